From an optimization exercise on the open Yosys and OpenROAD flow, aimed at small area and a short achievable clock period; shortcuts taken in it are not production practice. At most, simulation tests tie the RTL to the original design; equivalence was not proved. Order is by start time. A run may have started before the one above it ended, and the first run may already hold edits. The series may have gaps, and a smaller design here may also do less where the tests do not look. For run 2, only the layout was checked, not whether the RTL still works. Power and IR drop assume default switching activity.

$ cat flow/design.v
`timescale 1ns/100ps
package wb_pkg;
  localparam logic [1:0] size_byte  = 2'd0;
  localparam logic [1:0] size_word  = 2'd1;
  localparam logic [1:0] size_dword = 2'd2;
  localparam int unsigned cf_bit = 0;
  localparam int unsigned pf_bit = 2;
  localparam int unsigned af_bit = 4;
  localparam int unsigned zf_bit = 6;
  localparam int unsigned sf_bit = 7;
  localparam int unsigned df_bit = 10;
  localparam int unsigned of_bit = 11;
  localparam logic [31:0] flags_write_mask = (32'd1 << cf_bit) |
                                             (32'd1 << pf_bit) |
                                             (32'd1 << af_bit) |
                                             (32'd1 << zf_bit) |
                                             (32'd1 << sf_bit) |
                                             (32'd1 << df_bit) |
                                             (32'd1 << of_bit);
  typedef union packed {
    logic [31:0] raw;
    struct packed {
      logic [19:0] rsvd_hi;
      logic        of;
      logic        df;
      logic [1:0]  rsvd_9_8;
      logic        sf;
      logic        zf;
      logic        rsvd_5;
      logic        af;
      logic        rsvd_3;
      logic        pf;
      logic        rsvd_1;
      logic        cf;
    } named;
  } eflags_u;
endpackage
`timescale 1ns/100ps
module cmps_repne_unit
(
  input  logic        clk,
  input  logic        rst,
  input  logic        v,
  input  logic        is_cmps_first,
  input  logic        is_cmps_second,
  input  logic        is_repne_first,
  input  logic        ld_count,
  input  logic        dir_flag,
  input  logic        zero_flag,
  input  logic [1:0]  datasize,
  input  logic [31:0] pointer,
  input  logic [31:0] count,
  output logic [31:0] next_pointer,
  output logic [31:0] first_pointer,
  output logic [31:0] next_count,
  output logic        repne_done
);
  logic [31:0] step;
  logic [31:0] count_q;
  logic [31:0] count_base;
  always_comb begin
    case (datasize)
      wb_pkg::size_byte: step = 32'd1;
      wb_pkg::size_word: step = 32'd2;
      default:   step = 32'd4;
    endcase
  end
  assign next_pointer = dir_flag ? (pointer - step) : (pointer + step);
  always_ff @(posedge clk) begin
    if (rst) begin
      first_pointer <= '0;
    end else if (v && is_cmps_first) begin
      first_pointer <= next_pointer;
    end
  end
  assign count_base = is_repne_first ? count : count_q;
  assign next_count = count_base - 32'd1;
  always_ff @(posedge clk) begin
    if (rst) begin
      count_q <= '0;
    end else if (v && ld_count) begin
      count_q <= next_count;
    end
  end
  assign repne_done = v && is_cmps_second && (zero_flag || (next_count == 32'd0));
endmodule
`timescale 1ns/100ps
module writeback_stage
#(
  parameter int ADDR_W = 3
) (
  input  logic              clk,
  input  logic              rst,
  input  logic              wb_v,
  input  logic              ld_gpr1,
  input  logic              ld_gpr2,
  input  logic              ld_gpr3,
  input  logic              dcache_write,
  input  logic              ld_flags,
  input  logic [31:0]       flags_affected,
  input  logic [31:0]       new_flags,
  input  logic              is_cmps_first,
  input  logic              is_cmps_second,
  input  logic              is_repne_first,
  input  logic [1:0]        datasize,
  input  logic [31:0]       alu_result,
  input  logic [31:0]       cmps_pointer,
  input  logic [31:0]       count,
  input  logic [31:0]       address,
  input  logic [ADDR_W-1:0] dr1,
  input  logic [ADDR_W-1:0] dr2,
  input  logic [ADDR_W-1:0] dr3,
  output logic              we1,
  output logic              we2,
  output logic              we3,
  output logic [ADDR_W-1:0] wa1,
  output logic [ADDR_W-1:0] wa2,
  output logic [ADDR_W-1:0] wa3,
  output logic [31:0]       wd1,
  output logic [31:0]       wd2,
  output logic [31:0]       wd3,
  output logic [31:0]       flags,
  output logic              dcache_we,
  output logic [31:0]       dcache_data,
  output logic [31:0]       dcache_addr,
  output logic [1:0]        dcache_size,
  output logic              repne_done
);
  logic [31:0] next_pointer;
  logic [31:0] first_pointer;
  logic [31:0] next_count;
  logic [31:0] flag_mask;
  wb_pkg::eflags_u     flags_q;
  cmps_repne_unit cmps_repne_unit_i (
    .clk            (clk),
    .rst            (rst),
    .v              (wb_v),
    .is_cmps_first  (is_cmps_first),
    .is_cmps_second (is_cmps_second),
    .is_repne_first (is_repne_first),
    .ld_count       (ld_gpr3),
    .dir_flag       (flags_q.named.df),
    .zero_flag      (flags_q.named.zf),
    .datasize       (datasize),
    .pointer        (cmps_pointer),
    .count          (count),
    .next_pointer   (next_pointer),
    .first_pointer  (first_pointer),
    .next_count     (next_count),
    .repne_done     (repne_done)
  );
  assign we1 = wb_v && ld_gpr1;
  assign we2 = wb_v && ld_gpr2;
  assign we3 = wb_v && ld_gpr3;
  assign wa1 = dr1;
  assign wa2 = dr2;
  assign wa3 = dr3;
  assign wd1 = is_cmps_first ? first_pointer : alu_result;
  assign wd2 = next_pointer;
  assign wd3 = next_count;
  assign dcache_we   = wb_v && dcache_write;
  assign dcache_data = wd1;
  assign dcache_addr = address;
  assign dcache_size = datasize;
  assign flag_mask = flags_affected & wb_pkg::flags_write_mask;
  assign flags     = flags_q.raw;
  always_ff @(posedge clk) begin
    if (rst) begin
      flags_q.raw <= '0;
    end else if (wb_v && ld_flags) begin
      flags_q.raw <= (flags_q.raw & ~flag_mask) | (new_flags & flag_mask);
    end
  end
endmodule
`timescale 1ns/100ps
module gpr_slice
#(
  parameter int IDX    = 0,
  parameter int ADDR_W = 3
) (
  input  logic              clk,
  input  logic              rst,
  input  logic              we1,
  input  logic              we2,
  input  logic              we3,
  input  logic [ADDR_W-1:0] wa1,
  input  logic [ADDR_W-1:0] wa2,
  input  logic [ADDR_W-1:0] wa3,
  input  logic [31:0]       wd1,
  input  logic [31:0]       wd2,
  input  logic [31:0]       wd3,
  input  logic [1:0]        datasize,
  output logic [31:0]       q
);
  localparam logic [ADDR_W-1:0] MY_ADDR = ADDR_W'(IDX);
  logic        hit1;
  logic        hit2;
  logic        hit3;
  logic [31:0] merged1;
  assign hit1 = we1 && (wa1 == MY_ADDR);
  assign hit2 = we2 && (wa2 == MY_ADDR);
  assign hit3 = we3 && (wa3 == MY_ADDR);
  always_comb begin
    case (datasize)
      wb_pkg::size_byte: merged1 = {q[31:8], wd1[7:0]};
      wb_pkg::size_word: merged1 = {q[31:16], wd1[15:0]};
      default:   merged1 = wd1;
    endcase
  end
  always_ff @(posedge clk) begin
    if (rst) begin
      q <= '0;
    end else if (hit3) begin
      q <= wd3;
    end else if (hit2) begin
      q <= wd2;
    end else if (hit1) begin
      q <= merged1;
    end
  end
endmodule
`timescale 1ns/100ps
module gpr_read_port #(
  parameter int ADDR_W = 3
) (
  input  logic [2**ADDR_W-1:0][31:0] reg_q,
  input  logic [ADDR_W-1:0]          rd_addr_a,
  input  logic [ADDR_W-1:0]          rd_addr_b,
  output logic [31:0]                rd_data_a,
  output logic [31:0]                rd_data_b
);
  localparam int NREG = 2**ADDR_W;
  always_comb begin
    rd_data_a = '0;
    rd_data_b = '0;
    for (int i = 0; i < NREG; i++) begin
      if (rd_addr_a == ADDR_W'(i)) begin
        rd_data_a = reg_q[i];
      end
      if (rd_addr_b == ADDR_W'(i)) begin
        rd_data_b = reg_q[i];
      end
    end
  end
endmodule
`timescale 1ns/100ps
module wb_regfile_top #(
  parameter int ADDR_W = 3
) (
  input  logic              clk,
  input  logic              rst,
  input  logic              wb_v,
  input  logic              ld_gpr1,
  input  logic              ld_gpr2,
  input  logic              ld_gpr3,
  input  logic              dcache_write,
  input  logic              ld_flags,
  input  logic [31:0]       flags_affected,
  input  logic [31:0]       new_flags,
  input  logic              is_cmps_first,
  input  logic              is_cmps_second,
  input  logic              is_repne_first,
  input  logic [1:0]        datasize,
  input  logic [31:0]       alu_result,
  input  logic [31:0]       cmps_pointer,
  input  logic [31:0]       count,
  input  logic [31:0]       address,
  input  logic [ADDR_W-1:0] dr1,
  input  logic [ADDR_W-1:0] dr2,
  input  logic [ADDR_W-1:0] dr3,
  input  logic [ADDR_W-1:0] rd_addr_a,
  input  logic [ADDR_W-1:0] rd_addr_b,
  output logic [31:0]       rd_data_a,
  output logic [31:0]       rd_data_b,
  output logic [31:0]       flags,
  output logic              dcache_we,
  output logic [31:0]       dcache_data,
  output logic [31:0]       dcache_addr,
  output logic [1:0]        dcache_size,
  output logic              repne_done
);
  localparam int NREG = 2**ADDR_W;
  logic                   we1;
  logic                   we2;
  logic                   we3;
  logic [ADDR_W-1:0]      wa1;
  logic [ADDR_W-1:0]      wa2;
  logic [ADDR_W-1:0]      wa3;
  logic [31:0]            wd1;
  logic [31:0]            wd2;
  logic [31:0]            wd3;
  logic [NREG-1:0][31:0]  reg_q;
  writeback_stage #(
    .ADDR_W(ADDR_W)
  ) writeback_stage_i (
    .clk            (clk),
    .rst            (rst),
    .wb_v           (wb_v),
    .ld_gpr1        (ld_gpr1),
    .ld_gpr2        (ld_gpr2),
    .ld_gpr3        (ld_gpr3),
    .dcache_write   (dcache_write),
    .ld_flags       (ld_flags),
    .flags_affected (flags_affected),
    .new_flags      (new_flags),
    .is_cmps_first  (is_cmps_first),
    .is_cmps_second (is_cmps_second),
    .is_repne_first (is_repne_first),
    .datasize       (datasize),
    .alu_result     (alu_result),
    .cmps_pointer   (cmps_pointer),
    .count          (count),
    .address        (address),
    .dr1            (dr1),
    .dr2            (dr2),
    .dr3            (dr3),
    .we1            (we1),
    .we2            (we2),
    .we3            (we3),
    .wa1            (wa1),
    .wa2            (wa2),
    .wa3            (wa3),
    .wd1            (wd1),
    .wd2            (wd2),
    .wd3            (wd3),
    .flags          (flags),
    .dcache_we      (dcache_we),
    .dcache_data    (dcache_data),
    .dcache_addr    (dcache_addr),
    .dcache_size    (dcache_size),
    .repne_done     (repne_done)
  );
  for (genvar i = 0; i < NREG; i++) begin : g_gpr
    gpr_slice #(
      .IDX    (i),
      .ADDR_W (ADDR_W)
    ) gpr_slice_i (
      .clk      (clk),
      .rst      (rst),
      .we1      (we1),
      .we2      (we2),
      .we3      (we3),
      .wa1      (wa1),
      .wa2      (wa2),
      .wa3      (wa3),
      .wd1      (wd1),
      .wd2      (wd2),
      .wd3      (wd3),
      .datasize (datasize),
      .q        (reg_q[i])
    );
  end
  gpr_read_port #(
    .ADDR_W(ADDR_W)
  ) gpr_read_port_i (
    .reg_q     (reg_q),
    .rd_addr_a (rd_addr_a),
    .rd_addr_b (rd_addr_b),
    .rd_data_a (rd_data_a),
    .rd_data_b (rd_data_b)
  );
endmodule
$ cat flow/run.sh
#!/bin/bash
# synth_recipe.tcl (not shown) runs the flow's synth.tcl, then flattens the netlist and writes it again
# the make line also repeats each setting of config.mk as NAME=value (left out here)
make -C /OpenROAD-flow-scripts/flow DESIGN_CONFIG=/design/flow/config.mk WORK_HOME=/design/flow/orfs CLKGATE_MAP_FILE= SYNTH_SCRIPT=/design/flow/synth_recipe.tcl finish
$ cat flow/config.mk
export PLATFORM = sky130hd
export DESIGN_NAME = wb_regfile_top
export DESIGN_NICKNAME = wb_regfile_top
export VERILOG_FILES = /design/flow/design.v
export SDC_FILE = /design/flow/constraint.sdc
export NUM_CORES = 4
export LEC_CHECK = 0
export CAP_MARGIN = 20
export CORE_MARGIN = 2
export CORE_UTILIZATION = 40
export SLEW_MARGIN = 20
$ cat flow/constraint.sdc
create_clock -name core_clock -period 5.5 [get_ports {clk}]
set_input_delay 1.1000 -clock core_clock [delete_from_list [all_inputs] [get_ports {clk}]]
set_output_delay 1.1000 -clock core_clock [all_outputs]
set_load 0.01 [all_outputs]
==> results of run 1 <==
==> synth_stat cells (11+ instances only) <==
| library cell | n | area (um^2) |
|---|---|---|
| mux2_2 | 36 | 405 |
| nor4_1 | 15 | 93.8 |
| o221ai_1 | 38 | 333 |
| o211ai_1 | 70 | 526 |
| o21ai_0 | 134 | 671 |
| o22ai_1 | 49 | 307 |
| a2111oi_0 | 87 | 762 |
| a221o_1 | 14 | 140 |
| a311o_1 | 17 | 170 |
| o21ai_1 | 15 | 75.1 |
| nand2b_1 | 14 | 87.6 |
| a21o_1 | 11 | 82.6 |
| a221oi_1 | 49 | 429 |
| a211o_1 | 18 | 158 |
| buf_4 | 64 | 480 |
| nor3_1 | 91 | 455 |
| buf_1 | 22 | 82.6 |
| ha_1 | 34 | 425 |
| mux2i_1 | 111 | 1110 |
| xnor2_1 | 36 | 315 |
| nand2_1 | 358 | 1340 |
| inv_1 | 40 | 150 |
| nor2b_1 | 19 | 119 |
| clkbuf_1 | 199 | 747 |
| xor2_1 | 25 | 219 |
| a211oi_1 | 129 | 968 |
| mux4_2 | 43 | 968 |
| dfxtp_1 | 327 | 6550 |
| nand3_1 | 37 | 185 |
| a21oi_1 | 266 | 1330 |
| nor2_1 | 543 | 2040 |
| a22o_1 | 34 | 298 |
==> report_power, final <==
part           leakage (nW)  switching [W]  internal (W)
Clock                 0.683        0.00116       0.00172
Combinational          7.57        0.00113      0.000692
Sequential             2.66      0.0000889       0.00248
Total                  10.9        0.00238       0.00489
==> sequential cells by signal (all words and copies together), names as in the netlist, named ones only <==
name and count:
g_gpr.gpr_slice_i.q 256, writeback_stage_i.cmps_repne_unit_i.count_q 32, writeback_stage_i.cmps_repne_unit_i.first_pointer 32
==> what timing repair did <==
| item | CTS | global route |
|---|---|---|
| endpoints found under the setup margin | 1 | 1 |
| pin swaps | 6 | 10 |
| resized for setup | 16 | 15 |
==> area by class of cell <==
cell class	instances	area, um^2
Tap cell	765	957
Fill cell	5608	28700
Sequential cell	327	6550
Clock inverter	11	159
Clock buffer	60	1220
Multi-Input combinational cell	2442	15400
Inverter	40	150
Timing Repair Buffer	483	4300
==> critical path, cell delays in order <==
cell	delay [ns]
buf_6	0.14
or4_4	0.44
nor4_4	0.24
o21ai_2	0.10
or4_4	0.44
nand2b_4	0.17
xor2_2	0.19
nor4_2	0.32
nand4_1	0.17
or4b_4	0.58
o31ai_4	0.23
buf_2	0.16
==> metal layers <==
layer	global-route usage [%]	vias up	part of all wire [%]
met4	18.7	2	5.7
met5	0	-	0.011
met2	55.2	2023	41
met3	11.2	413	14
met1	50.7	12900	40
li1	-	11800	-
==> cell families after synthesis <==
| family | Yosys count | share of synthesized area [%] |
|---|---|---|
| flops | 327 | 28.4 |
| xor+xnor | 64 | 2.53 |
| mux | 190 | 10.8 |
| other cells | 1 | 0.0162 |
| simple gates | 1147 | 21.0 |
| buf+inv | 330 | 6.46 |
| compound gates | 981 | 28.9 |
| fa+ha+maj | 35 | 1.93 |
==> per-stage QoR <==
stage / hold slack, ns / utilization [%] / power, W / instances / worst slack (ns)
3_5_place_dp: 0.443 / 47.5 / 0.00436 / 4057 / -0.413
6_report: 0.448 / 50.0 / 0.00727 / 4128 / 0.110
4_1_cts: 0.451 / 49.9 / 0.00719 / 4128 / 0.000156
2_1_floorplan: 0.432 / - / 0.00355 / 3099 / -0.414
5_1_grt: 0.475 / 50.0 / 0.00747 / 4128 / 0.0122
3_3_place_gp: 0.441 / 47.4 / 0.00434 / 4057 / -0.382
==> final timing paths <==
check / slack [ns] / end / depth (start not counted)
setup / recovery: 0.11 / repne_done / 12
hold reg to reg: 0.45 / register / 2
hold / removal: 0.45 / register / 2
setup reg to reg: 1.48 / g_gpr[6].gpr_slice_i.q[22]$_SDFFE_PP0P_ / 13
==> flow_summary.json, run 1 <==
{
  "place.gp.congestion": 1.03,
  "ys.warnings.count": 11,
  "grt_pass1_vias": 25500,
  "postCtsSetupBuffers": 0,
  "initialDrtViolationCount": 3910,
  "layout_commonest_cell": "nor2_1",
  "routedWlPerCell_um": 28.4,
  "via_per_inst": 6.57,
  "die-area_mm2": 0.0597,
  "ios": 384,
  "clock_latency_ns": 0.59,
  "critical_path_class": "in -> out",
  "final_nets": 3591,
  "layout_common_cells": "nor2_1 (533), nand2_1 (356), dfxtp_1 (327), a21oi_1 (266), buf_4 (234)",
  "cts_tree": "built",
  "start_util_pct": 40.2,
  "power_density_mw_per_mm2": 253,
  "crit_fanout": 12,
  "drv_slew": 0,
  "max_slew_margin_pct": 15.3,
  "area_growth_pct": 24.3,
  "outcome": "no timing/DRC/antenna violations",
  "cp.required_ns": 4.40,
  "vias": 27100,
  "placed_area_mm2": 0.0272,
  "final_layout_size_suffix_gt1_share_pct": 13.5,
  "postSynth.asyncResetShare_pct": 0,
  "die_w_um": 244,
  "antenna_found_initial": 2,
  "synth-main-ff-cell": "dfxtp_1",
  "drc": 0,
  "synth_seq_area_share_pct": 28.4,
  "clockBufferDepth": 3,
  "synth_cell_types": 75,
  "cts_inserted_buffers": 42,
  "rsz0062_at_grt": "false",
  "fin_skew_ns": 0.0269,
  "overflow": 0,
  "dieHeight_um": 244,
  "syn_avg_cell_area_um2": 7.51,
  "design_area_mm2": 0.0287,
  "clk_pin_slew_ns": 0.06,
  "ant_nets": 0,
  "min_period_ns": 5.39,
  "grt_use_total_pct": 37.9,
  "finalWirelength_um": 117000,
  "arrival_ns": 4.29,
  "min_period_over_period_pct": 98.0,
  "start_kind": "primary input",
  "tightest_slew_ns": 1.27,
  "peakVddDrop_uv": 182,
  "crit_start": "is_repne_first",
  "dp_hpwl_um": 81700,
  "netlist_area_mm2": 0.0231,
  "drv_cap": 0,
  "synth_edf_count": 0,
  "dr.pass1.iters": 6,
  "grt_pass1_wl_um": 169000,
  "portBuffers": 244,
  "setup_viol": 0,
  "cts-root-buf": "clkbuf_16",
  "hold_violations": 0,
  "tns_ns": 0,
  "htreeDepth": 2,
  "row_count": 88,
  "core_area_mm2": 0.0574,
  "endpoint_kind": "output port",
  "synth-seq-cells": 327,
  "antenna_cells": 0,
  "synthCells": 3075,
  "p_leak_nw": 10.9,
  "fmax_ghz": 0.186,
  "cts.sinks": 327,
  "cts_hold_buf": 0,
  "grt_max_degree": 199,
  "hp-class": "reg -> reg"
}
==> run 2: changes to the inputs <==
==> flow/design.v (replaced) <==
`timescale 1ns/100ps
package wb_pkg;
  localparam logic [1:0] size_byte  = 2'd0;
  localparam logic [1:0] size_word  = 2'd1;
  localparam logic [1:0] size_dword = 2'd2;
  localparam int unsigned cf_bit = 0;
  localparam int unsigned pf_bit = 2;
  localparam int unsigned af_bit = 4;
  localparam int unsigned zf_bit = 6;
  localparam int unsigned sf_bit = 7;
  localparam int unsigned df_bit = 10;
  localparam int unsigned of_bit = 11;
  localparam logic [31:0] flags_write_mask = (32'd1 << cf_bit) |
                                             (32'd1 << pf_bit) |
                                             (32'd1 << af_bit) |
                                             (32'd1 << zf_bit) |
                                             (32'd1 << sf_bit) |
                                             (32'd1 << df_bit) |
                                             (32'd1 << of_bit);
  typedef union packed {
    logic [31:0] raw;
    struct packed {
      logic [19:0] rsvd_hi;
      logic        of;
      logic        df;
      logic [1:0]  rsvd_9_8;
      logic        sf;
      logic        zf;
      logic        rsvd_5;
      logic        af;
      logic        rsvd_3;
      logic        pf;
      logic        rsvd_1;
      logic        cf;
    } named;
  } eflags_u;
endpackage
`timescale 1ns/100ps
module and_prefix #(
  parameter int N = 32
) (
  input  logic [N-1:0] x,
  output logic [N-1:0] p
);
  localparam int LV = $clog2(N);
  logic [LV:0][N-1:0] t;
  assign t[0] = x;
  for (genvar l = 0; l < LV; l++) begin : g_lv
    for (genvar i = 0; i < N; i++) begin : g_i
      if ((i >> l) & 1) begin : g_m
        assign t[l+1][i] = t[l][i] & t[l][((i >> l) << l) - 1];
      end else begin : g_k
        assign t[l+1][i] = t[l][i];
      end
    end
  end
  assign p = {t[LV][N-2:0], 1'b1};
endmodule
module cmps_repne_unit
(
  input  logic        clk,
  input  logic        rst,
  input  logic        v,
  input  logic        is_cmps_first,
  input  logic        is_cmps_second,
  input  logic        is_repne_first,
  input  logic        ld_count,
  input  logic        dir_flag,
  input  logic        zero_flag,
  input  logic [1:0]  datasize,
  input  logic [31:0] pointer,
  input  logic [31:0] count,
  output logic [31:0] next_pointer,
  output logic [31:0] first_pointer,
  output logic [31:0] next_count,
  output logic        repne_done
);
  logic [3:0]  lo;
  logic [2:0]  addend;
  logic        t;
  logic [28:0] g, gp;
  always_comb begin
    case (datasize)
      wb_pkg::size_byte: addend = dir_flag ? 3'b111 : 3'b001;
      wb_pkg::size_word: addend = dir_flag ? 3'b110 : 3'b010;
      default:           addend = 3'b100;
    endcase
  end
  assign lo = {1'b0, pointer[2:0]} + {1'b0, addend};
  assign t  = lo[3] ^ dir_flag;
  assign g  = pointer[31:3] ^ {29{dir_flag}};
  and_prefix #(.N(29)) ptr_pfx_i (.x(g), .p(gp));
  assign next_pointer = {pointer[31:3] ^ ({29{t}} & gp), lo[2:0]};
  logic [31:0] count_q;
  logic [31:0] count_base;
  logic [31:0] zp;
  always_ff @(posedge clk) begin
    if (rst) begin
      first_pointer <= '0;
    end else if (v && is_cmps_first) begin
      first_pointer <= next_pointer;
    end
  end
  assign count_base = is_repne_first ? count : count_q;
  and_prefix #(.N(32)) cnt_pfx_i (.x(~count_base), .p(zp));
  assign next_count = count_base ^ zp;
  always_ff @(posedge clk) begin
    if (rst) begin
      count_q <= '0;
    end else if (v && ld_count) begin
      count_q <= next_count;
    end
  end
  logic in_one, held_one;
  assign in_one   = (count == 32'd1);
  assign held_one = (count_q == 32'd1);
  assign repne_done = v && is_cmps_second &&
                      (zero_flag || (is_repne_first ? in_one : held_one));
endmodule
`timescale 1ns/100ps
module writeback_stage
(
  input  logic        clk,
  input  logic        rst,
  input  logic        wb_v,
  input  logic        ld_gpr1,
  input  logic        ld_gpr2,
  input  logic        ld_gpr3,
  input  logic        ld_flags,
  input  logic [31:0] flags_affected,
  input  logic [31:0] new_flags,
  input  logic [1:0]  datasize,
  input  logic [2:0]  dr1,
  input  logic [2:0]  dr2,
  input  logic [2:0]  dr3,
  output logic [7:0]  s3,
  output logic [7:0]  s2,
  output logic [7:0][2:0] s1,
  output logic [7:0][2:0] w,
  output logic [6:0]  fl_q       
);
  logic [2:0] lane;
  assign lane = {datasize[1], datasize != 2'd0, 1'b1};
  for (genvar r = 0; r < 8; r++) begin : g_sel
    logic h1, h2, h3;
    assign h3 = wb_v && ld_gpr3 && (dr3 == 3'(r));
    assign h2 = wb_v && ld_gpr2 && (dr2 == 3'(r));
    assign h1 = wb_v && ld_gpr1 && (dr1 == 3'(r));
    assign s3[r] = rst || h3;
    assign s2[r] = !rst && !h3 && h2;
    assign s1[r] = {3{!rst && !h3 && !h2 && h1}} & lane;
    assign w[r]  = {3{s3[r] | s2[r]}} | s1[r];
  end
  logic [6:0] fa, nf;
  assign fa = {flags_affected[11], flags_affected[10], flags_affected[7], flags_affected[6],
               flags_affected[4], flags_affected[2], flags_affected[0]};
  assign nf = {new_flags[11], new_flags[10], new_flags[7], new_flags[6],
               new_flags[4], new_flags[2], new_flags[0]};
  for (genvar f = 0; f < 7; f++) begin : g_fl
    always_ff @(posedge clk) begin
      if (rst) begin
        fl_q[f] <= 1'b0;
      end else if (wb_v && ld_flags && fa[f]) begin
        fl_q[f] <= nf[f];
      end
    end
  end
endmodule
`timescale 1ns/100ps
module gpr_wbit
(
  input  logic s1,
  input  logic s2,
  input  logic s3,
  input  logic w,
  input  logic d1n,
  input  logic d2n,
  input  logic d3n,
  input  logic q,
  output logic d
);
  assign d = (q | w) & ~((s1 & d1n) | (s2 & d2n) | (s3 & d3n));
endmodule
module gpr_slice
(
  input  logic        clk,
  input  logic        s3,       
  input  logic        s2,       
  input  logic [2:0]  s1,       
  input  logic [2:0]  w,        
  input  logic [31:0] d3n,
  input  logic [31:0] d2n,
  input  logic [31:0] d1n,
  output logic [31:0] q
);
  logic [31:0] d;
  for (genvar b = 0; b < 32; b++) begin : g_bit
    localparam int L = (b < 8) ? 0 : (b < 16) ? 1 : 2;
    gpr_wbit wbit_i (
      .s1  (s1[L]),
      .s2  (s2),
      .s3  (s3),
      .w   (w[L]),
      .d1n (d1n[b]),
      .d2n (d2n[b]),
      .d3n (d3n[b]),
      .q   (q[b]),
      .d   (d[b])
    );
  end
  always_ff @(posedge clk) begin
    q <= d;
  end
endmodule
`timescale 1ns/100ps
module gpr_rgrp3
(
  input  logic [2:0] sel,
  input  logic [2:0] d,
  output logic       y_n
);
  assign y_n = ~|(sel & d);
endmodule
module gpr_rgrp2
(
  input  logic [1:0] sel,
  input  logic [1:0] d,
  output logic       y_n
);
  assign y_n = ~|(sel & d);
endmodule
module gpr_rbit
(
  input  logic [7:0] sel,
  input  logic [7:0] d,
  output logic       y
);
  logic [2:0] g_n;
  gpr_rgrp3 grp0_i (.sel(sel[2:0]), .d(d[2:0]), .y_n(g_n[0]));
  gpr_rgrp3 grp1_i (.sel(sel[5:3]), .d(d[5:3]), .y_n(g_n[1]));
  gpr_rgrp2 grp2_i (.sel(sel[7:6]), .d(d[7:6]), .y_n(g_n[2]));
  assign y = ~&g_n;
endmodule
module gpr_read_port
(
  input  logic [7:0][31:0] reg_q,
  input  logic [7:0]       sel,
  output logic [31:0]      rd_data
);
  for (genvar b = 0; b < 32; b++) begin : g_bit
    gpr_rbit rbit_i (
      .sel (sel),
      .d   ({reg_q[7][b], reg_q[6][b], reg_q[5][b], reg_q[4][b],
             reg_q[3][b], reg_q[2][b], reg_q[1][b], reg_q[0][b]}),
      .y   (rd_data[b])
    );
  end
endmodule
`timescale 1ns/100ps
module wb_regfile_top #(
  parameter int ADDR_W = 3
) (
  input  logic              clk,
  input  logic              rst,
  input  logic              wb_v,
  input  logic              ld_gpr1,
  input  logic              ld_gpr2,
  input  logic              ld_gpr3,
  input  logic              dcache_write,
  input  logic              ld_flags,
  input  logic [31:0]       flags_affected,
  input  logic [31:0]       new_flags,
  input  logic              is_cmps_first,
  input  logic              is_cmps_second,
  input  logic              is_repne_first,
  input  logic [1:0]        datasize,
  input  logic [31:0]       alu_result,
  input  logic [31:0]       cmps_pointer,
  input  logic [31:0]       count,
  input  logic [31:0]       address,
  input  logic [ADDR_W-1:0] dr1,
  input  logic [ADDR_W-1:0] dr2,
  input  logic [ADDR_W-1:0] dr3,
  input  logic [ADDR_W-1:0] rd_addr_a,
  input  logic [ADDR_W-1:0] rd_addr_b,
  output logic [31:0]       rd_data_a,
  output logic [31:0]       rd_data_b,
  output logic [31:0]       flags,
  output logic              dcache_we,
  output logic [31:0]       dcache_data,
  output logic [31:0]       dcache_addr,
  output logic [1:0]        dcache_size,
  output logic              repne_done
);
  logic [7:0]       s3, s2;
  logic [7:0][2:0]  s1, w;
  logic [7:0]       sel_a, sel_b;
  logic [31:0]      d1n, d2n, d3n;
  logic [6:0]       fl_q;
  logic [31:0]      next_pointer, first_pointer, next_count;
  logic [31:0]      wd1, wz3;
  logic [7:0][31:0] reg_q;
  writeback_stage writeback_stage_i (
    .clk            (clk),
    .rst            (rst),
    .wb_v           (wb_v),
    .ld_gpr1        (ld_gpr1),
    .ld_gpr2        (ld_gpr2),
    .ld_gpr3        (ld_gpr3),
    .ld_flags       (ld_flags),
    .flags_affected (flags_affected),
    .new_flags      (new_flags),
    .datasize       (datasize),
    .dr1            (dr1),
    .dr2            (dr2),
    .dr3            (dr3),
    .s3             (s3),
    .s2             (s2),
    .s1             (s1),
    .w              (w),
    .fl_q           (fl_q)
  );
  cmps_repne_unit cmps_repne_unit_i (
    .clk            (clk),
    .rst            (rst),
    .v              (wb_v),
    .is_cmps_first  (is_cmps_first),
    .is_cmps_second (is_cmps_second),
    .is_repne_first (is_repne_first),
    .ld_count       (ld_gpr3),
    .dir_flag       (fl_q[5]),
    .zero_flag      (fl_q[3]),
    .datasize       (datasize),
    .pointer        (cmps_pointer),
    .count          (count),
    .next_pointer   (next_pointer),
    .first_pointer  (first_pointer),
    .next_count     (next_count),
    .repne_done     (repne_done)
  );
  assign wd1 = is_cmps_first ? first_pointer : alu_result;
  assign wz3 = rst ? 32'd0 : next_count;
  assign d1n = ~wd1;
  assign d2n = ~next_pointer;
  assign d3n = ~wz3;
  for (genvar i = 0; i < 8; i++) begin : g_gpr
    gpr_slice gpr_slice_i (
      .clk (clk),
      .s3  (s3[i]),
      .s2  (s2[i]),
      .s1  (s1[i]),
      .w   (w[i]),
      .d3n (d3n),
      .d2n (d2n),
      .d1n (d1n),
      .q   (reg_q[i])
    );
  end
  for (genvar i = 0; i < 8; i++) begin : g_sel
    assign sel_a[i] = (rd_addr_a == 3'(i));
    assign sel_b[i] = (rd_addr_b == 3'(i));
  end
  gpr_read_port read_a_i (.reg_q(reg_q), .sel(sel_a), .rd_data(rd_data_a));
  gpr_read_port read_b_i (.reg_q(reg_q), .sel(sel_b), .rd_data(rd_data_b));
  assign flags = {20'd0, fl_q[6], fl_q[5], 2'b00, fl_q[4], fl_q[3], 1'b0,
                  fl_q[2], 1'b0, fl_q[1], 1'b0, fl_q[0]};
  assign dcache_we   = wb_v && dcache_write;
  assign dcache_data = wd1;
  assign dcache_addr = address;
  assign dcache_size = datasize;
endmodule
==> flow/flow/run.sh (new file) <==
#!/bin/bash
# Layout flow: the standard flow, with two changes:
#  - synthesis runs synth_recipe.tcl unchanged except that abc maps the logic
#    with flow/abc.script (a plain area-recovering mapping) instead of ORFS's
#    speed script;
#  - the port buffers are the smallest buffer cell, left to the resizer to upsize.
set -euo pipefail
W=$PWD
cat > $W/my_synth.tcl <<EOS
proc abc {args} {
  set i [lsearch -exact \$args -script]
  if {\$i >= 0} { lset args [expr {\$i + 1}] $W/flow/abc.script }
  yosys abc {*}\$args
}
source $W/synth_recipe.tcl
EOS
ARGS=(SYNTH_SCRIPT=$W/my_synth.tcl "BUFFER_PORTS_ARGS=-buffer_cell sky130_fd_sc_hd__buf_1")
bash standard.sh "${ARGS[@]}" synth > $W/synth.log 2>&1
bash standard.sh "${ARGS[@]}" finish > $W/layout.log 2>&1
==> flow/flow/abc.script (new file) <==
&get -n
&st
&dch
&nf
&put
==> flow/standard.sh (new file) <==
#!/bin/bash
# synth_recipe.tcl (not shown) runs the flow's synth.tcl, then flattens the netlist and writes it again
# the make line also repeats each setting of config.mk as NAME=value (left out here)
make -C /OpenROAD-flow-scripts/flow DESIGN_CONFIG=/design/flow/config.mk WORK_HOME=/design/flow/orfs CLKGATE_MAP_FILE= SYNTH_SCRIPT=/design/flow/synth_recipe.tcl "${@:-finish}"
--- a/flow/config.mk
+++ b/flow/config.mk
@@ -8,4 +8,6 @@
 export CAP_MARGIN = 20
 export CORE_MARGIN = 2
-export CORE_UTILIZATION = 40
+export CORE_UTILIZATION = 50
+export SETUP_SLACK_MARGIN = 2.0
 export SLEW_MARGIN = 20
+export SYNTH_HIERARCHICAL = 1
removed: flow/run.sh
==> flow_summary.json, run 2 <==
{
  "crit_slowest_cell": "nor4_4",
  "clockBufferDepth": 3,
  "via_per_inst": 7.85,
  "critical_path_class": "in -> out",
  "cts.sinks": 327,
  "grt_pass1_wl_um": 129000,
  "clk_pin_slew_ns": 0.06,
  "start_util_pct": 50.6,
  "p_leak_nw": 8.76,
  "rsz0062_at_grt": "true",
  "grt_max_degree": 63,
  "layout_commonest_cell": "a222oi_1",
  "drv_slew": 0,
  "clock_latency_ns": 0.55,
  "outcome": "no timing/DRC/antenna violations",
  "top_regs": "g_gpr.gpr_slice_i.q x256, cmps_repne_unit_i.count_q x32, cmps_repne_unit_i.first_pointer x32",
  "hold_violations": 0,
  "place.gp.congestion": 0.909,
  "tns_ns": 0,
  "ys.warnings.count": 9,
  "die_w_um": 196,
  "drv_cap": 0,
  "cts_tree": "built",
  "row_count": 70,
  "fin_skew_ns": 0.0209,
  "worstPathCellList": "clkbuf_16 -> buf_12 -> mux2i_4 -> nand4_1 -> nor4_4 -> a21oi_2 -> nor2_1 -> buf_2",
  "htreeDepth": 2,
  "crit_fanout": 8,
  "finalWirelength_um": 93300,
  "layout_common_cells": "a222oi_1 (384), dfxtp_1 (326), o21a_1 (285), buf_1 (194), nor2_1 (120)",
  "max_slew_margin_pct": 10.4,
  "hp-class": "reg -> reg",
  "drc": 0,
  "ant_nets": 0,
  "grt_pass1_vias": 20300,
  "power_density_mw_per_mm2": 302,
  "synthCells": 1871,
  "ios": 384,
  "overflow": 0,
  "dp.cells": 2612,
  "fill_cells": 3039,
  "final_layout_size_suffix_gt1_share_pct": 17.0,
  "min_period_ns": 3.70,
  "fmax_ghz": 0.270,
  "start_kind": "primary input",
  "cp.required_ns": 4.40,
  "syn_avg_cell_area_um2": 9.87,
  "routedWlPerCell_um": 33.9,
  "cp_slowest_stage_delay_ns": 0.34,
  "peakVddDrop_uv": 221,
  "largest_register_ffs": 256,
  "cts_inserted_buffers": 38,
  "core_area_mm2": 0.0365,
  "final_cells": 2754,
  "max_flop_register": "g_gpr.gpr_slice_i.q",
  "dieHeight_um": 196,
  "endpoint_kind": "output port",
  "initialDrtViolationCount": 4580,
  "portBuffers": 244,
  "dr.pass1.iters": 17,
  "vias": 21600,
  "arrival_ns": 2.60,
  "antenna_found_initial": 7,
  "tightest_slew_ns": 1.33,
  "setup_viol": 0,
  "dp_hpwl_um": 51200,
  "area_growth_pct": 28.1,
  "die-area_mm2": 0.0385,
  "netlist_area_mm2": 0.0185,
  "grt_use_total_pct": 44.9,
  "r2r_slack_ns": 2.31,
  "min_period_over_period_pct": 67.3,
  "cts-root-buf": "clkbuf_16",
  "final_nets": 2482
}
run 2: timing repair:
action / 4_1_cts / 5_1_grt
resized for setup: 159 / 121
setup buffers: 35 / 26
pin swaps: 103 / 115
gates cloned: 7 / 6
endpoints found under the setup margin: 275 / 297
hold buffers: 0 / 0
run 2: final timing paths:
| check | start | endpoint | depth (start not counted) |
|---|---|---|---|
| max reg2reg | writeback_stage_i.fl_q[5]$_SDFFE_PP0P_ | g_gpr[0].gpr_slice_i.q[31]$_DFF_P_ | 11 |
| min reg2reg | cmps_repne_unit_i.first_pointer[2]$_SDFFE_PP0P_ | cmps_repne_unit_i.first_pointer[2]$_SDFFE_PP0P_ | 2 |
| max | is_repne_first | repne_done | 8 |
| min | cmps_repne_unit_i.first_pointer[2]$_SDFFE_PP0P_ | cmps_repne_unit_i.first_pointer[2]$_SDFFE_PP0P_ | 2 |
run 2: metal layers:
layer / up-vias / wire [um] / global-route usage [%]
met3: 532 / 15200 / 15.8
met5: - / 38 / 0
met2: 1960 / 39400 / 68.8
met4: 6 / 6550 / 25.5
met1: 10300 / 32000 / 54.9
li1: 8820 / - / -
run 2: layout make-up:
type | count | area [um^2] | area share [%]
Inverter | 45 | 193 | 0.815
Multi-Input combinational cell | 1460 | 12300 | 51.9
Timing Repair Buffer | 386 | 2760 | 11.7
Antenna cell | 3 | 7.51 | 0.0317
Sequential cell | 327 | 6550 | 27.7
Clock inverter | 7 | 114 | 0.481
Tap cell | 468 | 586 | 2.48
Clock buffer | 58 | 1170 | 4.93
run 2: power by group:
part / switching [W] / leakage, nW / internal (W)
combinational: 0.00101 / 5.39 / 0.000670
sequential: 0.000201 / 2.74 / 0.00263
clock: 0.00104 / 0.634 / 0.00160
run 2: per-stage QoR:
stage | setup WS, ns | cell area (um^2) | power, W | util, % | hold WS [ns]
2_1_floorplan | 2.00 | 18700 | 0.00375 | - | 0.436
3_3_place_gp | 0.870 | 20500 | 0.00426 | 56.0 | 0.452
3_5_place_dp | 0.811 | 20500 | 0.00430 | 56.1 | 0.462
4_1_cts | 1.80 | 22900 | 0.00698 | 62.6 | 0.469
5_1_grt | 1.73 | 23700 | 0.00735 | 64.8 | 0.491
6_report | 1.80 | 23700 | 0.00715 | 64.8 | 0.469
run 2: worst max-delay path: cells and delay by family:
| family | cells | cell delay [ns] |
|---|---|---|
| and+or+nand+nor | 3 | 0.61 |
| buffers and inverters | 3 | 0.48 |
| AOI/OAI and AO/OA | 1 | 0.09 |
| muxes | 1 | 0.30 |
==> run 3: changes to the inputs <==
--- a/flow/design.v
+++ b/flow/design.v
@@ -36,4 +36,10 @@
   } eflags_u;
 endpackage
+module g_nor2 (input logic a, input logic b, output logic y);
+  assign y = ~(a | b);
+endmodule
+module g_nand2 (input logic a, input logic b, output logic y);
+  assign y = ~(a & b);
+endmodule
 `timescale 1ns/100ps
 module and_prefix #(
@@ -43,5 +49,5 @@
   output logic [N-1:0] p
 );
-  localparam int LV = $clog2(N);
+  localparam int LV = (N > 16) ? 5 : (N > 8) ? 4 : (N > 4) ? 3 : (N > 2) ? 2 : 1;
   logic [LV:0][N-1:0] t;
   assign t[0] = x;
@@ -57,4 +63,55 @@
   assign p = {t[LV][N-2:0], 1'b1};
 endmodule
+module hold_bit
+(
+  input  logic s,
+  input  logic dn,
+  input  logic q,
+  output logic d
+);
+  assign d = (q | s) & ~(s & dn);
+endmodule
+module hold_bit_r
+(
+  input  logic s,
+  input  logic r,
+  input  logic dn,
+  input  logic q,
+  output logic d
+);
+  assign d = (q | s) & ~(s & dn) & ~r;
+endmodule
+module is_one
+(
+  input  logic [31:0] x,
+  output logic [1:0]  y_n
+);
+  logic [15:0] l1;
+  logic [7:0]  l2;
+  logic [3:0]  l3;
+  assign l1[0] = x[0] & ~x[1];
+  for (genvar i = 1; i < 16; i++) begin : g_l1
+    g_nor2 n_i (.a(x[2*i]), .b(x[2*i+1]), .y(l1[i]));
+  end
+  for (genvar i = 0; i < 8; i++) begin : g_l2
+    g_nand2 n_i (.a(l1[2*i]), .b(l1[2*i+1]), .y(l2[i]));
+  end
+  for (genvar i = 0; i < 4; i++) begin : g_l3
+    g_nor2 n_i (.a(l2[2*i]), .b(l2[2*i+1]), .y(l3[i]));
+  end
+  for (genvar i = 0; i < 2; i++) begin : g_l4
+    g_nand2 n_i (.a(l3[2*i]), .b(l3[2*i+1]), .y(y_n[i]));
+  end
+endmodule
+module repne_fin
+(
+  input  logic un,
+  input  logic wn,
+  input  logic p,
+  input  logic q,
+  output logic y
+);
+  assign y = ~((p | q | un) & wn);
+endmodule
 module cmps_repne_unit
 (
@@ -71,7 +128,7 @@
   input  logic [31:0] pointer,
   input  logic [31:0] count,
-  output logic [31:0] next_pointer,
+  output logic [31:0] next_pointer_n,   
   output logic [31:0] first_pointer,
-  output logic [31:0] next_count,
+  output logic [31:0] next_count_zn,    
   output logic        repne_done
 );
@@ -91,30 +148,41 @@
   assign g  = pointer[31:3] ^ {29{dir_flag}};
   and_prefix #(.N(29)) ptr_pfx_i (.x(g), .p(gp));
-  assign next_pointer = {pointer[31:3] ^ ({29{t}} & gp), lo[2:0]};
+  logic [31:0] next_pointer;
+  assign next_pointer   = {pointer[31:3] ^ ({29{t}} & gp), lo[2:0]};
+  assign next_pointer_n = ~next_pointer;
   logic [31:0] count_q;
   logic [31:0] count_base;
   logic [31:0] zp;
+  logic        ld_fp;
+  logic [31:0] fp_d;
+  assign ld_fp = v && is_cmps_first;
+  for (genvar b = 0; b < 32; b++) begin : g_fp
+    hold_bit_r fp_bit_i (.s(ld_fp), .r(rst), .dn(next_pointer_n[b]), .q(first_pointer[b]), .d(fp_d[b]));
+  end
   always_ff @(posedge clk) begin
-    if (rst) begin
-      first_pointer <= '0;
-    end else if (v && is_cmps_first) begin
-      first_pointer <= next_pointer;
-    end
+    first_pointer <= fp_d;
   end
   assign count_base = is_repne_first ? count : count_q;
   and_prefix #(.N(32)) cnt_pfx_i (.x(~count_base), .p(zp));
-  assign next_count = count_base ^ zp;
+  logic [31:0] next_count;
+  logic        ld_q;
+  assign next_count    = count_base ^ zp;
+  assign next_count_zn = ~next_count | {32{rst}};
+  assign ld_q = rst || (v && ld_count);
+  logic [31:0] cq_d;
+  for (genvar b = 0; b < 32; b++) begin : g_cq
+    hold_bit cq_bit_i (.s(ld_q), .dn(next_count_zn[b]), .q(count_q[b]), .d(cq_d[b]));
+  end
   always_ff @(posedge clk) begin
-    if (rst) begin
-      count_q <= '0;
-    end else if (v && ld_count) begin
-      count_q <= next_count;
-    end
+    count_q <= cq_d;
   end
-  logic in_one, held_one;
-  assign in_one   = (count == 32'd1);
-  assign held_one = (count_q == 32'd1);
-  assign repne_done = v && is_cmps_second &&
-                      (zero_flag || (is_repne_first ? in_one : held_one));
+  logic [1:0] in_one_n, held_one_n;
+  logic       u_n, w_n;
+  is_one in_one_i   (.x(count),   .y_n(in_one_n));
+  is_one held_one_i (.x(count_q), .y_n(held_one_n));
+  assign u_n = ~(v && is_cmps_second && is_repne_first);
+  assign w_n = ~(v && is_cmps_second &&
+                 (zero_flag || (!is_repne_first && held_one_n == 2'b00)));
+  repne_fin repne_fin_i (.un(u_n), .wn(w_n), .p(in_one_n[1]), .q(in_one_n[0]), .y(repne_done));
 endmodule
 `timescale 1ns/100ps
@@ -257,4 +325,20 @@
   end
 endmodule
+module wd1_mux
+(
+  input  logic        sel,
+  input  logic [31:0] a,
+  input  logic [31:0] b,
+  output logic [31:0] y
+);
+  assign y = sel ? a : b;
+endmodule
+module inv32
+(
+  input  logic [31:0] a,
+  output logic [31:0] y
+);
+  assign y = ~a;
+endmodule
 `timescale 1ns/100ps
 module wb_regfile_top #(
@@ -298,6 +382,6 @@
   logic [31:0]      d1n, d2n, d3n;
   logic [6:0]       fl_q;
-  logic [31:0]      next_pointer, first_pointer, next_count;
-  logic [31:0]      wd1, wz3;
+  logic [31:0]      next_pointer_n, first_pointer, next_count_zn;
+  logic [31:0]      wd1;
   logic [7:0][31:0] reg_q;
   writeback_stage writeback_stage_i (
@@ -334,14 +418,13 @@
     .pointer        (cmps_pointer),
     .count          (count),
-    .next_pointer   (next_pointer),
+    .next_pointer_n (next_pointer_n),
     .first_pointer  (first_pointer),
-    .next_count     (next_count),
+    .next_count_zn  (next_count_zn),
     .repne_done     (repne_done)
   );
-  assign wd1 = is_cmps_first ? first_pointer : alu_result;
-  assign wz3 = rst ? 32'd0 : next_count;
-  assign d1n = ~wd1;
-  assign d2n = ~next_pointer;
-  assign d3n = ~wz3;
+  wd1_mux wd1_mux_i (.sel(is_cmps_first), .a(first_pointer), .b(alu_result), .y(wd1));
+  inv32 wd1_inv_i (.a(wd1), .y(d1n));
+  assign d2n = next_pointer_n;
+  assign d3n = next_count_zn;
   for (genvar i = 0; i < 8; i++) begin : g_gpr
     gpr_slice gpr_slice_i (
--- a/flow/config.mk
+++ b/flow/config.mk
@@ -8,6 +8,7 @@
 export CAP_MARGIN = 20
 export CORE_MARGIN = 2
-export CORE_UTILIZATION = 50
-export SETUP_SLACK_MARGIN = 2.0
+export CORE_UTILIZATION = 45
+export CTS_BUF_LIST = sky130_fd_sc_hd__clkbuf_4 sky130_fd_sc_hd__clkbuf_8
+export SETUP_SLACK_MARGIN = 2.2
 export SLEW_MARGIN = 20
 export SYNTH_HIERARCHICAL = 1
==> flow_summary.json, run 3 <==
{
  "fmax_ghz": 0.275,
  "place.gp.congestion": 0.901,
  "area_growth_pct": 29.0,
  "preCtsSetupSlack_ns": 1.03,
  "routedWlPerCell_um": 31.1,
  "hold_violations": 0,
  "crit_fanout": 8,
  "dieHeight_um": 204,
  "fill_cells": 3520,
  "row_count": 73,
  "cts_hold_buf": 0,
  "vias": 21400,
  "fin_skew_ns": 0.0424,
  "grt_pass1_wl_um": 123000,
  "antenna_found_initial": 4,
  "largest_register_ffs": 256,
  "ant_nets": 0,
  "dp_hpwl_um": 50600,
  "overflow": 0,
  "outcome": "no timing/DRC/antenna violations",
  "ys.warnings.count": 9,
  "final_nets": 2516,
  "top_regs": "g_gpr.gpr_slice_i.q x256, cmps_repne_unit_i.count_q x32, cmps_repne_unit_i.first_pointer x32",
  "power_density_mw_per_mm2": 308,
  "tns_ns": 0,
  "cp.required_ns": 4.40,
  "dr.pass1.iters": 17,
  "layout_common_cells": "a222oi_1 (384), dfxtp_1 (326), o21a_1 (256), buf_1 (192), nor2_1 (128)",
  "p_leak_nw": 8.32,
  "grt_use_total_pct": 39.6,
  "portBuffers": 244,
  "worstPathCellList": "buf_12 -> and3b_4 -> buf_12 -> a222oi_1 -> nand3_1 -> buf_2",
  "clock_latency_ns": 0.70,
  "max_slew_margin_pct": 12.6,
  "crit_slowest_cell": "a222oi_1",
  "tightest_slew_ns": 1.31,
  "core_area_mm2": 0.0395,
  "critical_path_class": "in -> out",
  "final_util_pct": 58.5,
  "drv_slew": 0,
  "grt_pass1_vias": 19700,
  "cp_common_cell": "buf_12",
  "cts.sinks": 327,
  "hp-class": "reg -> reg",
  "arrival_ns": 2.53,
  "cts-root-buf": "clkbuf_8",
  "htreeDepth": 2,
  "die-area_mm2": 0.0415,
  "seq_area_mm2": 0.00655,
  "setup_ws_ns": 1.87,
  "start_kind": "primary input",
  "synthCells": 1888,
  "syn_avg_cell_area_um2": 9.50,
  "cts_inserted_buffers": 59,
  "initialDrtViolationCount": 4883,
  "clockBufferDepth": 3,
  "via_per_inst": 7.49,
  "start_util_pct": 45.3,
  "drv_cap": 0,
  "max_flop_register": "g_gpr.gpr_slice_i.q",
  "multi_input_area_mm2": 0.0116,
  "rsz0062_at_grt": "true",
  "drc": 0,
  "die_w_um": 204,
  "min_period_over_period_pct": 66.1,
  "layout_commonest_cell": "a222oi_1",
  "grt_max_degree": 57,
  "setup_viol": 0,
  "ios": 384,
  "cts_tree": "built",
  "min_period_ns": 3.63,
  "endpoint_kind": "output port",
  "clk_pin_slew_ns": 0.06,
  "finalWirelength_um": 88800,
  "final_layout_size_suffix_gt1_share_pct": 16.8,
  "peakVddDrop_uv": 230,
  "netlist_area_mm2": 0.0179,
  "cp_slowest_stage_delay_ns": 0.45
}
## run 3: timing repair
| action | CTS | global route |
|---|---|---|
| gates cloned | 5 | 6 |
| pin swaps | 100 | 88 |
| endpoints found under the setup margin | 355 | 270 |
| gates resized for setup | 143 | 115 |
| setup buffers | 11 | 24 |
| endpoints found under the hold margin | 0 | 0 |
## run 3: report_power, final
part	internal, W	switching [W]	leakage (nW)
Sequential	0.00267	0.000230	2.75
Combinational	0.000672	0.00100	4.89
Clock	0.00144	0.00111	0.673
## run 3: final timing paths
path / depth (start not counted) / slack, ns / start / endpoint
setup / recovery: 6 / 1.87 / rd_addr_b[0] / rd_data_b[4]
hold / removal: 1 / 0.48 / g_gpr[6].gpr_slice_i.q[9]$_DFF_P_ / g_gpr[6].gpr_slice_i.q[9]$_DFF_P_
setup reg to reg: 9 / 2.29 / writeback_stage_i.fl_q[5]$_SDFFE_PP0P_ / g_gpr[2].gpr_slice_i.q[31]$_DFF_P_
hold reg to reg: 1 / 0.48 / g_gpr[6].gpr_slice_i.q[9]$_DFF_P_ / g_gpr[6].gpr_slice_i.q[9]$_DFF_P_
## run 3: layer usage
layer	GRT usage, %	part of all wire [%]	vias to the layer above
li1	-	-	8895
met1	50.3	36	10200
met2	59.0	42	1896
met3	12.4	16	458
met4	23.1	6.4	8
met5	0.595	0.18	-
## run 3: layout make-up
class                           count  area share [%]
Tap cell                          525            2.84
Sequential cell                   327            28.3
Inverter                           75            1.22
Timing Repair Buffer              381            11.7
Clock inverter                      8           0.411
Antenna cell                        2          0.0216
Clock buffer                       94            5.11
Multi-Input combinational cell   1448            50.4
## run 3: critical path: cells and delay by family
kind	cells	cell delay, ns
buf+inv	3	0.48
compound gates	1	0.45
simple gates	2	0.48
## run 3: through the flow
stage               std cells  power (W)  hold WS (ns)  instance area (um^2)
floorplan                1912    0.00383         0.447                 18200
global placement         2707    0.00435         0.454                 20100
detailed placement       2709    0.00439         0.463                 20100
CTS                      2827    0.00697         0.478                 22200
global route             2858    0.00733         0.488                 23100
finish                   2860    0.00712         0.480                 23100
==> run 4: changes to the inputs <==
--- a/flow/design.v
+++ b/flow/design.v
@@ -42,4 +42,13 @@
   assign y = ~(a & b);
 endmodule
+module g_inv (input logic a, output logic y);
+  assign y = ~a;
+endmodule
+module g_nand3 (input logic a, input logic b, input logic c, output logic y);
+  assign y = ~(a & b & c);
+endmodule
+module g_mux2i (input logic s, input logic a1, input logic a0, output logic y);
+  assign y = ~(s ? a1 : a0);
+endmodule
 `timescale 1ns/100ps
 module and_prefix #(
@@ -133,8 +142,9 @@
   output logic        repne_done
 );
-  logic [3:0]  lo;
   logic [2:0]  addend;
+  logic [2:0]  lo;
+  logic [31:0] g;
+  logic [28:0] gp, x_hi;
   logic        t;
-  logic [28:0] g, gp;
   always_comb begin
     case (datasize)
@@ -144,11 +154,13 @@
     endcase
   end
-  assign lo = {1'b0, pointer[2:0]} + {1'b0, addend};
-  assign t  = lo[3] ^ dir_flag;
-  assign g  = pointer[31:3] ^ {29{dir_flag}};
-  and_prefix #(.N(29)) ptr_pfx_i (.x(g), .p(gp));
-  logic [31:0] next_pointer;
-  assign next_pointer   = {pointer[31:3] ^ ({29{t}} & gp), lo[2:0]};
-  assign next_pointer_n = ~next_pointer;
+  assign lo = pointer[2:0] + addend;
+  assign g  = pointer ^ {32{dir_flag}};
+  assign t  = g[2] & (datasize[1] | g[1]) & (datasize[1] | datasize[0] | g[0]);
+  and_prefix #(.N(29)) ptr_pfx_i (.x(g[31:3]), .p(gp));
+  assign x_hi = pointer[31:3] ^ gp;
+  for (genvar b = 0; b < 29; b++) begin : g_np
+    g_mux2i np_i (.s(t), .a1(x_hi[b]), .a0(pointer[b+3]), .y(next_pointer_n[b+3]));
+  end
+  assign next_pointer_n[2:0] = ~lo;
   logic [31:0] count_q;
   logic [31:0] count_base;
@@ -282,12 +294,4 @@
 endmodule
 `timescale 1ns/100ps
-module gpr_rgrp3
-(
-  input  logic [2:0] sel,
-  input  logic [2:0] d,
-  output logic       y_n
-);
-  assign y_n = ~|(sel & d);
-endmodule
 module gpr_rgrp2
 (
@@ -298,4 +302,11 @@
   assign y_n = ~|(sel & d);
 endmodule
+module gpr_nand4
+(
+  input  logic [3:0] a,
+  output logic       y
+);
+  assign y = ~&a;
+endmodule
 module gpr_rbit
 (
@@ -304,9 +315,9 @@
   output logic       y
 );
-  logic [2:0] g_n;
-  gpr_rgrp3 grp0_i (.sel(sel[2:0]), .d(d[2:0]), .y_n(g_n[0]));
-  gpr_rgrp3 grp1_i (.sel(sel[5:3]), .d(d[5:3]), .y_n(g_n[1]));
-  gpr_rgrp2 grp2_i (.sel(sel[7:6]), .d(d[7:6]), .y_n(g_n[2]));
-  assign y = ~&g_n;
+  logic [3:0] g_n;
+  for (genvar i = 0; i < 4; i++) begin : g_grp
+    gpr_rgrp2 grp_i (.sel(sel[2*i+1:2*i]), .d(d[2*i+1:2*i]), .y_n(g_n[i]));
+  end
+  gpr_nand4 or_i (.a(g_n), .y(y));
 endmodule
 module gpr_read_port
@@ -325,12 +336,12 @@
   end
 endmodule
-module wd1_mux
+module wd1_muxi
 (
   input  logic        sel,
   input  logic [31:0] a,
   input  logic [31:0] b,
-  output logic [31:0] y
+  output logic [31:0] y_n
 );
-  assign y = sel ? a : b;
+  assign y_n = ~(sel ? a : b);
 endmodule
 module inv32
@@ -341,5 +352,24 @@
   assign y = ~a;
 endmodule
-`timescale 1ns/100ps
+module rd_decode
+(
+  input  logic [2:0] a,
+  output logic [7:0] sel
+);
+  logic [2:0] a_n;
+  logic [7:0] sel_n;
+  for (genvar i = 0; i < 3; i++) begin : g_c
+    g_inv inv_i (.a(a[i]), .y(a_n[i]));
+  end
+  for (genvar r = 0; r < 8; r++) begin : g_r
+    g_nand3 nand_i (
+      .a (r[0] ? a[0] : a_n[0]),
+      .b (r[1] ? a[1] : a_n[1]),
+      .c (r[2] ? a[2] : a_n[2]),
+      .y (sel_n[r])
+    );
+    g_inv drv_i (.a(sel_n[r]), .y(sel[r]));
+  end
+endmodule
 module wb_regfile_top #(
   parameter int ADDR_W = 3
@@ -423,6 +453,6 @@
     .repne_done     (repne_done)
   );
-  wd1_mux wd1_mux_i (.sel(is_cmps_first), .a(first_pointer), .b(alu_result), .y(wd1));
-  inv32 wd1_inv_i (.a(wd1), .y(d1n));
+  wd1_muxi wd1_mux_i (.sel(is_cmps_first), .a(first_pointer), .b(alu_result), .y_n(d1n));
+  inv32 wd1_inv_i (.a(d1n), .y(wd1));
   assign d2n = next_pointer_n;
   assign d3n = next_count_zn;
@@ -440,8 +470,6 @@
     );
   end
-  for (genvar i = 0; i < 8; i++) begin : g_sel
-    assign sel_a[i] = (rd_addr_a == 3'(i));
-    assign sel_b[i] = (rd_addr_b == 3'(i));
-  end
+  rd_decode dec_a_i (.a(rd_addr_a), .sel(sel_a));
+  rd_decode dec_b_i (.a(rd_addr_b), .sel(sel_b));
   gpr_read_port read_a_i (.reg_q(reg_q), .sel(sel_a), .rd_data(rd_data_a));
   gpr_read_port read_b_i (.reg_q(reg_q), .sel(sel_b), .rd_data(rd_data_b));
--- a/flow/config.mk
+++ b/flow/config.mk
@@ -8,7 +8,10 @@
 export CAP_MARGIN = 20
 export CORE_MARGIN = 2
-export CORE_UTILIZATION = 45
+export CORE_UTILIZATION = 38
 export CTS_BUF_LIST = sky130_fd_sc_hd__clkbuf_4 sky130_fd_sc_hd__clkbuf_8
-export SETUP_SLACK_MARGIN = 2.2
+export CTS_CLUSTER_DIAMETER = 60
+export CTS_CLUSTER_SIZE = 12
+export SETUP_SLACK_MARGIN = 2.8
 export SLEW_MARGIN = 20
 export SYNTH_HIERARCHICAL = 1
+export TNS_END_PERCENT = 0
==> flow_summary.json, run 4 <==
{
  "htreeDepth": 2,
  "peakVddDrop_uv": 160,
  "preCtsSetupSlack_ns": 0.816,
  "syn_avg_cell_area_um2": 9.28,
  "clk_pin_slew_ns": 0.07,
  "hold_violations": 0,
  "holdWs_ns": 0.483,
  "initialDrtViolationCount": 5493,
  "setup_ws_ns": 1.92,
  "final_nets": 2634,
  "grt_use_total_pct": 37.9,
  "grt_max_degree": 65,
  "final_layout_size_suffix_gt1_share_pct": 17.4,
  "ys.warnings.count": 9,
  "final_cells": 3050,
  "core_area_mm2": 0.0476,
  "drv_slew": 0,
  "drv_cap": 0,
  "dr.pass1.iters": 17,
  "portBuffers": 244,
  "crit_fanout": 11,
  "synthCells": 1974,
  "die-area_mm2": 0.0500,
  "overflow": 0,
  "layout_common_cells": "dfxtp_1 (326), a222oi_1 (256), o21a_1 (256), a22oi_1 (239), buf_1 (220)",
  "fmax_ghz": 0.280,
  "start_kind": "primary input",
  "via_per_inst": 7.35,
  "tightest_slew_ns": 1.29,
  "cts_hold_buf": 0,
  "power_density_mw_per_mm2": 279,
  "endpoint_kind": "output port",
  "antenna_found_initial": 5,
  "grt_pass1_wl_um": 139000,
  "dp.cells": 2865,
  "die_w_um": 224,
  "fin_skew_ns": 0.0446,
  "cts_inserted_buffers": 38,
  "dp_hpwl_um": 53600,
  "place.gp.congestion": 0.897,
  "cts.sinks": 327,
  "routedWlPerCell_um": 32.8,
  "clock_latency_ns": 0.67,
  "rsz0062_at_grt": "true",
  "outcome": "no timing/DRC/antenna violations",
  "cts_tree": "built",
  "ant_nets": 0,
  "cts-root-buf": "clkbuf_8",
  "dieHeight_um": 224,
  "clockBufferDepth": 3,
  "ios": 384,
  "grt_pass1_vias": 20700,
  "min_period_ns": 3.58,
  "row_count": 80,
  "hp-class": "reg -> reg",
  "drc": 0,
  "setup_viol": 0,
  "critical_path_class": "in -> out",
  "max_slew_margin_pct": 13.4,
  "cp.required_ns": 4.40,
  "start_util_pct": 38.4,
  "p_leak_nw": 8.52,
  "netlist_area_mm2": 0.0183,
  "largest_register_ffs": 256,
  "finalWirelength_um": 100000,
  "top_regs": "g_gpr.gpr_slice_i.q x256, cmps_repne_unit_i.count_q x32, cmps_repne_unit_i.first_pointer x32",
  "arrival_ns": 2.48,
  "layout_commonest_cell": "dfxtp_1",
  "vias": 22400,
  "max_flop_register": "g_gpr.gpr_slice_i.q",
  "min_period_over_period_pct": 65.0,
  "area_growth_pct": 30.7,
  "tns_ns": 0
}
==> run 4: timing repair <==
item	CTS	global route
resized for setup	219	42
setup endpoints to repair	403	408
setup buffers	40	57
pin swaps	35	10
cloned	19	2
==> run 4: worst paths after layout <==
| check | startpoint | endpoint | slack (ns) | cells past startpoint |
|---|---|---|---|---|
| max | rd_addr_a[1] | rd_data_a[17] | 1.92 | 7 |
| min | g_gpr[4].gpr_slice_i.q[6]$_DFF_P_ | g_gpr[4].gpr_slice_i.q[6]$_DFF_P_ | 0.48 | 1 |
| max reg2reg | writeback_stage_i.fl_q[5]$_SDFFE_PP0P_ | g_gpr[0].gpr_slice_i.q[31]$_DFF_P_ | 2.18 | 9 |
| min reg2reg | g_gpr[4].gpr_slice_i.q[6]$_DFF_P_ | g_gpr[4].gpr_slice_i.q[6]$_DFF_P_ | 0.48 | 1 |
==> run 4: layout make-up <==
class | instances | area [um^2]
diodes | 4 | 10.0
clock buffers | 43 | 573
clock inverters | 16 | 209
fillers | 4464 | 23700
inverters | 98 | 623
multi-input cells | 1510 | 12100
flip-flops and latches | 327 | 6550
well taps | 615 | 769
repair buffers | 416 | 2700
repair inverters | 21 | 415
==> run 4: routing by layer <==
metal	vias to the layer above	GRT usage (%)	routed length, um
met4	8	23.7	7850
met2	2079	54.4	40800
met3	599	16.5	16300
met1	10600	46.2	35000
met5	-	2.35	115
li1	9121	-	-
==> run 4: critical path, stage by stage <==
cell	delay, ns
buf_12	0.11
clkinv_8	0.07
nand3_4	0.13
clkinv_8	0.12
a22oi_1	0.27
nand4_1	0.37
buf_2	0.28
==> run 4: stage by stage <==
stage | total power (W) | cell area, um^2 | utilization, %
final | 0.00668 | 23900 | 50.3
after global routing | 0.00687 | 23900 | 50.2
after CTS | 0.00651 | 23100 | 48.6
after detailed placement | 0.00449 | 20500 | 43.0
after global placement | 0.00444 | 20500 | 43.0
after floorplan | 0.00388 | 18600 | -
==> run 4: where the power goes <==
| part | internal, W | leakage [nW] | total, W | switching, W |
|---|---|---|---|---|
| combinational | 0.000713 | 5.38 | 0.00185 | 0.00114 |
| clock | 0.000895 | 0.392 | 0.00191 | 0.00102 |
| sequential | 0.00267 | 2.75 | 0.00292 | 0.000250 |
==> run 5: changes to the inputs <==
--- a/flow/design.v
+++ b/flow/design.v
@@ -51,4 +51,7 @@
   assign y = ~(s ? a1 : a0);
 endmodule
+module g_nor3 (input logic a, input logic b, input logic c, output logic y);
+  assign y = ~(a | b | c);
+endmodule
 `timescale 1ns/100ps
 module and_prefix #(
@@ -324,10 +327,10 @@
 (
   input  logic [7:0][31:0] reg_q,
-  input  logic [7:0]       sel,
+  input  logic [3:0][7:0]  sel,      
   output logic [31:0]      rd_data
 );
   for (genvar b = 0; b < 32; b++) begin : g_bit
     gpr_rbit rbit_i (
-      .sel (sel),
+      .sel (sel[b / 8]),
       .d   ({reg_q[7][b], reg_q[6][b], reg_q[5][b], reg_q[4][b],
              reg_q[3][b], reg_q[2][b], reg_q[1][b], reg_q[0][b]}),
@@ -355,19 +358,14 @@
 (
   input  logic [2:0] a,
+  input  logic [2:0] a_n,
   output logic [7:0] sel
 );
-  logic [2:0] a_n;
-  logic [7:0] sel_n;
-  for (genvar i = 0; i < 3; i++) begin : g_c
-    g_inv inv_i (.a(a[i]), .y(a_n[i]));
-  end
   for (genvar r = 0; r < 8; r++) begin : g_r
-    g_nand3 nand_i (
-      .a (r[0] ? a[0] : a_n[0]),
-      .b (r[1] ? a[1] : a_n[1]),
-      .c (r[2] ? a[2] : a_n[2]),
-      .y (sel_n[r])
+    g_nor3 nor_i (
+      .a (r[0] ? a_n[0] : a[0]),
+      .b (r[1] ? a_n[1] : a[1]),
+      .c (r[2] ? a_n[2] : a[2]),
+      .y (sel[r])
     );
-    g_inv drv_i (.a(sel_n[r]), .y(sel[r]));
   end
 endmodule
@@ -409,5 +407,5 @@
   logic [7:0]       s3, s2;
   logic [7:0][2:0]  s1, w;
-  logic [7:0]       sel_a, sel_b;
+  logic [3:0][7:0]  sel_a, sel_b;
   logic [31:0]      d1n, d2n, d3n;
   logic [6:0]       fl_q;
@@ -470,6 +468,13 @@
     );
   end
-  rd_decode dec_a_i (.a(rd_addr_a), .sel(sel_a));
-  rd_decode dec_b_i (.a(rd_addr_b), .sel(sel_b));
+  logic [2:0] rd_addr_a_n, rd_addr_b_n;
+  for (genvar i = 0; i < 3; i++) begin : g_ra_n
+    g_inv inv_a_i (.a(rd_addr_a[i]), .y(rd_addr_a_n[i]));
+    g_inv inv_b_i (.a(rd_addr_b[i]), .y(rd_addr_b_n[i]));
+  end
+  for (genvar k = 0; k < 4; k++) begin : g_dec
+    rd_decode dec_a_i (.a(rd_addr_a), .a_n(rd_addr_a_n), .sel(sel_a[k]));
+    rd_decode dec_b_i (.a(rd_addr_b), .a_n(rd_addr_b_n), .sel(sel_b[k]));
+  end
   gpr_read_port read_a_i (.reg_q(reg_q), .sel(sel_a), .rd_data(rd_data_a));
   gpr_read_port read_b_i (.reg_q(reg_q), .sel(sel_b), .rd_data(rd_data_b));
--- a/flow/config.mk
+++ b/flow/config.mk
@@ -12,5 +12,5 @@
 export CTS_CLUSTER_DIAMETER = 60
 export CTS_CLUSTER_SIZE = 12
-export SETUP_SLACK_MARGIN = 2.8
+export SETUP_SLACK_MARGIN = 2.5
 export SLEW_MARGIN = 20
 export SYNTH_HIERARCHICAL = 1
==> flow_summary.json, run 5 <==
{
  "peakVddDrop_uv": 123,
  "p_total_w": 0.00658,
  "antenna_found_initial": 6,
  "cp.required_ns": 4.40,
  "fill_cells": 4526,
  "htreeDepth": 2,
  "ios": 384,
  "min_period_ns": 3.51,
  "row_count": 80,
  "setup_viol": 0,
  "cts_inserted_buffers": 37,
  "clock_latency_ns": 0.63,
  "met2_length_um": 39700,
  "tns_ns": 0,
  "layout_commonest_cell": "dfxtp_1",
  "final_layout_size_suffix_gt1_share_pct": 20.5,
  "core_area_mm2": 0.0478,
  "grt_use_total_pct": 35.0,
  "critical_path_class": "in -> out",
  "fin_skew_ns": 0.0194,
  "holdWs_ns": 0.482,
  "crit_fanout": 8,
  "synthCells": 2006,
  "clk_pin_slew_ns": 0.07,
  "crit_slowest_cell": "nand4_1",
  "drc": 0,
  "finalWirelength_um": 92700,
  "cp_slowest_stage_delay_ns": 0.24,
  "clockBufferDepth": 3,
  "ys.warnings.count": 9,
  "place.gp.congestion": 0.960,
  "portBuffers": 244,
  "netlist_area_mm2": 0.0185,
  "power_density_mw_per_mm2": 275,
  "top_regs": "g_gpr.gpr_slice_i.q x256, cmps_repne_unit_i.count_q x32, cmps_repne_unit_i.first_pointer x32",
  "fmax_ghz": 0.285,
  "syn_avg_cell_area_um2": 9.22,
  "design_area_mm2": 0.0239,
  "met1Wirelength_um": 33700,
  "initialDrtViolationCount": 4195,
  "start_util_pct": 38.7,
  "tightest_slew_ns": 1.24,
  "endpoint_kind": "output port",
  "vias": 22100,
  "dr.pass1.iters": 14,
  "min_period_over_period_pct": 63.8,
  "largest_register_ffs": 256,
  "layout_common_cells": "dfxtp_1 (326), a222oi_1 (256), o21a_1 (256), a22oi_1 (204), buf_1 (190)",
  "outcome": "no timing/DRC/antenna violations",
  "rsz0062_at_grt": "true",
  "routed.top_layer": "met5",
  "drv_cap": 0,
  "cts_tree": "built",
  "dieHeight_um": 225,
  "die-area_mm2": 0.0504,
  "hold_depth": 1,
  "hold_violations": 0,
  "reg2reg_depth": 10,
  "cts-root-buf": "clkbuf_8",
  "grt_pass1_wl_um": 132000,
  "routedWlPerCell_um": 30.1,
  "die_w_um": 225,
  "dp_hpwl_um": 58700,
  "worstPathCellList": "clkbuf_2 -> buf_12 -> buf_12 -> nor3_2 -> buf_4 -> a22oi_1 -> nand4_1 -> buf_2",
  "drv_slew": 0,
  "via_per_inst": 7.18,
  "area_growth_pct": 29.4,
  "cp_common_cell": "buf_12",
  "grt_pass1_vias": 20900,
  "final_nets": 2662,
  "hp-class": "reg -> reg",
  "max_flop_register": "g_gpr.gpr_slice_i.q",
  "overflow": 0,
  "arrival_ns": 2.41,
  "p_leak_nw": 8.50,
  "cts_hold_buf": 0,
  "max_slew_margin_pct": 16.6,
  "ant_nets": 0,
  "grt_max_degree": 55,
  "placed_area_mm2": 0.0212,
  "met3_length_um": 13400,
  "cts.sinks": 327,
  "start_kind": "primary input"
}
-- run 5: worst max-delay path: cells and delay by family --
kind	cells	cell delay [ns]
simple gates	2	0.28
buf+inv	5	0.81
compound gates	1	0.19
-- run 5: power by group --
part,leakage (nW),switching [W],internal (W),total [W]
combinational,5.36,0.00110,0.000724,0.00182
sequential,2.75,0.000259,0.00267,0.00292
clock,0.392,0.000975,0.000861,0.00184
-- run 5: per-stage QoR --
step                      setup WS [ns]  util (%)  std cells
after CTS                          2.06      48.7       3065
after floorplan                    2.12         -       2030
after global routing               1.99      50.0       3080
after detailed placement          0.775      44.3       2977
after global placement            0.885      44.3       2977
final                              1.99      50.0       3080
-- run 5: final cells by class --
| type | instances | area [um^2] | area share (%) |
|---|---|---|---|
| inverter | 82 | 419 | 1.75 |
| multi-input combinational | 1558 | 12500 | 52.3 |
| tap | 615 | 769 | 3.22 |
| timing repair buffer | 433 | 2880 | 12.0 |
| clock buffer | 49 | 643 | 2.69 |
| sequential | 327 | 6550 | 27.4 |
| clock inverter | 11 | 120 | 0.502 |
| antenna | 4 | 10.0 | 0.0418 |
| timing repair inverter | 1 | 16.3 | 0.0680 |
-- run 5: worst paths after layout --
path | start | endpoint | slack, ns
max reg2reg | writeback_stage_i.fl_q[5]$_SDFFE_PP0P_ | g_gpr[2].gpr_slice_i.q[31]$_DFF_P_ | 2.33
min | g_gpr[4].gpr_slice_i.q[20]$_DFF_P_ | g_gpr[4].gpr_slice_i.q[20]$_DFF_P_ | 0.48
min reg2reg | g_gpr[4].gpr_slice_i.q[20]$_DFF_P_ | g_gpr[4].gpr_slice_i.q[20]$_DFF_P_ | 0.48
max | rd_addr_b[2] | rd_data_b[25] | 1.99
-- run 5: what timing repair did --
| item | 4_1_cts | 5_1_grt |
|---|---|---|
| resized for setup | 233 | 120 |
| endpoints found under the setup margin | 397 | 388 |
| hold endpoints to repair | 0 | 0 |
| pin swaps | 41 | 33 |
| setup buffers | 24 | 7 |
| gates cloned | 4 | 2 |
-- run 5: layer usage --
layer	global-route usage, %	up-vias
li1	-	9278
met1	44.3	10500
met2	52.9	1865
met3	10.2	424
met4	20.2	4
met5	0	-
==> run 6: changes to the inputs <==
==> flow/design.v: back to that of run 3 <==
==> flow_summary.json, run 6 <==
{
  "setup_viol": 0,
  "internal_power_w": 0.00418,
  "met3_length_um": 14000,
  "netlist_area_mm2": 0.0179,
  "drv_slew": 0,
  "drv_cap": 0,
  "drc": 0,
  "clk_pin_slew_ns": 0.08,
  "met1Wirelength_um": 31800,
  "grt_pass1_vias": 19600,
  "cts.sinks": 327,
  "critical_path_class": "in -> out",
  "fmax_ghz": 0.275,
  "power_frac_comb_pct": 24.9,
  "setup_ws_ns": 1.86,
  "overflow": 0,
  "outcome": "no timing/DRC/antenna violations",
  "min_period_over_period_pct": 66.2,
  "clockBufferDepth": 3,
  "crit_fanout": 32,
  "htreeDepth": 2,
  "start_util_pct": 38.5,
  "routed.top_layer": "met5",
  "r2r_slack_ns": 2.12,
  "power_density_mw_per_mm2": 297,
  "die_w_um": 221,
  "largest_register_ffs": 256,
  "cts_hold_buf": 0,
  "area_growth_pct": 19.8,
  "pwr-share-clk_pct": 29.7,
  "initialDrtViolationCount": 5354,
  "path_buf_inv": 4,
  "vias": 21000,
  "tightest_slew_ns": 1.24,
  "preCtsSetupSlack_ns": 0.882,
  "min_period_ns": 3.64,
  "fin_skew_ns": 0.0336,
  "swShare_pct": 34.3,
  "portBuffers": 244,
  "syn_avg_cell_area_um2": 9.50,
  "worstPathCellList": "buf_16 -> buf_4 -> nor3b_4 -> buf_6 -> a222oi_1 -> nand3_1 -> buf_1",
  "core_area_mm2": 0.0466,
  "peakVddDrop_uv": 140,
  "cp.required_ns": 4.40,
  "ant_nets": 0,
  "cp_slowest_stage_delay_ns": 0.40,
  "arrival_ns": 2.54,
  "p_switching_w": 0.00219,
  "die-area_mm2": 0.0489,
  "rsz0062_at_grt": "true",
  "met2_length_um": 37300,
  "endpoint_kind": "output port",
  "p_leak_nw": 7.45,
  "hold_violations": 0,
  "layout_common_cells": "a222oi_1 (384), dfxtp_1 (326), o21a_1 (256), buf_1 (230), nor2_1 (130)",
  "grt_use_total_pct": 34.0,
  "reg2reg_depth": 9,
  "tns_ns": 0,
  "place.gp.congestion": 0.906,
  "r2r-start": "writeback_stage_i.fl_q[5]$_SDFFE_PP0P_",
  "p_seq_share_pct": 45.4,
  "cts_inserted_buffers": 36,
  "grt_max_degree": 65,
  "crit_family": "buffers and inverters",
  "layout_commonest_cell": "a222oi_1",
  "cts-root-buf": "clkbuf_8",
  "grt_pass1_wl_um": 126000,
  "cts_tree": "built",
  "crit_slowest_cell": "buf_6",
  "finalWirelength_um": 89500,
  "row_count": 79,
  "synthCells": 1888,
  "top_regs": "g_gpr.gpr_slice_i.q x256, cmps_repne_unit_i.count_q x32, cmps_repne_unit_i.first_pointer x32",
  "ys.warnings.count": 9,
  "start_kind": "primary input",
  "rr_endpoint": "g_gpr[6].gpr_slice_i.q[29]$_DFF_P_",
  "ios": 384,
  "holdWs_ns": 0.483,
  "critical_path_depth": 7,
  "clock_latency_ns": 0.64,
  "final_nets": 2439,
  "dieHeight_um": 221,
  "crit_end": "rd_data_b[9]",
  "max_slew_margin_pct": 17.0,
  "max_flop_register": "g_gpr.gpr_slice_i.q",
  "crit_start": "rd_addr_b[1]",
  "via_per_inst": 7.39,
  "hp-class": "reg -> reg",
  "final_util_pct": 46.1,
  "routedWlPerCell_um": 31.5,
  "dr.pass1.iters": 15,
  "antenna_found_initial": 8,
  "final_layout_size_suffix_gt1_share_pct": 9.81,
  "dp_hpwl_um": 52000
}
==> run 6: worst min-delay path by stage <==
stage                                       startpoint                            endpoint  slack (ns)  cells after the start
global route        g_gpr[7].gpr_slice_i.q[18]$_DFF_P_  g_gpr[7].gpr_slice_i.q[18]$_DFF_P_        0.50                      1
finish              g_gpr[4].gpr_slice_i.q[18]$_DFF_P_  g_gpr[4].gpr_slice_i.q[18]$_DFF_P_        0.48                      1
floorplan            g_gpr[0].gpr_slice_i.q[0]$_DFF_P_   g_gpr[0].gpr_slice_i.q[0]$_DFF_P_        0.45                      1
global placement    g_gpr[3].gpr_slice_i.q[29]$_DFF_P_  g_gpr[3].gpr_slice_i.q[29]$_DFF_P_        0.45                      1
detailed placement  g_gpr[0].gpr_slice_i.q[18]$_DFF_P_  g_gpr[0].gpr_slice_i.q[18]$_DFF_P_        0.46                      1
CTS                 g_gpr[4].gpr_slice_i.q[18]$_DFF_P_  g_gpr[4].gpr_slice_i.q[18]$_DFF_P_        0.48                      1
==> run 6: what timing repair did <==
action                                  CTS  global route
gates resized for setup                  70            23
endpoints found under the setup margin  400           388
gates cloned                              8             2
pin swaps                                28            10
setup buffers                             2             2
==> run 6: stage by stage <==
stage               instances  power [W]  cell area (um^2)
detailed placement       2769    0.00441             20100
global placement         2768    0.00436             20100
floorplan                1912    0.00384             18300
global route             2839    0.00658             21500
finish                   2840    0.00637             21500
CTS                      2834    0.00630             21300
==> run 6: power groups by stage <==
stage | logic (W) | registers (W) | clock network (W)
after floorplan | 0.000957 | 0.00288 | 0
after global placement | 0.00144 | 0.00291 | 0
after detailed placement | 0.00147 | 0.00294 | 0
after CTS | 0.00151 | 0.00288 | 0.00190
after global routing | 0.00167 | 0.00292 | 0.00199
final | 0.00158 | 0.00289 | 0.00189
==> run 6: layout make-up <==
cell class              instances  area (um^2)
repair buffers                322         1760
clock buffers                  46          621
multi-input cells            1453        11400
clock inverters                 9          154
well taps                     607          759
flip-flops and latches        327         6550
fillers                      4528        25100
diodes                          1         2.50
inverters                      75          282
==> run 6: metal layers <==
| layer | track usage [%] | vias up |
|---|---|---|
| met4 | 20.6 | 10 |
| met2 | 50.3 | 1892 |
| met5 | 0 | - |
| li1 | - | 8742 |
| met1 | 43.1 | 9873 |
| met3 | 11.0 | 474 |
==> run 7: changes to the inputs <==
--- a/flow/design.v
+++ b/flow/design.v
@@ -282,12 +282,4 @@
 endmodule
 `timescale 1ns/100ps
-module gpr_rgrp3
-(
-  input  logic [2:0] sel,
-  input  logic [2:0] d,
-  output logic       y_n
-);
-  assign y_n = ~|(sel & d);
-endmodule
 module gpr_rgrp2
 (
@@ -298,4 +290,11 @@
   assign y_n = ~|(sel & d);
 endmodule
+module gpr_nand4
+(
+  input  logic [3:0] a,
+  output logic       y
+);
+  assign y = ~&a;
+endmodule
 module gpr_rbit
 (
@@ -304,9 +303,9 @@
   output logic       y
 );
-  logic [2:0] g_n;
-  gpr_rgrp3 grp0_i (.sel(sel[2:0]), .d(d[2:0]), .y_n(g_n[0]));
-  gpr_rgrp3 grp1_i (.sel(sel[5:3]), .d(d[5:3]), .y_n(g_n[1]));
-  gpr_rgrp2 grp2_i (.sel(sel[7:6]), .d(d[7:6]), .y_n(g_n[2]));
-  assign y = ~&g_n;
+  logic [3:0] g_n;
+  for (genvar i = 0; i < 4; i++) begin : g_grp
+    gpr_rgrp2 grp_i (.sel(sel[2*i+1:2*i]), .d(d[2*i+1:2*i]), .y_n(g_n[i]));
+  end
+  gpr_nand4 or_i (.a(g_n), .y(y));
 endmodule
 module gpr_read_port
@@ -325,12 +324,12 @@
   end
 endmodule
-module wd1_mux
+module wd1_muxi
 (
   input  logic        sel,
   input  logic [31:0] a,
   input  logic [31:0] b,
-  output logic [31:0] y
+  output logic [31:0] y_n
 );
-  assign y = sel ? a : b;
+  assign y_n = ~(sel ? a : b);
 endmodule
 module inv32
@@ -423,6 +422,6 @@
     .repne_done     (repne_done)
   );
-  wd1_mux wd1_mux_i (.sel(is_cmps_first), .a(first_pointer), .b(alu_result), .y(wd1));
-  inv32 wd1_inv_i (.a(wd1), .y(d1n));
+  wd1_muxi wd1_mux_i (.sel(is_cmps_first), .a(first_pointer), .b(alu_result), .y_n(d1n));
+  inv32 wd1_inv_i (.a(d1n), .y(wd1));
   assign d2n = next_pointer_n;
   assign d3n = next_count_zn;
--- a/flow/config.mk
+++ b/flow/config.mk
@@ -12,5 +12,5 @@
 export CTS_CLUSTER_DIAMETER = 60
 export CTS_CLUSTER_SIZE = 12
-export SETUP_SLACK_MARGIN = 2.5
+export SETUP_SLACK_MARGIN = 2.2
 export SLEW_MARGIN = 20
 export SYNTH_HIERARCHICAL = 1
==> flow_summary.json, run 7 <==
{
  "rr_endpoint": "g_gpr[7].gpr_slice_i.q[31]$_DFF_P_",
  "core_area_mm2": 0.0474,
  "clockBufferDepth": 3,
  "cts_inserted_buffers": 34,
  "top_regs": "g_gpr.gpr_slice_i.q x256, cmps_repne_unit_i.count_q x32, cmps_repne_unit_i.first_pointer x32",
  "cts_tree": "built",
  "crit_slowest_cell": "and3b_4",
  "initialDrtViolationCount": 4567,
  "holdPathEnd": "g_gpr[7].gpr_slice_i.q[4]$_DFF_P_",
  "largest_register_ffs": 256,
  "htreeDepth": 2,
  "start_util_pct": 38.2,
  "max_flop_register": "g_gpr.gpr_slice_i.q",
  "antenna_found_initial": 12,
  "dp.cells": 2879,
  "p_total_w": 0.00622,
  "holdWs_ns": 0.486,
  "hp-class": "reg -> reg",
  "row_count": 80,
  "place.gp.congestion": 0.939,
  "max_slew_margin_pct": 16.2,
  "start_kind": "primary input",
  "cp.required_ns": 4.40,
  "endpoint_kind": "output port",
  "cts_hold_buf": 0,
  "final_layout_size_suffix_gt1_share_pct": 13.4,
  "cts.sinks": 327,
  "layout_common_cells": "dfxtp_1 (326), a222oi_1 (256), o21a_1 (256), a22oi_1 (242), buf_1 (226)",
  "fmax_ghz": 0.283,
  "drv_cap": 0,
  "outcome": "no timing/DRC/antenna violations",
  "drv_slew": 0,
  "fin_skew_ns": 0.0378,
  "power_density_mw_per_mm2": 275,
  "layout_commonest_cell": "dfxtp_1",
  "die-area_mm2": 0.0495,
  "cp_slowest_stage_delay_ns": 0.44,
  "cts-root-buf": "clkbuf_8",
  "final_nets": 2551,
  "p_leak_nw": 7.71,
  "synthCells": 1952,
  "final_cells": 2957,
  "drc": 0,
  "r2r_slack_ns": 2.19,
  "setup_viol": 0,
  "min_period_over_period_pct": 64.2,
  "grt_pass1_vias": 20600,
  "tns_ns": 0,
  "hold_path_startpoint": "g_gpr[7].gpr_slice_i.q[4]$_DFF_P_",
  "overflow": 0,
  "reg2reg_depth": 9,
  "critical_path_class": "in -> out",
  "syn_avg_cell_area_um2": 9.29,
  "grt_use_total_pct": 34.6,
  "peakVddDrop_uv": 128,
  "clock_latency_ns": 0.65,
  "finalWirelength_um": 93000,
  "hold_violations": 0,
  "ios": 384,
  "die_w_um": 222,
  "clk_pin_slew_ns": 0.07,
  "crit_fanout": 16,
  "routedWlPerCell_um": 31.4,
  "grt_max_degree": 62,
  "rsz0062_at_grt": "true",
  "dr.pass1.iters": 15,
  "area_growth_pct": 24.5,
  "min_period_ns": 3.53,
  "vias": 21600,
  "crit_family": "buffers and inverters",
  "dieHeight_um": 222,
  "portBuffers": 244,
  "grt_pass1_wl_um": 129000,
  "r2r-start": "writeback_stage_i.fl_q[5]$_SDFFE_PP0P_",
  "placed_area_mm2": 0.0205,
  "arrival_ns": 2.43,
  "tightest_slew_ns": 1.25,
  "worstPathCellList": "buf_4 -> and3b_4 -> clkbuf_16 -> a22oi_1 -> nand4_1 -> buf_1",
  "path_buf_inv": 3,
  "via_per_inst": 7.29,
  "hold_depth": 1,
  "netlist_area_mm2": 0.0181,
  "dp_hpwl_um": 53700,
  "ys.warnings.count": 9,
  "ant_nets": 0,
  "design_area_mm2": 0.0226
}
-- run 7: per-layer routing --
| layer | GRT usage, % | share of wire [%] | vias up |
|---|---|---|---|
| met2 | 53.0 | 42 | 1903 |
| met1 | 43.3 | 35 | 10200 |
| met3 | 9.68 | 15 | 552 |
| met4 | 20.7 | 7.6 | 13 |
| li1 | - | - | 8909 |
| met5 | 0 | 0.14 | - |
-- run 7: area by class of cell --
cell class / instances / area [um^2]
clock buffer: 38 / 498
tap: 615 / 769
antenna: 5 / 12.5
multi-input combinational: 1511 / 11900
timing repair buffer: 378 / 2470
clock inverter: 8 / 98.8
fill: 4584 / 24900
sequential: 327 / 6550
inverter: 75 / 282
-- run 7: worst max path at each step --
stage,from,depth (start not counted),endpoint
6_report,rd_addr_a[2],6,rd_data_a[18]
5_1_grt,is_repne_first,13,g_gpr[5].gpr_slice_i.q[31]$_DFF_P_
4_1_cts,rd_addr_b[0],6,rd_data_b[29]
2_1_floorplan,rd_addr_b[2],3,rd_data_b[0]
3_5_place_dp,is_repne_first,12,g_gpr[6].gpr_slice_i.q[31]$_DFF_P_
3_3_place_gp,is_repne_first,12,g_gpr[4].gpr_slice_i.q[30]$_DFF_P_
-- run 7: per-stage QoR --
step                      util (%)  setup WS [ns]
final                         47.6           1.97
after global placement        43.3           1.05
after floorplan                  -           1.96
after detailed placement      43.3          0.946
after CTS                     46.1           2.01
after global routing          47.6           1.98
-- run 7: where the power goes --
part	internal, W	switching [W]	leakage, nW
clock	0.000695	0.000941	0.308
combinational	0.000655	0.00103	4.65
sequential	0.00266	0.000237	2.75
-- run 7: what timing repair did --
action / in CTS / in global routing
endpoints found under the setup margin: 334 / 341
pin swaps: 7 / 15
gates resized for setup: 124 / 87
setup buffers: 11 / 1
gates cloned: 1 / 11
==> run 8: changes to the inputs <==
--- a/flow/design.v
+++ b/flow/design.v
@@ -282,18 +282,19 @@
 endmodule
 `timescale 1ns/100ps
-module gpr_rgrp2
+module gpr_rgrp3
 (
-  input  logic [1:0] sel,
-  input  logic [1:0] d,
+  input  logic [2:0] sel,
+  input  logic [2:0] d,
   output logic       y_n
 );
   assign y_n = ~|(sel & d);
 endmodule
-module gpr_nand4
+module gpr_rgrp2
 (
-  input  logic [3:0] a,
-  output logic       y
+  input  logic [1:0] sel,
+  input  logic [1:0] d,
+  output logic       y_n
 );
-  assign y = ~&a;
+  assign y_n = ~|(sel & d);
 endmodule
 module gpr_rbit
@@ -303,9 +304,9 @@
   output logic       y
 );
-  logic [3:0] g_n;
-  for (genvar i = 0; i < 4; i++) begin : g_grp
-    gpr_rgrp2 grp_i (.sel(sel[2*i+1:2*i]), .d(d[2*i+1:2*i]), .y_n(g_n[i]));
-  end
-  gpr_nand4 or_i (.a(g_n), .y(y));
+  logic [2:0] g_n;
+  gpr_rgrp3 grp0_i (.sel(sel[2:0]), .d(d[2:0]), .y_n(g_n[0]));
+  gpr_rgrp3 grp1_i (.sel(sel[5:3]), .d(d[5:3]), .y_n(g_n[1]));
+  gpr_rgrp2 grp2_i (.sel(sel[7:6]), .d(d[7:6]), .y_n(g_n[2]));
+  assign y = ~&g_n;
 endmodule
 module gpr_read_port
@@ -324,12 +325,12 @@
   end
 endmodule
-module wd1_muxi
+module wd1_mux
 (
   input  logic        sel,
   input  logic [31:0] a,
   input  logic [31:0] b,
-  output logic [31:0] y_n
+  output logic [31:0] y
 );
-  assign y_n = ~(sel ? a : b);
+  assign y = sel ? a : b;
 endmodule
 module inv32
@@ -422,6 +423,6 @@
     .repne_done     (repne_done)
   );
-  wd1_muxi wd1_mux_i (.sel(is_cmps_first), .a(first_pointer), .b(alu_result), .y_n(d1n));
-  inv32 wd1_inv_i (.a(d1n), .y(wd1));
+  wd1_mux wd1_mux_i (.sel(is_cmps_first), .a(first_pointer), .b(alu_result), .y(wd1));
+  inv32 wd1_inv_i (.a(wd1), .y(d1n));
   assign d2n = next_pointer_n;
   assign d3n = next_count_zn;
==> flow/flow/abc.script (replaced) <==
&get -n
&st
&dch -f
&nf -R 1000
&put
--- a/flow/config.mk
+++ b/flow/config.mk
@@ -12,5 +12,5 @@
 export CTS_CLUSTER_DIAMETER = 60
 export CTS_CLUSTER_SIZE = 12
-export SETUP_SLACK_MARGIN = 2.2
+export SETUP_SLACK_MARGIN = 2.5
 export SLEW_MARGIN = 20
 export SYNTH_HIERARCHICAL = 1
==> flow_summary.json, run 8 <==
{
  "outcome": "no timing/DRC/antenna violations",
  "htreeDepth": 2,
  "min_period_over_period_pct": 67.0,
  "r2r-start": "writeback_stage_i.fl_q[5]$_SDFFE_PP0P_",
  "reg2reg_depth": 11,
  "crit_slowest_cell": "a222oi_1",
  "grt_pass1_vias": 19400,
  "r2r_slack_ns": 2.06,
  "die_w_um": 220,
  "dr.pass1.iters": 17,
  "start_util_pct": 38.4,
  "antenna_cells": 0,
  "initialDrtViolationCount": 4819,
  "drc": 0,
  "netlist_area_mm2": 0.0178,
  "power_density_mw_per_mm2": 291,
  "synthCells": 1868,
  "p_leak_nw": 7.45,
  "row_count": 79,
  "core_area_mm2": 0.0464,
  "final_layout_size_suffix_gt1_share_pct": 11.0,
  "final_nets": 2418,
  "endpoint_kind": "output port",
  "tightest_slew_ns": 1.24,
  "crit_start": "rd_addr_a[0]",
  "start_kind": "primary input",
  "final_cells": 2816,
  "path_buf_inv": 3,
  "hold_violations": 0,
  "cp.required_ns": 4.40,
  "max_flop_register": "g_gpr.gpr_slice_i.q",
  "critical_path_depth": 6,
  "dp_hpwl_um": 51000,
  "p_total_w": 0.00625,
  "ant_nets": 0,
  "ios": 384,
  "cts_inserted_buffers": 36,
  "rr_endpoint": "g_gpr[2].gpr_slice_i.q[31]$_DFF_P_",
  "finalWirelength_um": 87600,
  "clockBufferDepth": 3,
  "grt_use_total_pct": 34.4,
  "crit_family": "simple AND/OR/NAND/NOR gates",
  "final_util_pct": 46.3,
  "ys.warnings.count": 9,
  "cts-root-buf": "clkbuf_8",
  "top_regs": "g_gpr.gpr_slice_i.q x256, cmps_repne_unit_i.count_q x32, cmps_repne_unit_i.first_pointer x32",
  "area_growth_pct": 20.7,
  "crit_end": "rd_data_a[15]",
  "crit_fanout": 8,
  "drv_cap": 0,
  "layout_common_cells": "a222oi_1 (384), dfxtp_1 (326), o21a_1 (256), buf_1 (230), nor2_1 (136)",
  "arrival_ns": 2.59,
  "worstPathCellList": "buf_12 -> and3b_2 -> buf_12 -> a222oi_1 -> nand3_1 -> buf_2",
  "critical_path_class": "in -> out",
  "min_period_ns": 3.69,
  "syn_avg_cell_area_um2": 9.53,
  "cts.sinks": 327,
  "cp_common_cell": "buf_12",
  "routedWlPerCell_um": 31.1,
  "die-area_mm2": 0.0486,
  "dieHeight_um": 220,
  "peakVddDrop_uv": 149,
  "overflow": 0,
  "grt_pass1_wl_um": 124000,
  "grt_max_degree": 65,
  "via_per_inst": 7.22,
  "place.gp.congestion": 0.888,
  "drv_slew": 0,
  "portBuffers": 244,
  "cp_slowest_stage_delay_ns": 0.35,
  "fin_skew_ns": 0.0296,
  "setup_viol": 0,
  "clk_pin_slew_ns": 0.07,
  "placed_area_mm2": 0.0201,
  "rsz0062_at_grt": "true",
  "fmax_ghz": 0.271,
  "largest_register_ffs": 256,
  "vias": 20300,
  "max_slew_margin_pct": 17.2,
  "hp-class": "reg -> reg",
  "cts_tree": "built",
  "design_area_mm2": 0.0215,
  "layout_commonest_cell": "a222oi_1",
  "clock_latency_ns": 0.60,
  "tns_ns": 0,
  "dp.cells": 2733,
  "antenna_found_initial": 5
}
==> run 8: cell types whose count changed in the layout (fill, tap and decap cells not counted), sizes merged, moves of 18 or more <==
cell | before | now
a21oi | 64 | 46
a222oi | 256 | 384
a22oi | 256 | 64
buf | 363 | 318
clkinv | 78 | 55
mux2 | 0 | 32
mux2i | 71 | 32
nand2 | 42 | 90
nand2b | 2 | 40
nand3 | 48 | 79
nand4 | 69 | 8
o21ai | 48 | 8
xnor2 | 1 | 33
==> run 8: layer usage <==
layer / vias up / track usage, % / wire length (um)
li1: 8472 / - / -
met1: 9688 / 41.9 / 30900
met2: 1682 / 53.5 / 37900
met3: 470 / 9.57 / 12300
met4: 10 / 22.1 / 6380
met5: - / 0 / 65
==> run 8: layout make-up <==
class / count / area (um^2)
repair buffers: 323 / 1960
well taps: 607 / 759
inverters: 52 / 199
fillers: 4503 / 24900
flip-flops and latches: 327 / 6550
clock inverters: 10 / 118
clock buffers: 43 / 567
multi-input cells: 1454 / 11300
==> run 8: how the worst min path moves through the flow <==
| stage | from | to | slack [ns] | cells past startpoint |
|---|---|---|---|---|
| final | g_gpr[6].gpr_slice_i.q[10]$_DFF_P_ | g_gpr[6].gpr_slice_i.q[10]$_DFF_P_ | 0.49 | 1 |
| after global routing | g_gpr[1].gpr_slice_i.q[17]$_DFF_P_ | g_gpr[1].gpr_slice_i.q[17]$_DFF_P_ | 0.50 | 1 |
| after CTS | g_gpr[6].gpr_slice_i.q[10]$_DFF_P_ | g_gpr[6].gpr_slice_i.q[10]$_DFF_P_ | 0.49 | 1 |
| after detailed placement | g_gpr[3].gpr_slice_i.q[28]$_DFF_P_ | g_gpr[3].gpr_slice_i.q[28]$_DFF_P_ | 0.46 | 1 |
| after global placement | g_gpr[3].gpr_slice_i.q[7]$_DFF_P_ | g_gpr[3].gpr_slice_i.q[7]$_DFF_P_ | 0.45 | 1 |
| after floorplan | g_gpr[0].gpr_slice_i.q[0]$_DFF_P_ | g_gpr[0].gpr_slice_i.q[0]$_DFF_P_ | 0.45 | 1 |
==> run 8: timing repair <==
item                       CTS  global route
setup endpoints to repair  389           394
cloned                       6             2
setup buffers               14             6
gates resized for setup     63            38
hold buffers                 0             0
pin swaps                   32            13
==> run 8: worst reg2reg max path: stages, from the launching register on <==
cell,delay [ns]
dfxtp_4,0.56
xor2_1,0.27
and2_0,0.19
and3_1,0.19
buf_4,0.16
nand2_1,0.15
or3_4,0.56
nor4_2,0.35
nand2_1,0.18
xor2_4,0.23
a222oi_1,0.38
o21a_1,0.17
==> run 8: power by group <==
part           total, W  leakage [nW]  internal [W]  switching [W]
clock network   0.00174         0.349      0.000778       0.000958
logic           0.00161          4.35      0.000626       0.000988
registers       0.00290          2.75       0.00267       0.000233
total           0.00625          7.45       0.00408        0.00218
==> run 8: per-stage QoR <==
step / setup slack (ns) / hold slack, ns
after global placement: 0.945 / 0.454
after floorplan: 2.23 / 0.447
final: 1.81 / 0.485
after detailed placement: 0.873 / 0.462
after global routing: 1.83 / 0.497
after CTS: 1.92 / 0.486
==> run 9: changes to the inputs <==
==> flow/flow/abc.script (replaced) <==
&get -n
&st
&dch
&nf
&put
--- a/flow/config.mk
+++ b/flow/config.mk
@@ -11,5 +11,5 @@
 export CTS_BUF_LIST = sky130_fd_sc_hd__clkbuf_4 sky130_fd_sc_hd__clkbuf_8
 export CTS_CLUSTER_DIAMETER = 60
-export CTS_CLUSTER_SIZE = 12
+export CTS_CLUSTER_SIZE = 16
 export SETUP_SLACK_MARGIN = 2.5
 export SLEW_MARGIN = 20
==> flow_summary.json, run 9 <==
{
  "outcome": "no timing/DRC/antenna violations",
  "hold_violations": 0,
  "ant_nets": 0,
  "peakVddDrop_uv": 145,
  "r2r-start": "writeback_stage_i.fl_q[5]$_SDFFE_PP0P_",
  "gr-usage-met3_pct": 9.15,
  "grt_pass1_vias": 19500,
  "antenna_found_initial": 7,
  "ios": 384,
  "fmax_ghz": 0.271,
  "r2r_slack_ns": 2.07,
  "drc": 0,
  "tns_ns": 0,
  "max_flop_register": "g_gpr.gpr_slice_i.q",
  "dieHeight_um": 221,
  "htreeDepth": 1,
  "drv_cap": 0,
  "netlist_area_mm2": 0.0179,
  "grt_use_total_pct": 33.5,
  "start_kind": "primary input",
  "drv_slew": 0,
  "place.gp.congestion": 0.906,
  "crit_fanout": 32,
  "arrival_ns": 2.59,
  "p_leak_nw": 7.57,
  "routedWlPerCell_um": 31.8,
  "cts_inserted_buffers": 31,
  "cp.required_ns": 4.40,
  "endpoint_kind": "output port",
  "cts.sinks": 327,
  "tightest_slew_ns": 1.27,
  "clock_latency_ns": 0.68,
  "p_switching_w": 0.00222,
  "setup_viol": 0,
  "reg2reg_depth": 9,
  "layout_common_cells": "a222oi_1 (384), dfxtp_1 (326), o21a_1 (256), buf_1 (233), nor2_1 (130)",
  "dp_hpwl_um": 52000,
  "top_regs": "g_gpr.gpr_slice_i.q x256, cmps_repne_unit_i.count_q x32, cmps_repne_unit_i.first_pointer x32",
  "critical_path_class": "in -> out",
  "min_period_over_period_pct": 67.1,
  "area_growth_pct": 21.3,
  "die-area_mm2": 0.0489,
  "syn_avg_cell_area_um2": 9.50,
  "overflow": 0,
  "crit_start": "rd_addr_b[0]",
  "synthCells": 1888,
  "ys.warnings.count": 9,
  "min_period_ns": 3.69,
  "layout_commonest_cell": "a222oi_1",
  "grt_pass1_wl_um": 125000,
  "largest_register_ffs": 256,
  "pwr-share-clk_pct": 28.6,
  "portBuffers": 244,
  "final_nets": 2448,
  "die_w_um": 221,
  "grt_max_degree": 65,
  "power_density_mw_per_mm2": 290,
  "via_per_inst": 7.39,
  "power_frac_comb_pct": 25.5,
  "hp-class": "reg -> reg",
  "initialDrtViolationCount": 5221,
  "preCtsSetupSlack_ns": 0.882,
  "cts_tree": "built",
  "final_layout_size_suffix_gt1_share_pct": 10.3,
  "swShare_pct": 35.1,
  "max_slew_margin_pct": 15.3,
  "fin_skew_ns": 0.0492,
  "cts-root-buf": "clkbuf_8",
  "start_util_pct": 38.5,
  "busiest_layer": "met2",
  "row_count": 79,
  "crit_end": "rd_data_b[18]",
  "internal_power_w": 0.00409,
  "clk_pin_slew_ns": 0.09,
  "p_seq_share_pct": 45.8,
  "rsz0062_at_grt": "true",
  "finalWirelength_um": 90900,
  "rr_endpoint": "g_gpr[4].gpr_slice_i.q[29]$_DFF_P_",
  "use_met2_pct": 50.4,
  "grt_util_met1_pct": 43.2,
  "core_area_mm2": 0.0466,
  "dr.pass1.iters": 17,
  "setup_ws_ns": 1.81,
  "vias": 21100,
  "clockBufferDepth": 3
}
-- run 9: worst min path at each step --
| stage | depth (start not counted) | to | slack (ns) | start |
|---|---|---|---|---|
| floorplan | 1 | g_gpr[0].gpr_slice_i.q[0]$_DFF_P_ | 0.45 | g_gpr[0].gpr_slice_i.q[0]$_DFF_P_ |
| global placement | 1 | g_gpr[3].gpr_slice_i.q[29]$_DFF_P_ | 0.45 | g_gpr[3].gpr_slice_i.q[29]$_DFF_P_ |
| detailed placement | 1 | g_gpr[0].gpr_slice_i.q[18]$_DFF_P_ | 0.46 | g_gpr[0].gpr_slice_i.q[18]$_DFF_P_ |
| CTS | 1 | g_gpr[4].gpr_slice_i.q[18]$_DFF_P_ | 0.49 | g_gpr[4].gpr_slice_i.q[18]$_DFF_P_ |
| global route | 1 | g_gpr[7].gpr_slice_i.q[18]$_DFF_P_ | 0.50 | g_gpr[7].gpr_slice_i.q[18]$_DFF_P_ |
| finish | 1 | g_gpr[4].gpr_slice_i.q[18]$_DFF_P_ | 0.48 | g_gpr[4].gpr_slice_i.q[18]$_DFF_P_ |
-- run 9: what timing repair did --
action | CTS | global route
resized for setup | 54 | 51
gates cloned | 6 | 11
endpoints found under the setup margin | 398 | 386
pin swaps | 19 | 13
setup buffers | 3 | 9
hold buffers | 0 | 0
-- run 9: critical path: stages --
cell and delay, ns:
buf_16 0.13, buf_4 0.15, nor3b_4 0.20, buf_6 0.41, a222oi_1 0.14, nand3_1 0.25, buf_1 0.19
-- run 9: routing by layer --
layer | vias up | routed length [um] | share of wire [%]
li1 | 8759 | - | -
met1 | 9936 | 32400 | 36
met2 | 1901 | 37700 | 42
met3 | 506 | 14200 | 16
met4 | 8 | 6500 | 7.2
met5 | - | 53 | 0.058
-- run 9: per-stage QoR --
step                      hold WS, ns  util, %  std cells  area (um^2)  total power (W)
after detailed placement        0.462     43.2       2769        20100          0.00441
final                           0.485     46.7       2857        21800          0.00631
after floorplan                 0.447        -       1912        18300          0.00384
after CTS                       0.485     45.4       2835        21100          0.00620
after global routing            0.503     46.7       2855        21800          0.00652
after global placement          0.454     43.2       2768        20100          0.00436
-- run 9: final cells by class --
type | instances | area, um^2
Fill cell | 4492 | 24800
Multi-Input combinational cell | 1453 | 11300
Timing Repair Buffer | 336 | 2080
Clock inverter | 20 | 245
Tap cell | 607 | 759
Sequential cell | 327 | 6550
Antenna cell | 2 | 5.00
Clock buffer | 37 | 497
Inverter | 75 | 282
-- run 9: power groups by stage --
stage	combinational, W	sequential [W]	clock (W)
floorplan	0.000957	0.00288	0
global placement	0.00144	0.00291	0
detailed placement	0.00147	0.00294	0
CTS	0.00150	0.00288	0.00181
global route	0.00169	0.00292	0.00191
finish	0.00161	0.00289	0.00181

## static timing again, ports no longer ideal
No port has a modelled driver above. Below, the same layouts with a new extraction and two added sets of constraints. Step 1 (the two cells are an assumption about what drives the block):
set clk [get_ports {clk}]
set_driving_cell -lib_cell sky130_fd_sc_hd__clkbuf_16 $clk
set_driving_cell -lib_cell sky130_fd_sc_hd__buf_2 [delete_from_list [all_inputs] $clk]
Step 2 adds t to the input delays and takes it off the output delays; t is the mean of the earliest and latest rising clock arrival at the registers after step 1. Input paths then give back, and output paths get back, about the clock's delay inside the block. Slacks: ideal / step 1 / step 2; pairs: ideal / step 1.
| run | t (ns) | setup WS [ns] | worst register clock-pin slew, ns | pins driven straight from the clock port |
|---|---|---|---|---|
| run 1 | 0.641 | 0.110 / 0.080 / 0.080 | 0.06 / 0.06 | 1 |
| run 2 | 0.592 | 1.797 / 1.630 / 1.386 | 0.06 / 0.06 | 1 |
| run 3 | 0.729 | 1.866 / 1.798 / 1.539 | 0.07 / 0.07 | 1 |
| run 4 | 0.701 | 1.923 / 1.841 / 1.467 | 0.09 / 0.09 | 1 |
| run 5 | 0.673 | 1.989 / 1.962 / 1.494 | 0.09 / 0.09 | 1 |
| run 6 | 0.675 | 1.858 / 1.783 / 1.333 | 0.09 / 0.09 | 1 |
| run 7 | 0.683 | 1.967 / 1.939 / 1.479 | 0.09 / 0.09 | 1 |
| run 8 | 0.647 | 1.814 / 1.735 / 1.320 | 0.09 / 0.09 | 1 |
| run 9 | 0.706 | 1.809 / 1.689 / 1.346 | 0.11 / 0.11 | 1 |
After both steps setup and hold are still met in every run listed. For run 6, which loses most, drivers alone change the setup slack by -0.075 ns; drivers and shift together by -0.525 ns.
